Source: an optimization exercise on an open RTL-to-GDS flow (aim: small area and few clock cycles). Production flows keep margins and buffers that such runs may drop.
In this exercise RTL edits were held to simulation tests only and were not proved equivalent to the original.
The runs stand in the order in which they began. Some may have run side by side, so a run need not build on the results above it, and the first need not be the original design.
Some runs may be left out. An edit can pass the tests and still lose a function that they never use.
No activity file was given, so power comes from the tool's default toggle rates.

==> design/flow/design.v <==
package bsfr_pkg;
  localparam int MAX_RESULTS = 8;
  localparam int CNT_W       = $clog2(MAX_RESULTS + 1);
  localparam int CFG_IDX_W   = 3;
  localparam logic [CFG_IDX_W-1:0] REG_REPLACE_MODE  = 3'd0;
  localparam logic [CFG_IDX_W-1:0] REG_PATTERN_BYTES = 3'd1;
  localparam logic [CFG_IDX_W-1:0] REG_PATTERN_LEN   = 3'd2;
  localparam logic [CFG_IDX_W-1:0] REG_WORD_BYTES    = 3'd3;
  localparam logic [CFG_IDX_W-1:0] REG_WORD_LEN      = 3'd4;
  localparam logic MODE_TOKEN  = 1'b0;
  localparam logic MODE_STRING = 1'b1;
  typedef struct packed {
    logic [MAX_RESULTS-1:0][7:0] data;
    logic [CNT_W-1:0]            count;
    logic                        last;
    logic                        bare;
  } res_t;
endpackage
module bsfr_out_buf (
  input  logic               clk,
  input  logic               rst,
  input  logic               load,
  input  bsfr_pkg::res_t     res,
  output logic               room,
  output logic               result_valid,
  input  logic               result_ready,
  output logic [7:0]         result_byte,
  output logic               result_byte_valid,
  output logic               result_string_end,
  output logic               result_run_end
);
  logic [bsfr_pkg::MAX_RESULTS-1:0][7:0] data;
  logic [bsfr_pkg::CNT_W-1:0]            count;
  logic                                  last;
  logic                                  bare;
  logic                                  pop;
  assign pop  = result_valid && result_ready;
  assign room = (count == '0) || (count == bsfr_pkg::CNT_W'(1) && result_ready);
  assign result_valid      = (count != '0);
  assign result_byte   = data[0];
  assign result_byte_valid = !bare;
  assign result_run_end    = (count == bsfr_pkg::CNT_W'(1));
  assign result_string_end = last && (count == bsfr_pkg::CNT_W'(1));
  always_ff @(posedge clk) begin
    if (rst) begin
      count <= '0;
    end else if (load) begin
      count <= res.count;
    end else if (pop) begin
      count <= count - bsfr_pkg::CNT_W'(1);
    end
  end
  always_ff @(posedge clk) begin
    if (load) begin
      data <= res.data;
      last <= res.last;
      bare <= res.bare;
    end else if (pop) begin
      for (int k = 0; k < bsfr_pkg::MAX_RESULTS - 1; k++) begin
        data[k] <= data[k+1];
      end
    end
  end
endmodule
module byte_stream_find_replace #(
  parameter int MAX_PATTERN = 8,
  parameter int MAX_WORD    = 8
) (
  input  logic        clk,
  input  logic        rst,
  input  logic        text_valid,
  output logic        text_ready,
  input  logic [7:0]  text_byte,
  input  logic        text_last,
  output logic        result_valid,
  input  logic        result_ready,
  output logic [7:0]  result_byte,
  output logic        result_byte_valid,
  output logic        result_string_end,
  output logic        result_run_end,
  input  logic        cfg_valid,
  output logic        cfg_ready,
  input  logic [2:0]  cfg_index,
  input  logic [63:0] cfg_data
);
  localparam int CW = $clog2(MAX_PATTERN + 1);
  logic        replace_mode;
  logic [63:0] pattern_bytes;
  logic [3:0]  pattern_len;
  logic [63:0] word_bytes;
  logic [3:0]  word_len;
  logic [MAX_PATTERN-1:0][7:0] window;
  logic [MAX_PATTERN-1:0][7:0] window_next;
  logic [CW-1:0]               wc;
  logic [CW-1:0]               wc_next;
  logic [MAX_PATTERN-1:0][7:0] wfull;
  logic [MAX_PATTERN-1:0][7:0] wshift;
  logic [CW-1:0]               plen;
  logic [CW-1:0]               wc0;
  logic [CW-1:0]               cnt1;
  logic [3:0]                  wlen;
  logic                        hit;
  logic                        same;
  logic                        full;
  logic                        room;
  logic                        load;
  bsfr_pkg::res_t              res;
  assign plen = (pattern_len > 4'(MAX_PATTERN)) ? CW'(MAX_PATTERN) : pattern_len[CW-1:0];
  assign wlen = (word_len > 4'(MAX_WORD)) ? 4'(MAX_WORD) : word_len;
  assign wc0  = (wc >= plen) ? plen - CW'(1) : wc;
  assign cnt1 = wc0 + CW'(1);
  assign full = (cnt1 == plen);
  always_comb begin
    hit  = 1'b0;
    same = 1'b1;
    for (int i = 0; i < MAX_PATTERN; i++) begin
      wfull[i] = (CW'(i) == wc0) ? text_byte : window[i];
      if (CW'(i) < plen && pattern_bytes[8*i +: 8] == text_byte) begin
        hit = 1'b1;
      end
    end
    for (int i = 0; i < MAX_PATTERN; i++) begin
      if (CW'(i) < plen && wfull[i] != pattern_bytes[8*i +: 8]) begin
        same = 1'b0;
      end
    end
    wshift = wfull;
    for (int i = 0; i < MAX_PATTERN - 1; i++) begin
      if (CW'(i) < plen - CW'(1)) begin
        wshift[i] = wfull[i+1];
      end
    end
  end
  always_comb begin
    res.data    = '0;
    res.count   = '0;
    res.last    = text_last;
    res.bare    = 1'b0;
    window_next = window;
    wc_next     = wc;
    if (replace_mode == bsfr_pkg::MODE_TOKEN || plen == '0) begin
      if (replace_mode == bsfr_pkg::MODE_TOKEN && hit) begin
        res.data  = word_bytes;
        res.count = bsfr_pkg::CNT_W'(wlen);
      end else begin
        res.data[0] = text_byte;
        res.count   = bsfr_pkg::CNT_W'(1);
      end
    end else begin
      window_next = wfull;
      for (int k = 0; k < bsfr_pkg::MAX_RESULTS; k++) begin
        if (k < MAX_PATTERN) begin
          res.data[k] = wfull[k];
        end
      end
      if (full && same) begin
        res.data  = word_bytes;
        res.count = bsfr_pkg::CNT_W'(wlen);
        wc_next   = '0;
      end else if (full) begin
        res.count   = text_last ? bsfr_pkg::CNT_W'(plen) : bsfr_pkg::CNT_W'(1);
        window_next = wshift;
        wc_next     = plen - CW'(1);
      end else begin
        res.count = text_last ? bsfr_pkg::CNT_W'(cnt1) : '0;
        wc_next   = cnt1;
      end
    end
    if (text_last) begin
      wc_next = '0;
      if (res.count == '0) begin
        res.bare    = 1'b1;
        res.count   = bsfr_pkg::CNT_W'(1);
        res.data[0] = 8'h00;
      end
    end
  end
  assign text_ready = room;
  assign load       = text_valid && room;
  assign cfg_ready  = 1'b1;
  bsfr_out_buf u_out_buf (
    .clk    (clk),
    .rst    (rst),
    .load   (load),
    .res    (res),
    .room   (room),
    .result_valid      (result_valid),
    .result_ready      (result_ready),
    .result_byte       (result_byte),
    .result_byte_valid (result_byte_valid),
    .result_string_end (result_string_end),
    .result_run_end    (result_run_end)
  );
  always_ff @(posedge clk) begin
    if (rst) begin
      replace_mode  <= bsfr_pkg::MODE_TOKEN;
      pattern_bytes <= '0;
      pattern_len   <= '0;
      word_bytes    <= '0;
      word_len      <= '0;
      wc            <= '0;
    end else begin
      if (load) begin
        wc <= wc_next;
      end
      if (cfg_valid && cfg_ready) begin
        unique case (cfg_index)
          bsfr_pkg::REG_REPLACE_MODE: begin
            replace_mode <= cfg_data[0];
            wc           <= '0;
          end
          bsfr_pkg::REG_PATTERN_BYTES: pattern_bytes <= cfg_data;
          bsfr_pkg::REG_PATTERN_LEN: begin
            pattern_len <= cfg_data[3:0];
            wc          <= '0;
          end
          bsfr_pkg::REG_WORD_BYTES: word_bytes <= cfg_data;
          bsfr_pkg::REG_WORD_LEN:   word_len   <= cfg_data[3:0];
          default: ;
        endcase
      end
    end
  end
  always_ff @(posedge clk) begin
    if (load) begin
      window <= window_next;
    end
  end
endmodule
==> design/flow/run.sh <==
#!/bin/bash
# synth_recipe.tcl (not shown) runs the flow's synth.tcl, then flattens the netlist and writes it again
# the make line also repeats each setting of config.mk as NAME=value (left out here)
make -C /OpenROAD-flow-scripts/flow DESIGN_CONFIG=/design/flow/config.mk WORK_HOME=/design/flow/orfs CLKGATE_MAP_FILE= SYNTH_SCRIPT=/design/flow/synth_recipe.tcl finish
==> design/flow/config.mk <==
export PLATFORM = sky130hd
export DESIGN_NAME = byte_stream_find_replace
export DESIGN_NICKNAME = byte_stream_find_replace
export VERILOG_FILES = /design/flow/design.v
export SDC_FILE = /design/flow/constraint.sdc
export NUM_CORES = 4
export LEC_CHECK = 0
export CAP_MARGIN = 20
export CORE_MARGIN = 2
export CORE_UTILIZATION = 40
export SLEW_MARGIN = 20
==> design/flow/constraint.sdc <==
create_clock -name core_clock -period 6.0 [get_ports {clk}]
set_input_delay 1.2000 -clock core_clock [delete_from_list [all_inputs] [get_ports {clk}]]
set_output_delay 1.2000 -clock core_clock [all_outputs]
set_load 0.01 [all_outputs]
==> summary.md, run 1 <==
| Metric | Value |
|---|---|
| Leak | 0.00604 uW |
| FF-to-FF path depth | 22 |
| Worst Setup Slack, final | approximately 340 ps |
| Clock sinks | approximately 280 |
| Seq/Total Area, Yosys | 0.455 |
| Initial Utilization | 0.407 |
| Final setup fails | 0 |
| Initial DRC count | 1132 |
| CP max FO | 16 |
| Avg Cell Area, Syn | approximately 8.6 um^2 |
| Fin crit period | 5660 ps |
| Die W | just under 200 um |
| Crit path required time | 6340 ps |
| Fmax | 177 MHz |
| Total track usage | 0.257 |
| Synth Flop Type | dfxtp_1 |
| GP Congestion | 0.958 |
| DR WL/cell | 22.0 um |
| HP Class | reg -> reg |
| Std cell rows | 70 |
| Fillcell total | 3581 |
| Worst skew pair latency | 600 ps |
| IO Port Bufs | a little over 90 |
| Initial antenna violation count | 0 |
| CTS buffer count | 30 |
| Share of cells above drive strength 1 | 0.0859 |
| Leading cell type in the layout, fill and taps excluded | nand2_1 |
| Post-layout nets | 1890 |
| Crit path launch type | flip-flop |
| Worst-path clk slew | roughly 60 ps |
| Outcome | finished clean |
| Hold path depth | 2 |
| Post-CTS Setup Bufs | 0 |
| Post-Synthesis Cells | 1732 |
| P per Cell Area | ~330 mW/mm^2 |
| Clock root cell | clkbuf_16 |
| Final Hold Fails | 0 |
| Yosys warning count | 2 |
| Max clock buf depth | 3 |
| CTS tree | built |
| Dpl hpwl | between 30000 and 40000 um |
| Setup Skew | 26.3 ps |
| Largest net degree at the start of global routing | 84 |
| Crit-path slowest cell | or4_1 |
| Critical path type | reg -> reg |
| Max Cap Viol | 0 |
| Setup TNS | 0 ps |
| Synth async-reset ratio | 0 |
| EDFF count, synth | 130 |
| First-pass GRT wire length | 76600 um |
| Number of synthesized register bits | 275 |
| DR vias | 13104 |
| Core area | about 0.037 mm^2 |
| Most frequent cells in the layout | nand2_1 (364), a21oi_1 (263), dfxtp_1 (145), edfxtp_1 (130), nor2_1 (104) |
| Die height | 197 um |
| CP Data Arrival Time | 6000 ps |
| Final antenna-violating net count | 0 |
| Synthesized netlist net count | 1829 |
| # IOs | 95 |
| Pin slew with the least headroom to its limit | roughly 1100 ps |
| Via density | 5.73 |
| DRC viols | 0 |
| Htree depth | 1 |
| Area of the die | 0.0389 mm^2 |
| Final slew viol count | 0 |
| CP endpoint kind | flip-flop |
| Critical path's most frequent cell | buf_4 |
| Worst IR Drop VDD | 0.254 mV |
| Unrepaired setup endpoints after global routing | no |
| Slew HR | 0.269 |
| Cell area after synthesis | 0.0149 mm^2 |
| Largest stage delay on the critical path | about 550 ps |
| Post-synth cell types | 84 |
| Congestion Overflow GR | 0 |
| Area grow syn2layout | 16.0% |
| N_diodes | 0 |
| Crit-path cells | nor2b_1 > inv_1 > ha_1 > nor3_1 > o21ai_2 > nand2_1 > buf_4 > a21oi_1 > buf_4 > ha_1 > nand3_1 > mux2i_1 > buf_4 > or4_1 > a21boi_0 > a41o_1 > and2_1 > buf_4 > a211oi_2 > nor3_2 > nor2_1 > a21o_1 |
| Vias in the first global route | 12644 |
| DRT Wirelength | 50300 um |
| Post-Place Setup Slack | between 400 and 500 ps |
| Final worst-path cycle share | 0.943 |
| Pre-antenna DRT Iters | 5 |
## critical path: cells and delay by family, from the launching register on
family / cells / cell delay, ps
muxes: 1 / 130
DFF: 1 / 540
and+or+nand+nor: 8 / 2320
adders and majority gates: 2 / 460
buffers and inverters: 5 / 920
AOI/OAI and AO/OA: 6 / 1030
## routing by layer
metal	routed length [um]	track usage
met2	23300	0.421
met4	1760	0.0872
met1	22200	0.349
met3	3040	0.0362
met5	0	0
## final cells by class
type	count	area, um^2	share of cell area
multi-input cells	1293	7470	0.431
flip-flops and latches	275	6810	0.393
repair buffers	148	1370	0.0788
clock buffers	44	843	0.0486
well taps	468	586	0.0338
inverters	45	169	0.00974
clock inverters	12	95.1	0.00548
## metrics by stage
step	cell area (um^2)	hold WS [ps]	cells	power, uW	util
finish	17300	455	2285	5670	0.472
global route	17300	475	2285	5920	0.472
CTS	17300	458	2284	5690	0.471
detailed placement	16400	449	2228	3890	0.446
global placement	16400	445	2228	3870	0.446
floorplan	14900	436	1732	3400	-
## cell usage after synthesis (all sizes together) (19+ instances only)
master / count / share of area
a21oi: 271 / 0.093
xnor2: 63 / 0.037
o22ai: 37 / 0.015
inv: 41 / 0.010
edfxtp: 130 / 0.26
clkbuf: 75 / 0.019
nor2: 110 / 0.028
nand2: 365 / 0.092
nand3: 26 / 0.0087
o21ai: 73 / 0.026
nand4: 19 / 0.0080
xor2: 37 / 0.022
buf: 44 / 0.018
dfxtp: 145 / 0.19
nor3: 24 / 0.0087
mux2i: 55 / 0.037
## timing repair
item	in CTS	in global routing
hold buffers	0	0
setup endpoints to repair	0	25
resized for setup	0	6
endpoints found under the hold margin	0	0
## state kept, by name, indices dropped and copies added, names as in the netlist
signal	count
u_out_buf.count	4
pattern_len	4
window	64
word_bytes	64
pattern_bytes	64
word_len	4
u_out_buf.last	1
wc	4
u_out_buf.data	64
replace_mode	1
u_out_buf.bare	1
## worst paths after layout
path / startpoint / endpoint / slack (ps)
max reg2reg: pattern_len[2] / window[44] / 340
min reg2reg: word_bytes[56] / word_bytes[56] / 450
min: word_bytes[56] / word_bytes[56] / 450
max: pattern_len[2] / window[44] / 340
## report_power, final
part | switching (uW) | total (uW) | internal, uW
clock | 792 | 1800 | 1010
combinational | 865 | 1390 | 521
sequential | 119 | 2480 | 2360
## kinds of logic after synthesis
group,Yosys count,synth area share
AOI/OAI and AO/OA,501,0.203
other,1,0.000251
muxes,59,0.0406
buffers and inverters,164,0.0486
xor gates and xnor gates,100,0.0586
adders and majority gates,16,0.0134
DFF,275,0.455
and+or+nand+nor,616,0.180
Testbench counts, summed over its fixed seeds: cycles 46,194.
==> inputs of run 2 (changes only) <==
==> design/flow/design.v (replaced) <==
package bsfr_pkg;
  localparam int MAX_RESULTS = 8;
  localparam int CFG_IDX_W   = 3;
  localparam logic [CFG_IDX_W-1:0] REG_REPLACE_MODE  = 3'd0;
  localparam logic [CFG_IDX_W-1:0] REG_PATTERN_BYTES = 3'd1;
  localparam logic [CFG_IDX_W-1:0] REG_PATTERN_LEN   = 3'd2;
  localparam logic [CFG_IDX_W-1:0] REG_WORD_BYTES    = 3'd3;
  localparam logic [CFG_IDX_W-1:0] REG_WORD_LEN      = 3'd4;
  localparam logic MODE_TOKEN  = 1'b0;
  localparam logic MODE_STRING = 1'b1;
endpackage
module bsfr_out_buf (
  input  logic               clk,
  input  logic               rst,
  input  logic               accept,      
  input  logic [7:0]         rem_load,    
  input  logic [7:0]         wrem_load,   
  input  logic               bare_load,   
  input  logic               last,        
  input  logic [7:0][7:0]    hist,        
  input  logic [7:0][7:0]    word,
  output logic               more,        
  output logic               top_busy,    
  output logic               result_valid,
  input  logic               result_ready,
  output logic [7:0]         result_byte,
  output logic               result_byte_valid,
  output logic               result_string_end,
  output logic               result_run_end
);
  logic [7:0] rem;
  logic [7:0] wrem;
  logic       bare;
  logic       slast;
  logic [7:0] rem_pop;
  logic [7:0] wrem_pop;
  logic [7:0] rem_base;
  logic [7:0] wrem_base;
  logic [7:0] ssel;
  logic [7:0] wsel;
  logic       pop;
  always_comb begin
    for (int i = 0; i < 8; i++) begin
      rem_pop[i]  = rem[i] && (i < 7 ? rem[i+1] : 1'b0);
      wrem_pop[i] = wrem[i] && (i > 0 ? wrem[i-1] : 1'b0);
      ssel[i]     = rem[i] && !(i < 7 ? rem[i+1] : 1'b0);
      wsel[i]     = wrem[i] && !(i > 0 ? wrem[i-1] : 1'b0);
    end
    result_byte = '0;
    for (int i = 0; i < 8; i++) begin
      result_byte = result_byte | (hist[i] & {8{ssel[i]}}) | (word[i] & {8{wsel[i]}});
    end
  end
  assign result_valid      = (|rem) || (|wrem) || bare;
  assign result_run_end    = !(|rem_pop) && !(|wrem_pop);
  assign result_string_end = slast && result_run_end;
  assign result_byte_valid = !bare;
  assign pop       = result_valid && result_ready;
  assign more      = result_valid && !(result_run_end && result_ready);
  assign top_busy  = rem[7] && !pop;
  assign rem_base  = pop ? rem_pop : rem;
  assign wrem_base = pop ? wrem_pop : wrem;
  always_ff @(posedge clk) begin
    if (rst) begin
      rem  <= '0;
      wrem <= '0;
      bare <= 1'b0;
    end else if (accept) begin
      rem  <= {rem_base[6:0], 1'b0} | rem_load;
      wrem <= wrem_base | wrem_load;
      bare <= (bare && !pop) || bare_load;
    end else if (pop) begin
      rem  <= rem_pop;
      wrem <= wrem_pop;
      bare <= 1'b0;
    end
  end
  always_ff @(posedge clk) begin
    if (accept && !more) begin
      slast <= last;
    end
  end
endmodule
module byte_stream_find_replace (
  input  logic        clk,
  input  logic        rst,
  input  logic        text_valid,
  output logic        text_ready,
  input  logic [7:0]  text_byte,
  input  logic        text_last,
  output logic        result_valid,
  input  logic        result_ready,
  output logic [7:0]  result_byte,
  output logic        result_byte_valid,
  output logic        result_string_end,
  output logic        result_run_end,
  input  logic        cfg_valid,
  output logic        cfg_ready,
  input  logic [2:0]  cfg_index,
  input  logic [63:0] cfg_data
);
  logic              replace_mode;
  logic [7:0][7:0]   pattern_bytes;
  logic [3:0]        pattern_len;
  logic [7:0][7:0]   word_bytes;
  logic [3:0]        word_len;
  logic [7:0][7:0]   hist;       
  logic [6:0]        occ;        
  logic [6:0]        d;          
  logic [7:0]        eq;
  logic [7:0]        pm;         
  logic [7:0]        poh;        
  logic [7:0]        wm;         
  logic [7:0]        occ_app;
  logic [7:0]        dn;
  logic              strm;
  logic              full;
  logic              match;
  logic              hit;
  logic              grow;
  logic              more;
  logic              top_busy;
  logic              accept;
  logic [7:0]        rem_load;
  logic [7:0]        wrem_load;
  logic              bare_load;
  logic [6:0]        occ_next;
  logic [6:0]        d_next;
  logic [63:0]       cfg_d;
  always_comb begin
    for (int i = 0; i < 8; i++) begin
      eq[i] = (text_byte == pattern_bytes[i]);
      pm[i] = pattern_len[3] || (pattern_len[2:0] > 3'(i));
      wm[i] = word_len[3] || (word_len[2:0] > 3'(i));
    end
    for (int i = 0; i < 8; i++) begin
      poh[i] = pm[i] && !(i < 7 ? pm[i+1] : 1'b0);
    end
    occ_app = {occ, 1'b1};
    dn      = {d & eq[7:1], eq[0]};
    strm    = (replace_mode == bsfr_pkg::MODE_STRING) && pm[0];
    full    = |(occ_app & poh);
    match   = |(dn & poh);
    hit     = |(eq & pm);
    grow    = strm && !full && !text_last;
  end
  always_comb begin
    rem_load  = '0;
    wrem_load = '0;
    bare_load = 1'b0;
    occ_next  = '0;
    d_next    = '0;
    if (strm) begin
      if (match) begin
        wrem_load = wm;
        bare_load = text_last && !wm[0];
      end else if (full) begin
        rem_load = text_last ? occ_app : poh;
        if (!text_last) begin
          occ_next = occ;
          d_next   = dn[6:0];
        end
      end else if (text_last) begin
        rem_load = occ_app;
      end else begin
        occ_next = occ_app[6:0];
        d_next   = dn[6:0];
      end
    end else if (replace_mode == bsfr_pkg::MODE_TOKEN && hit) begin
      wrem_load = wm;
      bare_load = text_last && !wm[0];
    end else begin
      rem_load = 8'b1;
    end
  end
  assign text_ready = !more || (grow && !top_busy);
  assign accept     = text_valid && text_ready;
  assign cfg_ready  = 1'b1;
  bsfr_out_buf u_out_buf (
    .clk               (clk),
    .rst               (rst),
    .accept            (accept),
    .rem_load          (rem_load),
    .wrem_load         (wrem_load),
    .bare_load         (bare_load),
    .last              (text_last),
    .hist              (hist),
    .word              (word_bytes),
    .more              (more),
    .top_busy          (top_busy),
    .result_valid      (result_valid),
    .result_ready      (result_ready),
    .result_byte       (result_byte),
    .result_byte_valid (result_byte_valid),
    .result_string_end (result_string_end),
    .result_run_end    (result_run_end)
  );
  assign cfg_d = cfg_data & {64{!rst}};
  always_ff @(posedge clk) begin
    if (rst || (cfg_valid && cfg_index == bsfr_pkg::REG_PATTERN_BYTES)) begin
      pattern_bytes <= cfg_d;
    end
    if (rst || (cfg_valid && cfg_index == bsfr_pkg::REG_WORD_BYTES)) begin
      word_bytes <= cfg_d;
    end
  end
  always_ff @(posedge clk) begin
    if (rst) begin
      replace_mode <= bsfr_pkg::MODE_TOKEN;
      pattern_len  <= '0;
      word_len     <= '0;
      occ          <= '0;
      d            <= '0;
    end else begin
      if (accept) begin
        occ <= occ_next;
        d   <= d_next;
      end
      if (cfg_valid) begin
        unique case (cfg_index)
          bsfr_pkg::REG_REPLACE_MODE: begin
            replace_mode <= cfg_data[0];
            occ          <= '0;
            d            <= '0;
          end
          bsfr_pkg::REG_PATTERN_LEN: begin
            pattern_len <= cfg_data[3:0];
            occ         <= '0;
            d           <= '0;
          end
          bsfr_pkg::REG_WORD_LEN: word_len <= cfg_data[3:0];
          default: ;
        endcase
      end
    end
  end
  always_ff @(posedge clk) begin
    if (accept) begin
      hist <= {hist[6:0], text_byte};
    end
  end
endmodule
==> run 2 against run 1 <==
  * Combinational power fell by 63%
  * Sequential cell count fell by 42
  * Fmax rose by 24%
  * Critical endpoint is now result_byte[1]
  * Global-route usage fell by 5.4 points
  * Hold slack got worse by 2.1 ps
  * First-iteration DRC count fell by 43%
  * Largest cell class is now sequential cells
  * Clock skew fell by 14 ps
  * Synthesized cell count fell by 59%
  * Area after synthesis fell by 34%
  * Still clean
  * Clock power fell by 18%
  * Die area fell by 33%
==> summary.md, run 2 <==
| Metric | Value |
|---|---|
| Outcome | finished clean |
| Final Util | 0.489 (+0.0169) |
| Fin crit period | 4550 ps (-1110 ps) |
| Largest stage delay on the critical path | 1030 ps (+480 ps) |
| Critical path type | reg -> out |
| CP max FO | 13 (-3) |
| First-pass GRT wire length | 39800 um (-48%) |
| # IOs | 95 (unchanged) |
| Most frequent cells in the layout | edfxtp_1 (193), clkdlybuf4s50_1 (92), nor2b_1 (78), xnor2_1 (61), dfxtp_1 (40) |
| # resized after CTS | 0 (unchanged) |
| Crit-path cells | nor2b_1 > a22oi_1 > and4_1 > nand4_1 > clkdlybuf4s50_1 |
| Post-CTS Setup Bufs | 0 (unchanged) |
| Final setup fails | 0 (unchanged) |
| Synth async-reset ratio | 0 (unchanged) |
| Final slew viol count | 0 (unchanged) |
| Worst skew pair latency | 530 ps (-70 ps) |
| Max clock buf depth | 3 (unchanged) |
| Clock root cell | clkbuf_16 |
| DR vias | 6486 (-51%) |
| IO Port Bufs | 93 (unchanged) |
| Number of synthesized register bits | 233 (-15%) |
| Fillcell total | 2106 (-41%) |
| CP endpoint kind | output port |
| Top-count cell post-synth | edfxtp_1 |
| Area grow syn2layout | 19.8% |
| FF-to-FF setup slack | 2500 ps (+2160 ps) |
| Core area | 0.0243 mm^2 (-34%) |
| Final worst-path cycle share | 0.758 (-0.184) |
| Die height | 162 um (-18%) |
| Post-Place Setup Slack | 1690 ps (+1260 ps) |
| Seq/Total Area, Yosys | 0.664 (+0.209) |
| Hold_buf cts | 0 (unchanged) |
| Avg Cell Area, Syn | 13.9 um^2 (+61%) |
| Pre-antenna DRT Iters | 7 (+2) |
| Area of the die | 0.0261 mm^2 (-33%) |
| Crit path required time | 4800 ps (-1540 ps) |
| DR WL/cell | 23.4 um (+6.1%) |
| Largest net degree at the start of global routing | 65 (-23%) |
| Clock sinks | 233 (-15%) |
| Worst hold margin | 453 ps (-2.06 ps) |
| DRC viols | 0 (unchanged) |
| Max Cap Viol | 0 (unchanged) |
| Vias in the first global route | 6392 (-49%) |
| Regs by FF count | hist x64, pattern_bytes x64, word_bytes x64 |
| Cell area after synthesis | 0.00993 mm^2 (-34%) |
| Initial antenna violation count | 2 (+2) |
| Share of cells above drive strength 1 | 0.0771 (-0.00874) |
| Synth area leader | edfxtp_1 |
| Congestion Overflow GR | 0 (unchanged) |
| Leak | 0.00384 uW (-36%) |
| Worst IR Drop VDD | 0.171 mV (-33%) |
| Crit path launch type | flip-flop |
| Post-Synthesis Cells | 716 (-59%) |
| CP Data Arrival Time | 3350 ps (-2650 ps) |
| Synthesized netlist net count | 797 (-56%) |
| Final Power | 4030 uW (-29%) |
| CTS tree | built |
| Post-layout nets | 879 (-53%) |
| Yosys warning count | 2 (unchanged) |
| CTS buffer count | 25 (-17%) |
| Leading cell type in the layout, fill and taps excluded | edfxtp_1 |
| Fmax | 220 MHz (+24%) |
| Synth Flop Type | edfxtp_1 |
| CP delay by family, top | simple AND/OR/NAND/NOR gates |
| Final antenna-violating net count | 0 (unchanged) |
| HP Class | reg -> reg |
| Total track usage | 0.203 (-0.0540) |
| Synth top area cells | edfxtp_1 (58%), dfxtp_1 (8.1%), xnor2_1 (5.4%) |
| Post-synth cell types | 62 (-26%) |
| Std cell rows | 57 (-19%) |
| Pin slew with the least headroom to its limit | 1240 ps (+146 ps) |
| Setup Skew | 12.5 ps (-13.8 ps) |
| Worst Setup Slack, final | 1450 ps (+1110 ps) |
| Htree depth | 1 (unchanged) |
| Via density | 5.68 (-0.96%) |
| Dpl hpwl | 18300 um (-49%) |
| GP Congestion | 0.904 (-5.7%) |
| Final Hold Fails | 0 (unchanged) |
| Post-synth top area share | 0.584 (+0.323) |
| Worst-path clk slew | 60 ps (about the same) |
| Worst path buffer plus inverter count | 1 (-4) |
| Post-synth top cells | edfxtp_1 (193), nor2b_1 (78), xnor2_1 (61) |
| Crit-path slowest cell | nor2b_1 |
| DRT Wirelength | 26700 um (-47%) |
| Initial DRC count | 648 (-43%) |
| Initial Utilization | 0.408 (+0.00105) |
| EDFF count, synth | 193 (+48%) |
| P per Cell Area | 339 mW/mm^2 (+3.6%) |
| Slew HR | 0.172 (-0.0973) |
| Die W | 162 um (-18%) |
| Unrepaired setup endpoints after global routing | no |
run 2: cell count changes after synthesis, sizes merged, moves of 48 or more:
cell,change
nor2,-80
o21ai,-51
a21oi,-262
nor2b,+64
nand2,-350
mux2i,-48
dfxtp,-105
edfxtp,+63
run 2: cell families (layout without fill, tap and decap cells):
family	Yosys count	in the layout	share of synthesized area
AND/OR/NAND/NOR	202	202	0.119
adder cells (fa/ha/maj)	1	1	0.00101
AO/OA/AOI/OAI	150	150	0.120
other	1	2	0.000378
buffers and inverters	58	159	0.0316
multiplexers	7	7	0.00706
flip-flops	233	233	0.664
XOR/XNOR	64	64	0.0565
run 2: worst reg2reg max path: stages, from the launching register on:
cell      delay [ps]
dfxtp_1          500
or4_1            590
nor2_1           150
nand4_2          160
a21boi_4         190
nand2_4           70
nand2_2          170
inv_2            770
buf_4            550
run 2: layer usage:
| metal | global-route usage | wire (um) |
|---|---|---|
| met3 | 0.0375 | 2190 |
| met4 | 0.0564 | 598 |
| met1 | 0.297 | 11800 |
| met2 | 0.311 | 12100 |
| met5 | 0 | 0 |
run 2: power breakdown:
part | total [uW] | switching, uW | internal [uW]
Clock | 1480 | 619 | 859
Sequential | 2050 | 94.6 | 1950
Combinational | 509 | 282 | 227
Total | 4030 | 996 | 3040
run 2: layout make-up:
cell class / count / area (um^2) / area share
Tap cell: 324 / 405 / 0.0341
Inverter: 11 / 41.3 / 0.00347
Clock buffer: 34 / 734 / 0.0617
Clock inverter: 12 / 65.1 / 0.00547
Timing Repair Buffer: 102 / 1010 / 0.0852
Antenna cell: 1 / 2.50 / 0.000210
Multi-Input combinational cell: 425 / 3040 / 0.256
Sequential cell: 233 / 6600 / 0.554
run 2: path summary, 6_finish.rpt:
kind	from	cells after the start	to
hold / removal	hist[0]	0	hist[8]
setup reg to reg	u_out_buf.rem[7]	8	hist[30]
setup / recovery	u_out_buf.wrem[0]	5	result_byte[1]
hold reg to reg	hist[0]	0	hist[8]
run 2: stage by stage:
stage	instance area [um^2]	std cells	TNS, ps
finish	11900	1142	0
global route	11900	1142	0
CTS	11900	1140	0
detailed placement	11100	1094	0
global placement	11100	1094	0
floorplan	9930	716	-53700
Testbench counts for the RTL of run 2, summed over its fixed seeds: cycles 43,086.
==> inputs of run 3 (changes only) <==
--- a/design/flow/design.v
+++ b/design/flow/design.v
@@ -20,4 +20,5 @@
   input  logic [7:0][7:0]    hist,        
   input  logic [7:0][7:0]    word,
+  input  logic               word_set,    
   output logic               more,        
   output logic               top_busy,    
@@ -45,5 +46,5 @@
       wrem_pop[i] = wrem[i] && (i > 0 ? wrem[i-1] : 1'b0);
       ssel[i]     = rem[i] && !(i < 7 ? rem[i+1] : 1'b0);
-      wsel[i]     = wrem[i] && !(i > 0 ? wrem[i-1] : 1'b0);
+      wsel[i]     = word_set && wrem[i] && !(i > 0 ? wrem[i-1] : 1'b0);
     end
     result_byte = '0;
@@ -127,8 +128,11 @@
   logic [6:0]        occ_next;
   logic [6:0]        d_next;
-  logic [63:0]       cfg_d;
+  logic              pat_set;    
+  logic              word_set;   
+  logic              eqz;
+  assign eqz = (text_byte == 8'h00);
   always_comb begin
     for (int i = 0; i < 8; i++) begin
-      eq[i] = (text_byte == pattern_bytes[i]);
+      eq[i] = pat_set ? (text_byte == pattern_bytes[i]) : eqz;
       pm[i] = pattern_len[3] || (pattern_len[2:0] > 3'(i));
       wm[i] = word_len[3] || (word_len[2:0] > 3'(i));
@@ -187,4 +191,5 @@
     .hist              (hist),
     .word              (word_bytes),
+    .word_set          (word_set),
     .more              (more),
     .top_busy          (top_busy),
@@ -196,11 +201,19 @@
     .result_run_end    (result_run_end)
   );
-  assign cfg_d = cfg_data & {64{!rst}};
-  always_ff @(posedge clk) begin
-    if (rst || (cfg_valid && cfg_index == bsfr_pkg::REG_PATTERN_BYTES)) begin
-      pattern_bytes <= cfg_d;
-    end
-    if (rst || (cfg_valid && cfg_index == bsfr_pkg::REG_WORD_BYTES)) begin
-      word_bytes <= cfg_d;
+  always_ff @(posedge clk) begin
+    if (cfg_valid && cfg_index == bsfr_pkg::REG_PATTERN_BYTES) begin
+      pattern_bytes <= cfg_data;
+    end
+    if (cfg_valid && cfg_index == bsfr_pkg::REG_WORD_BYTES) begin
+      word_bytes <= cfg_data;
+    end
+  end
+  always_ff @(posedge clk) begin
+    if (rst) begin
+      pat_set  <= 1'b0;
+      word_set <= 1'b0;
+    end else if (cfg_valid) begin
+      if (cfg_index == bsfr_pkg::REG_PATTERN_BYTES) pat_set  <= 1'b1;
+      if (cfg_index == bsfr_pkg::REG_WORD_BYTES)    word_set <= 1'b1;
     end
   end
==> run 3 against run 2 <==
  * Die area down 1.6%
  * Non-clock buffer count is 3 lower
  * Clock skew increased by 5.5 ps
  * Routed wire length grew 0.47%
  * Hold slack got worse by 4.7 ps
  * Largest cell class unchanged
  * Clock power is 16% higher
  * Critical path depth unchanged
  * Via count down 0.35%
  * Setup slack gained 100 ps
  * Still clean
==> summary.md, run 3 <==
| Metric | Value |
|---|---|
| Outcome | finished clean |
| Unrepaired setup endpoints after global routing | no |
| Cell area after synthesis | 0.00977 mm^2 (-1.6%) |
| EDFF count, synth | 193 (unchanged) |
| Post-CTS Setup Bufs | 0 (unchanged) |
| Worst path buffer plus inverter count | 2 (+1) |
| Max clock buf depth | 3 (unchanged) |
| Congestion Overflow GR | 0 (unchanged) |
| Final worst-path cycle share | 0.742 (-0.0168) |
| Sw power | 1540 uW (+54%) |
| DRC viols | 0 (unchanged) |
| Top-count cell post-synth | edfxtp_1 |
| First-pass GRT wire length | 40000 um (+0.47%) |
| Most frequent cells in the layout | edfxtp_1 (193), clkdlybuf4s50_1 (93), xnor2_1 (56), dfxtp_1 (42), nor2_1 (35) |
| Post-synth top area share | 0.593 (+0.00965) |
| Critical path type | in -> out |
| N_diodes | 0 (-1) |
| CTS tree | built |
| Worst skew pair latency | 540 ps (about the same) |
| Pre-antenna DRT Iters | 7 (unchanged) |
| Final slew viol count | 0 (unchanged) |
| Worst flop-to-flop path startpoint | pattern_len[3] |
| Setup Skew | 17.9 ps (+5.46 ps) |
| Core area | 0.0242 mm^2 (-0.59%) |
| Post-route insts no fill | 1116 (-2.3%) |
| Area of the die | 0.0257 mm^2 (-1.6%) |
| Reg power frac | 0.443 (-0.064) |
| Hold_buf cts | 0 (unchanged) |
| HP Class | reg -> reg |
| Avg Cell Area, Syn | 14.2 um^2 (+2.2%) |
| Critical path's most frequent cell | clkdlybuf4s50_1 |
| Synth area leader | edfxtp_1 |
| DR WL/cell | 24.0 um (+2.8%) |
| Vias in the first global route | 6428 (+0.56%) |
| Post-layout nets | 853 (-3.0%) |
| Post-synth top cells | edfxtp_1 (193), xnor2_1 (56), dfxtp_1 (42) |
| Htree depth | 1 (unchanged) |
| CP max FO | 20 (+7) |
| Die height | 160 um (-0.80%) |
| Crit path from | text_last |
| Largest net degree at the start of global routing | 66 (+1.5%) |
| IO Port Bufs | 93 (unchanged) |
| Post-synth cell types | 71 (+15%) |
| Placed insts | 1068 (-2.4%) |
| Switching Fraction | 0.297 (+0.0496) |
| Slew HR | 0.323 (+0.151) |
| Final Hold Fails | 0 (unchanged) |
| Yosys warning count | 2 (unchanged) |
| Fillcell total | 2074 (-1.5%) |
| Share of cells above drive strength 1 | 0.0846 (+0.00748) |
| Area grow syn2layout | 21.4% |
| Initial DRC count | 558 (-14%) |
| Via density | 5.79 (+2.0%) |
| DRT Wirelength | 26800 um (+0.47%) |
| CP Data Arrival Time | 3250 ps (-100 ps) |
| Leading cell type in the layout, fill and taps excluded | edfxtp_1 |
| Worst-path clk slew | 60 ps (about the same) |
| Leak | 0.00378 uW (-1.6%) |
| Synthesized netlist net count | 770 (-3.4%) |
| # IOs | 95 (unchanged) |
| Final Util | 0.490 (+0.00102) |
| Number of synthesized register bits | 235 (+0.86%) |
| Initial Utilization | 0.404 (-0.00427) |
| Max Cap Viol | 0 (unchanged) |
| Fin crit period | 4450 ps (-101 ps) |
| Initial antenna violation count | 2 (unchanged) |
| Dpl hpwl | 18200 um (-0.33%) |
| Synth async-reset ratio | 0 (unchanged) |
| CTS buffer count | 26 (+4.0%) |
| Die W | 160 um (-0.80%) |
| Std cell rows | 57 (unchanged) |
| CP endpoint kind | output port |
| CP delay by family, top | buffers and inverters |
| Final antenna-violating net count | 0 (unchanged) |
| Worst IR Drop VDD | 0.245 mV (+43%) |
| P per Cell Area | 437 mW/mm^2 (+29%) |
| Synth top area cells | edfxtp_1 (59%), dfxtp_1 (8.6%), xnor2_1 (5.0%) |
| Clock power share | 0.330 (-0.037) |
| # resized after CTS | 0 (unchanged) |
| Fmax | 225 MHz (+2.3%) |
| Crit-path cells | clkdlybuf4s50_1 > nor3_1 > a211o_1 > and2_1 > clkdlybuf4s50_1 |
| Int Power | 3640 uW (+20%) |
| Crit-path slowest cell | clkdlybuf4s50_1 |
| Largest stage delay on the critical path | 930 ps (-100 ps) |
| Regs by FF count | hist x64, pattern_bytes x64, word_bytes x64 |
| Seq/Total Area, Yosys | 0.679 (+0.0151) |
| Final setup fails | 0 (unchanged) |
| Post-Synthesis Cells | 689 (-3.8%) |
| Crit path required time | 4800 ps (about the same) |
| Multi-input logic area | 0.00288 mm^2 (-5.3%) |
| Total track usage | 0.206 (+0.00315) |
| DR vias | 6463 (-0.35%) |
| Hold_sp | hist[1] |
| Synth Flop Type | edfxtp_1 |
| Gate power share | 0.227 (+0.101) |
| Clock root cell | clkbuf_16 |
| Clock sinks | 235 (+0.86%) |
| Pin slew with the least headroom to its limit | 1010 ps (-226 ps) |
| GP Congestion | 0.812 (-10%) |
| Crit path launch type | input pin |
| Setup TNS | 0 ps (unchanged) |
| Area occupied by registers | 0.00664 mm^2 (+0.61%) |
[run 3: changes by cell type after synthesis, moves of 6 or more]
cell / before / now
nand3_1: 5 / 21
a22o_1: 6 / 13
a32o_1: 12 / 3
o211ai_1: 9 / 0
nor2_1: 30 / 37
o2bb2ai_1: 0 / 6
nor2b_1: 78 / 16
o21ai_1: 0 / 11
nand4_1: 25 / 15
[run 3: cells by family (layout without fill, tap and decap cells)]
logic type                 count (synthesis)  after routing  synth area share
buffers and inverters                     52            155            0.0274
and+or+nand+nor                          168            168            0.0972
adders and majority gates                  2              2           0.00205
xor gates and xnor gates                  64             64            0.0574
muxes                                      9              9           0.00922
other                                      1              1          0.000384
AOI/OAI and AO/OA                        158            158             0.127
DFF                                      235            235             0.679
[run 3: final cells by class]
class / count / share of cell area
multi-input cells: 402 / 0.243
clock buffers: 28 / 0.0573
well taps: 324 / 0.0342
flip-flops and latches: 235 / 0.560
repair buffers: 99 / 0.0823
clock inverters: 20 / 0.0210
inverters: 8 / 0.00253
[run 3: path summary, 6_finish.rpt]
kind | to | slack, ps | cells past startpoint
setup / recovery | text_ready | 1550 | 5
hold / removal | hist[9] | 450 | 0
setup reg to reg | hist[1] | 2370 | 7
hold reg to reg | hist[9] | 450 | 0
[run 3: routing by layer]
layer,routed length (um),share of wire,GRT usage,vias up
li1,-,-,-,2879
met1,11400,0.43,0.279,3230
met2,12700,0.47,0.339,312
met3,2190,0.082,0.0478,40
met4,468,0.017,0.0483,2
met5,13,0.00049,0,-
[run 3: metrics by stage]
step | cell area (um^2) | total power [uW] | hold WS (ps) | worst slack (ps)
6_report | 11900 | 5180 | 448 | 1550
5_1_grt | 11900 | 5370 | 461 | 1420
4_1_cts | 11900 | 5200 | 450 | 1540
3_5_place_dp | 10900 | 3480 | 438 | 1490
3_3_place_gp | 10900 | 3450 | 430 | 1550
2_1_floorplan | 9770 | 2900 | 425 | 1370
[run 3: power by group through the flow]
| stage | sequential, uW | combinational (uW) | clock (uW) |
|---|---|---|---|
| finish | 2300 | 1170 | 1710 |
| CTS | 2290 | 1170 | 1740 |
| floorplan | 2260 | 641 | 0 |
| detailed placement | 2320 | 1160 | 0 |
| global route | 2320 | 1250 | 1800 |
| global placement | 2300 | 1150 | 0 |
Testbench counts for the RTL of run 3, summed over its fixed seeds: cycles 43,086.
==> inputs of run 4 (changes only) <==
--- a/design/flow/config.mk
+++ b/design/flow/config.mk
@@ -8,4 +8,5 @@
 export CAP_MARGIN = 20
 export CORE_MARGIN = 2
-export CORE_UTILIZATION = 40
+export CORE_UTILIZATION = 70
+export CTS_BUF_LIST = sky130_fd_sc_hd__clkbuf_4 sky130_fd_sc_hd__clkbuf_8
 export SLEW_MARGIN = 20
==> run 4 against run 3 <==
  * Synthesized cell count unchanged
  * Power is 7.4% lower
  * Via count up 4.8%
  * Clock skew increased by 9.5 ps
  * Setup slack gained 27 ps
  * Die area shrank 42%
  * Global-route usage is 14 points higher
  * Sequential share of layout area grew 2.0 points
  * Sequential cell count stayed put
  * Clock power decreased by 23%
  * Largest cell class unchanged
  * First-iteration DRC count is 93% higher
  * Largest power group unchanged
  * Clock-buffer cell count is 19 higher
==> summary.md, run 4 <==
| Metric | Value |
|---|---|
| Critical path depth | 5 (unchanged) |
| Worst Setup Slack, final | 1580 ps (+27.3 ps) |
| Cell area after synthesis | 0.00977 mm^2 (unchanged) |
| Seq/Total Area, Yosys | 0.679 (unchanged) |
| Post-route insts no fill | 990 (-11%) |
| Die W | 122 um (-24%) |
| Synthesized netlist net count | 770 (unchanged) |
| CTS tree | built |
| Worst IR Drop VDD | 0.307 mV (+25%) |
| Sw power | 1490 uW (-3.1%) |
| CP delay by family, top | buffers and inverters |
| Switching Fraction | 0.310 (+0.0139) |
| Vias in the first global route | 6623 (+3.0%) |
| IO Port Bufs | 93 (unchanged) |
| Worst-path clk slew | 60 ps (about the same) |
| Fillcell total | 699 (-66%) |
| Crit path from | text_last |
| Core area | 0.0138 mm^2 (-43%) |
| First-pass GRT wire length | 37800 um (-5.5%) |
| CP Data Arrival Time | 3220 ps (-30 ps) |
| N_diodes | 0 (unchanged) |
| Critical path type | in -> out |
| Post-synth top area share | 0.593 (unchanged) |
| Crit path launch type | input pin |
| HP Class | reg -> reg |
| Initial antenna violation count | 0 (-2) |
| GP Congestion | 0.930 (+15%) |
| Initial Utilization | 0.709 (+0.305) |
| Hold_buf cts | 0 (unchanged) |
| # resized after CTS | 0 (unchanged) |
| Max clock buf depth | 3 (unchanged) |
| Int Power | 3310 uW (-9.2%) |
| Crit-path cells | clkdlybuf4s50_1 > nor3_1 > a211o_1 > and2_1 > clkdlybuf4s50_1 |
| Final Hold Fails | 0 (unchanged) |
| Share of cells above drive strength 1 | 0.0975 (+0.0129) |
| Final worst-path cycle share | 0.737 (-0.00455) |
| Die height | 122 um (-24%) |
| Placed insts | 924 (-13%) |
| Final antenna-violating net count | 0 (unchanged) |
| DR vias | 6774 (+4.8%) |
| Std cell rows | 43 (-25%) |
| Post-Place Setup Slack | 1550 ps (+63.4 ps) |
| Worst path buffer plus inverter count | 2 (unchanged) |
| Initial DRC count | 1075 (+93%) |
| Most Used Layer, Global Route | met2 |
| Slew HR | 0.267 (-0.0558) |
| DRT Wirelength | 25200 um (-5.9%) |
| Hold path depth | 0 (unchanged) |
| Yosys warning count | 2 (unchanged) |
| Synth async-reset ratio | 0 (unchanged) |
| Post-DP Area | 0.0107 mm^2 (-1.7%) |
| Reg power frac | 0.486 (+0.043) |
| Final Util | 0.831 (+0.341) |
| EDFF count, synth | 193 (unchanged) |
| Crit path required time | 4800 ps (about the same) |
| Final setup fails | 0 (unchanged) |
| Fin crit period | 4420 ps (-27.3 ps) |
| Critical path's most frequent cell | clkdlybuf4s50_1 |
| Final slew viol count | 0 (unchanged) |
| Hold_sp | hist[33] |
| CTS buffer count | 36 (+38%) |
| Setup Skew | 27.4 ps (+9.47 ps) |
| Post-Synthesis Cells | 689 (unchanged) |
| Max Cap Viol | 0 (unchanged) |
| Via density | 6.84 (+18%) |
| Crit-path slowest cell | clkdlybuf4s50_1 |
| Outcome | finished clean |
| # IOs | 95 (unchanged) |
| Dpl hpwl | 17200 um (-5.5%) |
| Met1 Usage GRT | 0.487 (+0.208) |
| Number of synthesized register bits | 235 (unchanged) |
| Post-layout nets | 863 (+1.2%) |
| Worst skew pair latency | 530 ps (about the same) |
| Clock power share | 0.272 (-0.058) |
| Worst flop-to-flop path startpoint | pattern_len[3] |
| Htree depth | 2 (+1) |
| GRT met2 Usage | 0.530 (+0.191) |
| Gate power share | 0.242 (+0.015) |
| Congestion Overflow GR | 0 (unchanged) |
| CP max FO | 20 (unchanged) |
| Leak | 0.00370 uW (-1.9%) |
| Synth area leader | edfxtp_1 |
| Post-route cell area | 0.0114 mm^2 (-3.4%) |
| Largest net degree at the start of global routing | 44 (-33%) |
| Fmax | 226 MHz (+0.62%) |
| Post-CTS Setup Bufs | 0 (unchanged) |
| FF-to-FF setup slack | 2570 ps (+200 ps) |
| Unrepaired setup endpoints after global routing | no |
| Total track usage | 0.348 (+0.142) |
| Clock sinks | 235 (unchanged) |
| FF-to-FF path depth | 8 (+1) |
| Synth top area cells | edfxtp_1 (59%), dfxtp_1 (8.6%), xnor2_1 (5.0%) |
| Largest stage delay on the critical path | 900 ps (-30 ps) |
| DRC viols | 0 (unchanged) |
| Area of the die | 0.0149 mm^2 (-42%) |
| Pin slew with the least headroom to its limit | 1080 ps (+71.0 ps) |
| Most frequent cells in the layout | edfxtp_1 (193), clkdlybuf4s50_1 (93), xnor2_1 (56), dfxtp_1 (42), clkbuf_8 (39) |
| Setup TNS | 0 ps (unchanged) |
| M3 GR Usage | 0.0993 (+0.0515) |
| Top-count cell post-synth | edfxtp_1 |
| Avg Cell Area, Syn | 14.2 um^2 (unchanged) |
| Pre-antenna DRT Iters | 6 (-1) |
| CP endpoint kind | output port |
| Leading cell type in the layout, fill and taps excluded | edfxtp_1 |
| P per Cell Area | 419 mW/mm^2 (-4.1%) |
| Regs by FF count | hist x64, pattern_bytes x64, word_bytes x64 |
| Post-synth top cells | edfxtp_1 (193), xnor2_1 (56), dfxtp_1 (42) |
| Synth Flop Type | edfxtp_1 |
| Area grow syn2layout | 17.2% |
| DR WL/cell | 25.5 um (+6.0%) |
| Clock root cell | clkbuf_8 |
| Post-synth cell types | 71 (unchanged) |
[run 4: cell counts after synthesis]
Identical to the previous run, type by type.
[run 4: power by group through the flow]
stage	sequential (uW)	clock [uW]	combinational (uW)
after floorplan	2260	0	641
after global placement	2310	0	1090
after detailed placement	2330	0	1130
after CTS	2320	1300	1140
after global routing	2340	1370	1220
final	2330	1310	1160
[run 4: worst paths after layout]
kind,endpoint
setup / recovery,text_ready
hold / removal,hist[41]
setup reg to reg,hist[10]
hold reg to reg,hist[41]
[run 4: cell families after synthesis]
family	Yosys count	synth area share
flip-flops	235	0.679
AND/OR/NAND/NOR	168	0.0972
AO/OA/AOI/OAI	158	0.127
XOR/XNOR	64	0.0574
buffers and inverters	52	0.0274
multiplexers	9	0.00922
adder cells (fa/ha/maj)	2	0.00205
other	1	0.000384
[run 4: cell type report]
class | instances | area [um^2] | area share
inverters | 8 | 30.0 | 0.00262
multi-input cells | 402 | 2870 | 0.251
clock buffers | 47 | 597 | 0.0521
clock inverters | 19 | 111 | 0.00973
flip-flops and latches | 235 | 6640 | 0.580
well taps | 180 | 225 | 0.0197
repair buffers | 99 | 976 | 0.0853
[run 4: per-stage QoR]
step | power (uW) | hold WS [ps]
6_report | 4800 | 448
5_1_grt | 4940 | 462
4_1_cts | 4760 | 448
3_5_place_dp | 3460 | 439
3_3_place_gp | 3400 | 429
2_1_floorplan | 2900 | 425
[run 4: worst register-to-register path: stages (launching register included)]
cell and delay (ps):
dfxtp_1 710, nand2b_1 270, o32ai_1 170, a211oi_4 420, a211o_1 220, nand3_2 80, buf_4 240, inv_2 660
buf_4 380
[run 4: per-layer routing]
metal  share of wire  vias up
li1                -     2888
met1            0.38     3232
met2            0.46      578
met3            0.13       76
met4           0.030        0
met5               0        -
==> inputs of run 5 (changes only) <==
--- a/design/flow/design.v
+++ b/design/flow/design.v
@@ -14,6 +14,6 @@
   input  logic               rst,
   input  logic               accept,      
-  input  logic [7:0]         rem_load,    
-  input  logic [7:0]         wrem_load,   
+  input  logic [7:0]         mask_load,   
+  input  logic               wsrc_load,   
   input  logic               bare_load,   
   input  logic               last,        
@@ -30,48 +30,41 @@
   output logic               result_run_end
 );
-  logic [7:0] rem;
-  logic [7:0] wrem;
+  logic [7:0] mask;
+  logic       wsrc;
   logic       bare;
   logic       slast;
-  logic [7:0] rem_pop;
-  logic [7:0] wrem_pop;
-  logic [7:0] rem_base;
-  logic [7:0] wrem_base;
-  logic [7:0] ssel;
-  logic [7:0] wsel;
+  logic [7:0] mask_pop;
+  logic [7:0] mask_base;
+  logic [7:0] sel;
   logic       pop;
   always_comb begin
-    for (int i = 0; i < 8; i++) begin
-      rem_pop[i]  = rem[i] && (i < 7 ? rem[i+1] : 1'b0);
-      wrem_pop[i] = wrem[i] && (i > 0 ? wrem[i-1] : 1'b0);
-      ssel[i]     = rem[i] && !(i < 7 ? rem[i+1] : 1'b0);
-      wsel[i]     = word_set && wrem[i] && !(i > 0 ? wrem[i-1] : 1'b0);
+    for (int k = 0; k < 8; k++) begin
+      mask_pop[k] = mask[k] && (k < 7 ? mask[k+1] : 1'b0);
+      sel[k]      = mask[k] && !(k < 7 ? mask[k+1] : 1'b0);
     end
     result_byte = '0;
-    for (int i = 0; i < 8; i++) begin
-      result_byte = result_byte | (hist[i] & {8{ssel[i]}}) | (word[i] & {8{wsel[i]}});
-    end
-  end
-  assign result_valid      = (|rem) || (|wrem) || bare;
-  assign result_run_end    = !(|rem_pop) && !(|wrem_pop);
+    for (int k = 0; k < 8; k++) begin
+      result_byte = result_byte
+                  | (hist[k]   & {8{sel[k] && !wsrc}})
+                  | (word[7-k] & {8{sel[k] && wsrc && word_set}});
+    end
+  end
+  assign result_valid      = (|mask) || bare;
+  assign result_run_end    = !(|mask_pop);
   assign result_string_end = slast && result_run_end;
   assign result_byte_valid = !bare;
   assign pop       = result_valid && result_ready;
   assign more      = result_valid && !(result_run_end && result_ready);
-  assign top_busy  = rem[7] && !pop;
-  assign rem_base  = pop ? rem_pop : rem;
-  assign wrem_base = pop ? wrem_pop : wrem;
+  assign top_busy  = mask[7] && !wsrc && !pop;
+  assign mask_base = pop ? mask_pop : mask;
   always_ff @(posedge clk) begin
     if (rst) begin
-      rem  <= '0;
-      wrem <= '0;
+      mask <= '0;
       bare <= 1'b0;
     end else if (accept) begin
-      rem  <= {rem_base[6:0], 1'b0} | rem_load;
-      wrem <= wrem_base | wrem_load;
+      mask <= (wsrc ? mask_base : {mask_base[6:0], 1'b0}) | mask_load;
       bare <= (bare && !pop) || bare_load;
     end else if (pop) begin
-      rem  <= rem_pop;
-      wrem <= wrem_pop;
+      mask <= mask_pop;
       bare <= 1'b0;
     end
@@ -80,4 +73,5 @@
     if (accept && !more) begin
       slast <= last;
+      wsrc  <= wsrc_load;
     end
   end
@@ -123,6 +117,7 @@
   logic              top_busy;
   logic              accept;
-  logic [7:0]        rem_load;
-  logic [7:0]        wrem_load;
+  logic [7:0]        mask_load;
+  logic              wsrc_load;
+  logic [7:0]        wm_rev;
   logic              bare_load;
   logic [6:0]        occ_next;
@@ -137,4 +132,5 @@
       pm[i] = pattern_len[3] || (pattern_len[2:0] > 3'(i));
       wm[i] = word_len[3] || (word_len[2:0] > 3'(i));
+      wm_rev[7-i] = wm[i];
     end
     for (int i = 0; i < 8; i++) begin
@@ -150,6 +146,6 @@
   end
   always_comb begin
-    rem_load  = '0;
-    wrem_load = '0;
+    mask_load = '0;
+    wsrc_load = 1'b0;
     bare_load = 1'b0;
     occ_next  = '0;
@@ -157,8 +153,9 @@
     if (strm) begin
       if (match) begin
-        wrem_load = wm;
+        mask_load = wm_rev;
+        wsrc_load = 1'b1;
         bare_load = text_last && !wm[0];
       end else if (full) begin
-        rem_load = text_last ? occ_app : poh;
+        mask_load = text_last ? occ_app : poh;
         if (!text_last) begin
           occ_next = occ;
@@ -166,5 +163,5 @@
         end
       end else if (text_last) begin
-        rem_load = occ_app;
+        mask_load = occ_app;
       end else begin
         occ_next = occ_app[6:0];
@@ -172,8 +169,9 @@
       end
     end else if (replace_mode == bsfr_pkg::MODE_TOKEN && hit) begin
-      wrem_load = wm;
+      mask_load = wm_rev;
+      wsrc_load = 1'b1;
       bare_load = text_last && !wm[0];
     end else begin
-      rem_load = 8'b1;
+      mask_load = 8'b1;
     end
   end
@@ -185,6 +183,6 @@
     .rst               (rst),
     .accept            (accept),
-    .rem_load          (rem_load),
-    .wrem_load         (wrem_load),
+    .mask_load         (mask_load),
+    .wsrc_load         (wsrc_load),
     .bare_load         (bare_load),
     .last              (text_last),
--- a/design/flow/config.mk
+++ b/design/flow/config.mk
@@ -6,7 +6,10 @@
 export NUM_CORES = 4
 export LEC_CHECK = 0
+export ABC_AREA = 1
 export CAP_MARGIN = 20
 export CORE_MARGIN = 2
-export CORE_UTILIZATION = 70
-export CTS_BUF_LIST = sky130_fd_sc_hd__clkbuf_4 sky130_fd_sc_hd__clkbuf_8
+export CORE_UTILIZATION = 85
+export CTS_BUF_LIST = sky130_fd_sc_hd__clkbuf_16
+export CTS_CLUSTER_DIAMETER = 120
+export CTS_CLUSTER_SIZE = 50
 export SLEW_MARGIN = 20
==> run 5 against run 4 <==
  * The run now fails in global placement
  * Area after synthesis up 4.3%
  * Synthesized cell count grew 35%
==> summary.md, run 5 <==
| Metric | Value |
|---|---|
| Number of synthesized register bits | 228 (-3.0%) |
| Synth Flop Type | edfxtp_1 |
| Avg Cell Area, Syn | 10.9 um^2 (-23%) |
| Initial Utilization | 0.881 (+0.172) |
| EDFF count, synth | 194 (+0.52%) |
| Post-Synthesis Cells | 931 (+35%) |
| Synth top area cells | edfxtp_1 (57%), nand2_1 (8.3%), dfxtp_1 (6.7%) |
| Die height | 113 um (-7.1%) |
| Post-synth top area share | 0.572 (-0.0218) |
| Std cell rows | 39 (-9.3%) |
| Yosys warning count | 2 (unchanged) |
| Post-synth cell types | 49 (-31%) |
| IO Port Bufs | 93 (unchanged) |
| Outcome | aborted with a tool error |
| Post-synth top cells | nand2_1 (226), edfxtp_1 (194), inv_1 (87) |
| Synth area leader | edfxtp_1 |
| # IOs | 95 (unchanged) |
| Seq/Total Area, Yosys | 0.638 (-0.0410) |
| Die W | 113 um (-7.1%) |
| First Err | [ERROR GPL-0301] Utilization 100.555 % exceeds 100%. |
| Top-count cell post-synth | nand2_1 |
| Cell area after synthesis | 0.0102 mm^2 (+4.3%) |
| Stop stage | global placement |
| Synth async-reset ratio | 0 (unchanged) |
| Synthesized netlist net count | 1012 (+31%) |
## run 5: kinds of logic after synthesis
family,after synthesis,share of synthesized area
AOI/OAI and AO/OA,128,0.0794
and+or+nand+nor,405,0.182
DFF,228,0.638
xor gates and xnor gates,55,0.0473
other,1,0.000368
buffers and inverters,114,0.0525
Testbench counts for the RTL of run 5, summed over its fixed seeds: cycles 43,086.
==> inputs of run 6 (changes only) <==
--- a/design/flow/config.mk
+++ b/design/flow/config.mk
@@ -9,7 +9,7 @@
 export CAP_MARGIN = 20
 export CORE_MARGIN = 2
-export CORE_UTILIZATION = 85
-export CTS_BUF_LIST = sky130_fd_sc_hd__clkbuf_16
-export CTS_CLUSTER_DIAMETER = 120
-export CTS_CLUSTER_SIZE = 50
+export CORE_UTILIZATION = 70
+export CTS_BUF_LIST = sky130_fd_sc_hd__clkbuf_8 sky130_fd_sc_hd__clkbuf_16
+export CTS_CLUSTER_DIAMETER = 80
+export CTS_CLUSTER_SIZE = 30
 export SLEW_MARGIN = 20
==> run 6 against run 5 <==
  * The run now finishes clean
  * Synthesized cell count stayed put
  * Area after synthesis unchanged
==> summary.md, run 6 <==
| Metric | Value |
|---|---|
| DRC viols | 0 |
| Seq/Total Area, Yosys | 0.638 (unchanged) |
| Htree depth | 1 |
| Core area | 0.0144 mm^2 |
| Final worst-path cycle share | 0.793 |
| Final antenna-violating net count | 0 |
| Yosys warning count | 2 (unchanged) |
| EDFF count, synth | 194 (unchanged) |
| Total track usage | 0.377 |
| Worst flop-to-flop path startpoint | pattern_len[3] |
| Cell area after synthesis | 0.0102 mm^2 (unchanged) |
| Max Cap Viol | 0 |
| CP Data Arrival Time | 3560 ps |
| Max clock buf depth | 3 |
| Initial Utilization | 0.709 (-0.172) |
| Pre-antenna DRT Iters | 7 |
| Multi-input logic area | 0.00316 mm^2 |
| Synthesized netlist net count | 1012 (unchanged) |
| CP max FO | 15 |
| N_diodes | 0 |
| Post-DP Area | roughly 0.011 mm^2 |
| Synth area leader | edfxtp_1 |
| Crit path required time | 4800 ps |
| Std cell rows | 44 (+13%) |
| DR WL/cell | 24.5 um |
| Share of cells above drive strength 1 | 0.0634 |
| Final slew viol count | 0 |
| Slew HR | 0.324 |
| Post-layout nets | 1101 |
| Dpl hpwl | around 20000 um |
| Die W | 125 um (+9.8%) |
| Regs by FF count | hist x64, pattern_bytes x64, word_bytes x64 |
| Post-CTS Setup Bufs | 0 |
| Clock sinks | 228 |
| Area occupied by registers | 0.00651 mm^2 |
| Vias in the first global route | 7878 |
| Worst IR Drop VDD | 0.269 mV |
| Crit-path slowest cell | a2111oi_0 |
| Synth async-reset ratio | 0 (unchanged) |
| Hold path depth | 0 |
| Worst path buffer plus inverter count | 3 |
| Fmax | around 210 MHz |
| P per Cell Area | 307 mW/mm^2 |
| Leading cell type in the layout, fill and taps excluded | nand2_1 |
| R2R Path End | occ[0] |
| Largest stage delay on the critical path | roughly 780 ps |
| CTS buffer count | 12 |
| Critical path type | reg -> out |
| Via density | between 6 and 7 |
| CTS tree | built |
| # IOs | 95 (unchanged) |
| FF-to-FF path depth | 14 |
| Post-route cell area | 0.0116 mm^2 |
| Avg Cell Area, Syn | 10.9 um^2 (unchanged) |
| DRT Wirelength | between 20000 and 30000 um |
| Top-count cell post-synth | nand2_1 |
| Clock root cell | clkbuf_16 |
| GP Congestion | roughly 0.93 |
| DR vias | between 7000 and 8000 |
| Post-Synthesis Cells | 931 (unchanged) |
| Post-synth top area share | 0.572 (unchanged) |
| Critical path depth | 8 |
| Fin crit period | between 4000 and 5000 ps |
| Pin slew with the least headroom to its limit | 1010 ps |
| Post-synth cell types | 49 (unchanged) |
| Hold_buf cts | 0 |
| Crit path from | u_out_buf.wsrc |
| # resized after CTS | 0 |
| Crit-path cells | inv_1 > nand2_1 > inv_1 > nand2_1 > nand3_1 > a2111oi_0 > nand4_1 > clkdlybuf4s50_1 |
| Final setup fails | 0 |
| FF-to-FF setup slack | 3220 ps |
| HP Class | reg -> reg |
| Initial DRC count | between 1000 and 1500 |
| Worst skew pair latency | 490 ps |
| Die height | 125 um (+9.8%) |
| Final Hold Fails | 0 |
| Worst setup path end | result_byte[2] |
| Setup Skew | roughly 42 ps |
| Worst-path clk slew | approximately 100 ps |
| Area grow syn2layout | 13.6% |
| First-pass GRT wire length | around 45000 um |
| Worst hold margin | 461 ps |
| Unrepaired setup endpoints after global routing | no |
| Synth top area cells | edfxtp_1 (57%), nand2_1 (8.3%), dfxtp_1 (6.7%) |
| CP endpoint kind | output port |
| Number of synthesized register bits | 228 (unchanged) |
| Initial antenna violation count | 0 |
| Congestion Overflow GR | 0 |
| Most frequent cells in the layout | nand2_1 (226), edfxtp_1 (194), clkdlybuf4s50_1 (93), inv_1 (91), nor2_1 (78) |
| Post-synth top cells | nand2_1 (226), edfxtp_1 (194), inv_1 (87) |
| Final Util | 0.806 |
| CP delay by family, top | buffers and inverters |
| Fillcell total | 759 |
| IO Port Bufs | 93 (unchanged) |
| Largest net degree at the start of global routing | 92 |
| Synth Flop Type | edfxtp_1 |
| Leak | approximately 0.0043 uW |
| Crit path launch type | flip-flop |
| Area of the die | between 0.015 and 0.02 mm^2 |
| Outcome | finished clean |
[run 6: power breakdown]
part | internal (uW) | switching, uW | total, uW
Clock | 389 | 521 | 910
Sequential | 1900 | 97.0 | 1990
Combinational | 238 | 408 | 647
[run 6: cells by family (layout without fill, tap and decap cells)]
logic type,Yosys count,count (layout),share of synthesized area
xor gates and xnor gates,55,55,0.0473
AOI/OAI and AO/OA,128,128,0.0794
DFF,228,228,0.638
and+or+nand+nor,405,405,0.182
other,1,1,0.000368
buffers and inverters,114,209,0.0525
[run 6: worst min-delay path by stage]
stage | endpoint | slack (ps) | startpoint
finish | hist[54] | 460 | hist[46]
global placement | hist[61] | 430 | hist[53]
floorplan | hist[63] | 420 | hist[55]
detailed placement | hist[54] | 430 | hist[46]
CTS | hist[54] | 460 | hist[46]
global route | hist[59] | 470 | hist[51]
[run 6: area by class of cell]
class | instances | area share
well taps | 184 | 0.0199
inverters | 94 | 0.0316
clock buffers | 12 | 0.0259
flip-flops and latches | 228 | 0.562
multi-input cells | 589 | 0.273
clock inverters | 8 | 0.00594
repair buffers | 95 | 0.0817
[run 6: routing by layer]
metal	global-route usage	routed length (um)	vias up
li1	-	-	3376
met1	0.466	9920	3704
met2	0.624	14200	731
met3	0.0739	3400	157
met4	0.220	2130	0
met5	0	0	-
[run 6: through the flow]
step	setup slack [ps]	TNS [ps]	power [uW]	std cells
after detailed placement	1930	0	2630	1190
after global routing	1140	0	3620	1210
after CTS	1420	0	3510	1210
after floorplan	-318	-40640	2350	931
after global placement	2080	0	2590	1190
final	1240	0	3550	1210
==> inputs of run 7 (changes only) <==
--- a/design/flow/config.mk
+++ b/design/flow/config.mk
@@ -6,10 +6,9 @@
 export NUM_CORES = 4
 export LEC_CHECK = 0
-export ABC_AREA = 1
 export CAP_MARGIN = 20
 export CORE_MARGIN = 2
-export CORE_UTILIZATION = 70
+export CORE_UTILIZATION = 75
 export CTS_BUF_LIST = sky130_fd_sc_hd__clkbuf_8 sky130_fd_sc_hd__clkbuf_16
-export CTS_CLUSTER_DIAMETER = 80
-export CTS_CLUSTER_SIZE = 30
+export CTS_CLUSTER_DIAMETER = 60
+export CTS_CLUSTER_SIZE = 24
 export SLEW_MARGIN = 20
==> run 7 against run 6 <==
  * Still clean on timing, DRC and antenna
  * Critical path depth stayed put
  * Sequential share of layout area is 2.1 points higher
  * Core utilization is 7.9 points higher
  * Clock power rose by 9.9%
  * Clock-buffer cell count increased by 3
  * Final cell count is 21% lower
  * Combinational power fell by 34%
  * Setup slack got worse by 230 ps
  * Hold slack improved by 2.8 ps
  * Via count fell by 6.4%
  * Fmax shrank 4.6%
  * Register-to-register slack worse by 1400 ps
==> summary.md, run 7 <==
| Metric | Value |
|---|---|
| Clock sinks | 228 (unchanged) |
| CP max FO | 33 (+18) |
| Fin crit period | 4990 ps (+230 ps) |
| Post-CTS Setup Bufs | 0 (unchanged) |
| Largest family of logic cells by synthesized area | compound AO/OA/AOI/OAI gates |
| Final setup fails | 0 (unchanged) |
| CP endpoint kind | output port |
| Mux contribution to synthesized area | 0.0160 (+0.0160) |
| Sw power | 878 uW (-14%) |
| Outcome | finished clean |
| Max clock buf depth | 3 (unchanged) |
| Largest stage delay on the critical path | 950 ps (+170 ps) |
| Total track usage | 0.451 (+0.0739) |
| Crit path launch type | flip-flop |
| Post-synthesis simple-gate area fraction | 0.0914 (-0.0906) |
| Pre-antenna DRT Iters | 8 (+1) |
| Synth top area cells | edfxtp_1 (60%), dfxtp_1 (7.0%), xnor2_1 (4.3%) |
| Area of the die | 0.0139 mm^2 (-11%) |
| DR vias | 7459 (-6.4%) |
| Pin slew with the least headroom to its limit | 1210 ps (+201 ps) |
| HP Class | reg -> reg |
| Leak | 0.00356 uW (-17%) |
| Post-synth top area share | 0.599 (+0.0276) |
| CTS buffer count | 14 (+2) |
| IO Port Bufs | 93 (unchanged) |
| # resized after CTS | 0 (unchanged) |
| Area grow syn2layout | 14.8% |
| Largest net degree at the start of global routing | 68 (-26%) |
| Fillcell total | 473 (-38%) |
| Congestion Overflow GR | 0 (unchanged) |
| Initial antenna violation count | 0 (unchanged) |
| Final antenna-violating net count | 0 (unchanged) |
| Htree depth | 1 (unchanged) |
| N_diodes | 0 (unchanged) |
| Leading cell type in the layout, fill and taps excluded | edfxtp_1 |
| Synth Flop Type | edfxtp_1 |
| GP Congestion | 0.929 (-0.19%) |
| Number of synthesized register bits | 228 (unchanged) |
| Crit-path cells | buf_4 > nand2_1 > nor2_1 > a22o_1 > a221oi_1 > o221ai_1 > nand4b_1 > clkdlybuf4s50_1 |
| Unrepaired setup endpoints after global routing | no |
| Final slew viol count | 0 (unchanged) |
| # IOs | 95 (unchanged) |
| Clock power share | 0.298 (+0.042) |
| Gate power share | 0.127 (-0.055) |
| Adder-cell share of the synthesized area | 0 (unchanged) |
| Initial Utilization | 0.770 (+0.0611) |
| Post-synth top cells | edfxtp_1 (194), nor2_1 (51), xnor2_1 (48) |
| DR WL/cell | 32.3 um (+32%) |
| Worst hold margin | 464 ps (+2.83 ps) |
| Most frequent cells in the layout | edfxtp_1 (194), clkdlybuf4s50_1 (93), nor2_1 (49), xnor2_1 (48), dfxtp_1 (34) |
| Synth area leader | edfxtp_1 |
| Final worst-path cycle share | 0.831 (+0.0384) |
| Post-Synthesis Cells | 699 (-25%) |
| DRT Wirelength | 31100 um (+4.7%) |
| Synthesized netlist net count | 780 (-23%) |
| Post-layout nets | 862 (-22%) |
| CP Data Arrival Time | 3790 ps (+230 ps) |
| Die W | 118 um (-5.5%) |
| Max Cap Viol | 0 (unchanged) |
| Setup TNS | 0 ps (unchanged) |
| Synth async-reset ratio | 0 (unchanged) |
| Crit-path slowest cell | nor2_1 |
| Int Power | 2480 uW (-1.7%) |
| Worst skew pair latency | 490 ps (about the same) |
| EDFF count, synth | 194 (unchanged) |
| Core area | 0.0126 mm^2 (-12%) |
| Die height | 118 um (-5.5%) |
| Via density | 7.76 (+18%) |
| First-pass GRT wire length | 46200 um (+3.8%) |
| Clock root cell | clkbuf_16 |
| XOR/XNOR Fraction of Synth Area | 0.0577 (+0.0104) |
| Cell area after synthesis | 0.00972 mm^2 (-4.6%) |
| Post-synth cell types | 77 (+57%) |
| Hold_buf cts | 0 (unchanged) |
| Final Hold Fails | 0 (unchanged) |
| Regs by FF count | hist x64, pattern_bytes x64, word_bytes x64 |
| Post-route insts no fill | 961 (-21%) |
| DRC viols | 0 (unchanged) |
| Share of cells above drive strength 1 | 0.0583 (-0.00505) |
| Initial DRC count | 1565 (+10%) |
| Setup Skew | 15.5 ps (-26.9 ps) |
| P per Cell Area | 301 mW/mm^2 (-1.8%) |
| Seq/Total Area, Yosys | 0.669 (+0.0308) |
| Slew HR | 0.190 (-0.134) |
| Std cell rows | 41 (-6.8%) |
| Placed insts | 937 (-21%) |
| Final Power | 3360 uW (-5.4%) |
| Avg Cell Area, Syn | 13.9 um^2 (+27%) |
| Critical path type | reg -> out |
| Crit path required time | 4800 ps (about the same) |
| Dpl hpwl | 19600 um (-3.2%) |
| Fmax | 200 MHz (-4.6%) |
| Worst-path clk slew | 90 ps (about the same) |
| Top-count cell post-synth | edfxtp_1 |
| Yosys warning count | 2 (unchanged) |
| CTS tree | built |
| Worst IR Drop VDD | 0.304 mV (+13%) |
| Switching Fraction | 0.261 (-0.0279) |
| Vias in the first global route | 7447 (-5.5%) |
| Reg power frac | 0.575 (+0.013) |
| Compound-Gate Fraction of Synth Area | 0.140 (+0.0605) |
[run 7: cell types whose count changed after synthesis, moves of 12 or more]
cell      delta
a21oi_1     -25
a22o_1      +13
a22oi_1     +22
inv_1       -71
nand2_1    -198
nand2b_1    +12
nand3_1     -24
nor2_1      -27
xor2_1      +16
[run 7: worst paths after layout]
path / end / slack [ps] / from / depth (start not counted)
min: hist[37] / 460 / hist[29] / 0
max: result_byte[6] / 1010 / u_out_buf.wsrc / 8
min reg2reg: hist[37] / 460 / hist[29] / 0
max reg2reg: d[5] / 1840 / u_out_buf.mask[7] / 8
[run 7: power by group through the flow]
stage	Clock [uW]	Sequential [uW]	Combinational [uW]
finish	1000	1930	427
global route	1040	1930	440
CTS	987	1920	411
detailed placement	0	1950	396
global placement	0	1940	375
floorplan	0	1910	225
[run 7: cell type report]
class / instances / area, um^2 / share of cell area
sequential: 228 / 6510 / 0.583
clock buffer: 15 / 375 / 0.0336
inverter: 17 / 66.3 / 0.00594
tap: 172 / 215 / 0.0193
clock inverter: 9 / 55.1 / 0.00493
timing repair buffer: 97 / 961 / 0.0861
multi-input combinational: 423 / 2980 / 0.267
[run 7: critical path, delay by kind of cell, from the launching register on]
family | cells | cell delay, ps
buf+inv | 2 | 940
simple gates | 3 | 1490
flops | 1 | 330
compound gates | 3 | 500
[run 7: logic make-up after synthesis]
kind of cell,after synthesis
mux,14
xor+xnor,64
buf+inv,48
compound gates,175
simple gates,169
other cells,1
flops,228
[run 7: routing by layer]
metal	part of all wire	routed length, um	up-vias	GRT usage
li1	-	-	2885	-
met2	0.45	14000	925	0.706
met4	0.086	2670	0	0.282
met5	0	0	-	0
met1	0.31	9600	3436	0.567
met3	0.15	4780	213	0.119
[run 7: through the flow]
stage,setup slack (ps),instance area (um^2),utilization
floorplan,1370,9720,-
global placement,1600,10700,0.850
detailed placement,1390,10700,0.850
CTS,1220,11200,0.884
global route,1030,11200,0.884
finish,1010,11200,0.884
==> inputs of run 8 (changes only) <==
==> design/flow/flow/run.sh (new file) <==
#!/bin/bash
# The standard layout, with each port buffered by the smallest buffer cell.
set -euo pipefail
export BUFFER_PORTS_ARGS="-buffer_cell sky130_fd_sc_hd__buf_1"
bash standard.sh finish > standard_flow.log 2>&1
==> design/flow/standard.sh (new file) <==
#!/bin/bash
# synth_recipe.tcl (not shown) runs the flow's synth.tcl, then flattens the netlist and writes it again
# the make line also repeats each setting of config.mk as NAME=value (left out here)
make -C /OpenROAD-flow-scripts/flow DESIGN_CONFIG=/design/flow/config.mk WORK_HOME=/design/flow/orfs CLKGATE_MAP_FILE= SYNTH_SCRIPT=/design/flow/synth_recipe.tcl "${@:-finish}"
removed: design/flow/run.sh
==> run 8 against run 7 <==
  * Final area down 4.9%
  * Setup slack better by 430 ps
  * Die area unchanged
  * Power down 2.0%
  * First-iteration DRC count down 27%
  * Register-to-register slack better by 680 ps
  * Clock-buffer cell count unchanged
  * Synthesized cell count unchanged
  * Area after synthesis unchanged
  * Via count down 5.2%
  * Largest cell class unchanged
==> summary.md, run 8 <==
| Metric | Value |
|---|---|
| DR WL/cell | 27.8 um (-14%) |
| Congestion Overflow GR | 0 (unchanged) |
| Worst skew pair latency | 480 ps (about the same) |
| DRT Wirelength | 26700 um (-14%) |
| Die height | 118 um (unchanged) |
| Worst-path clk slew | 90 ps (about the same) |
| Synth Flop Type | edfxtp_1 |
| CP Data Arrival Time | 3360 ps (-430 ps) |
| Leading cell type in the layout, fill and taps excluded | edfxtp_1 |
| FF-to-FF setup slack | 2520 ps (+680 ps) |
| Leak | 0.00332 uW (-6.7%) |
| Final Power | 3290 uW (-2.0%) |
| Crit-path cells | buf_4 > nand2_1 > nor2_1 > a22o_1 > a221oi_1 > nand4_1 > buf_1 |
| # IOs | 95 (unchanged) |
| Avg Cell Area, Syn | 13.9 um^2 (unchanged) |
| Post-Synthesis Cells | 699 (unchanged) |
| Worst setup path end | result_byte[5] |
| Number of synthesized register bits | 228 (unchanged) |
| Area of the die | 0.0139 mm^2 (unchanged) |
| Worst IR Drop VDD | 0.334 mV (+9.9%) |
| Fmax | 219 MHz (+9.4%) |
| CP max FO | 33 (unchanged) |
| # resized after CTS | 0 (unchanged) |
| Critical path depth | 7 (-1) |
| Worst Setup Slack, final | 1440 ps (+427 ps) |
| Clock sinks | 228 (unchanged) |
| Cell area after synthesis | 0.00972 mm^2 (unchanged) |
| Total track usage | 0.389 (-0.0627) |
| Post-route insts no fill | 961 (unchanged) |
| Top-count cell post-synth | edfxtp_1 |
| Final slew viol count | 0 (unchanged) |
| Synth top area cells | edfxtp_1 (60%), dfxtp_1 (7.0%), xnor2_1 (4.3%) |
| HP Class | reg -> reg |
| Critical path type | reg -> out |
| Fin crit period | 4560 ps (-427 ps) |
| XOR/XNOR Fraction of Synth Area | 0.0577 (unchanged) |
| Pin slew with the least headroom to its limit | 1280 ps (+74.1 ps) |
| Initial DRC count | 1135 (-27%) |
| Vias in the first global route | 6860 (-7.9%) |
| Largest family of logic cells by synthesized area | compound AO/OA/AOI/OAI gates |
| Largest stage delay on the critical path | 1060 ps (+110 ps) |
| Crit path from | u_out_buf.wsrc |
| IO Port Bufs | 93 (unchanged) |
| First-pass GRT wire length | 40400 um (-13%) |
| Post-DP Area | 0.0102 mm^2 (-5.4%) |
| Regs by FF count | hist x64, pattern_bytes x64, word_bytes x64 |
| GP Congestion | 0.937 (+0.89%) |
| Via density | 7.36 (-5.2%) |
| Max Cap Viol | 0 (unchanged) |
| Post-synth top cells | edfxtp_1 (194), nor2_1 (51), xnor2_1 (48) |
| Mux contribution to synthesized area | 0.0160 (unchanged) |
| Hold_buf cts | 0 (unchanged) |
| Post-CTS Setup Bufs | 0 (unchanged) |
| Post-route cell area | 0.0106 mm^2 (-4.9%) |
| Final setup fails | 0 (unchanged) |
| Crit path required time | 4800 ps (about the same) |
| Outcome | finished clean |
| Htree depth | 1 (unchanged) |
| Worst flop-to-flop path startpoint | u_out_buf.mask[7] |
| Seq/Total Area, Yosys | 0.669 (unchanged) |
| Std cell rows | 41 (unchanged) |
| Area grow syn2layout | 9.12% |
| Max clock buf depth | 3 (unchanged) |
| Final Hold Fails | 0 (unchanged) |
| Post-synthesis simple-gate area fraction | 0.0914 (unchanged) |
| Post-synth top area share | 0.599 (unchanged) |
| CTS buffer count | 14 (unchanged) |
| Post-layout nets | 864 (+0.23%) |
| Core area | 0.0126 mm^2 (unchanged) |
| CTS tree | built |
| Pre-antenna DRT Iters | 6 (-2) |
| R2R Path End | d[2] |
| Post-synth cell types | 77 (unchanged) |
| Synth async-reset ratio | 0 (unchanged) |
| Post-Place Setup Slack | 1870 ps (+480 ps) |
| Crit-path slowest cell | nor2_1 |
| Setup Skew | 15.6 ps (+0.156 ps) |
| P per Cell Area | 310 mW/mm^2 (+3.1%) |
| Compound-Gate Fraction of Synth Area | 0.140 (unchanged) |
| FF-to-FF path depth | 9 (+1) |
| Most frequent cells in the layout | edfxtp_1 (194), buf_1 (93), nor2_1 (49), xnor2_1 (48), dfxtp_1 (34) |
| N_diodes | 0 (unchanged) |
| Crit path launch type | flip-flop |
| DR vias | 7071 (-5.2%) |
| Yosys warning count | 2 (unchanged) |
| EDFF count, synth | 194 (unchanged) |
| Synthesized netlist net count | 780 (unchanged) |
| Final worst-path cycle share | 0.760 (-0.0712) |
| Setup TNS | 0 ps (unchanged) |
| Synth area leader | edfxtp_1 |
| Unrepaired setup endpoints after global routing | no |
| Clock root cell | clkbuf_16 |
| Die W | 118 um (unchanged) |
| Worst path buffer plus inverter count | 2 (unchanged) |
| DRC viols | 0 (unchanged) |
| Largest net degree at the start of global routing | 68 (unchanged) |
| Adder-cell share of the synthesized area | 0 (unchanged) |
| Dpl hpwl | 16900 um (-14%) |
| Slew HR | 0.140 (-0.0496) |
| Final antenna-violating net count | 0 (unchanged) |
| Initial Utilization | 0.770 (unchanged) |
| Share of cells above drive strength 1 | 0.0570 (-0.00127) |
| CP delay by family, top | simple AND/OR/NAND/NOR gates |
| Initial antenna violation count | 0 (unchanged) |
| Placed insts | 938 (+0.11%) |
| CP endpoint kind | output port |
run 8: cell counts after synthesis:
No cell type changed its count.
run 8: report_power, final:
| group | total, uW | switching [uW] | internal, uW |
|---|---|---|---|
| Combinational | 348 | 239 | 109 |
| Sequential | 1920 | 72.8 | 1850 |
| Clock | 1030 | 519 | 507 |
run 8: worst min-delay path by stage:
stage,from,to,slack (ps),depth (start not counted)
global route,hist[8],hist[16],470,0
finish,hist[2],hist[10],470,0
detailed placement,hist[7],hist[15],440,0
CTS,hist[2],hist[10],460,0
floorplan,hist[52],hist[60],420,0
global placement,hist[5],hist[13],430,0
run 8: layer usage:
| layer | global-route usage | wire length (um) | part of all wire |
|---|---|---|---|
| met1 | 0.523 | 9080 | 0.34 |
| met2 | 0.629 | 12600 | 0.47 |
| met3 | 0.0921 | 3740 | 0.14 |
| met4 | 0.141 | 1250 | 0.047 |
| met5 | 0 | 0 | 0 |
run 8: area by class of cell:
class                           instances  area (um^2)
Clock inverter                          7         72.6
Clock buffer                           15          375
Sequential cell                       228         6510
Fill cell                             627         2010
Timing Repair Buffer                   99          394
Tap cell                              172          215
Multi-Input combinational cell        423         2980
Inverter                               17         66.3
run 8: logic make-up (layout without fill, tap and decap cells):
| logic type | Yosys count | count (layout) |
|---|---|---|
| flops | 228 | 228 |
| buf+inv | 48 | 138 |
| compound gates | 175 | 175 |
| xor+xnor | 64 | 64 |
| simple gates | 169 | 169 |
| mux | 14 | 14 |
| other cells | 1 | 1 |
run 8: stage by stage:
step                utilization  hold WS (ps)
floorplan                     -           418
global placement          0.804           430
detailed placement        0.804           436
CTS                       0.840           459
global route              0.841           468
finish                    0.841           465
==> inputs of run 9 (changes only) <==
--- a/design/flow/config.mk
+++ b/design/flow/config.mk
@@ -9,6 +9,6 @@
 export CORE_MARGIN = 2
 export CORE_UTILIZATION = 75
-export CTS_BUF_LIST = sky130_fd_sc_hd__clkbuf_8 sky130_fd_sc_hd__clkbuf_16
-export CTS_CLUSTER_DIAMETER = 60
-export CTS_CLUSTER_SIZE = 24
+export CTS_BUF_LIST = sky130_fd_sc_hd__clkbuf_16
+export CTS_CLUSTER_DIAMETER = 40
+export CTS_CLUSTER_SIZE = 30
 export SLEW_MARGIN = 20
==> run 9 against run 8 <==
  * Critical path depth grew 1
  * Combinational power hardly changed
  * Die area stayed put
  * Still clean on timing, DRC and antenna
  * Hold slack worse by 8.6 ps
  * Critical endpoint is now result_byte[1]
  * Setup slack got worse by 48 ps
  * Global-route usage increased by 1.7 points
  * Sequential power hardly changed
==> summary.md, run 9 <==
| Metric | Value |
|---|---|
| Std cell rows | 41 (unchanged) |
| Core area | 0.0126 mm^2 (unchanged) |
| Synth top area cells | edfxtp_1 (60%), dfxtp_1 (7.0%), xnor2_1 (4.3%) |
| Dpl hpwl | 16900 um (unchanged) |
| Pre-antenna DRT Iters | 9 (+3) |
| Slew HR | 0.133 (-0.00786) |
| Via density | 7.30 (-0.73%) |
| FF-to-FF path depth | 9 (unchanged) |
| Die W | 118 um (unchanged) |
| Hold_sp | hist[2] |
| Htree depth | 1 (unchanged) |
| Mux contribution to synthesized area | 0.0160 (unchanged) |
| First-pass GRT wire length | 42100 um (+4.3%) |
| Top-count cell post-synth | edfxtp_1 |
| Post-route insts no fill | 982 (+2.2%) |
| Clock sinks | 228 (unchanged) |
| XOR/XNOR Fraction of Synth Area | 0.0577 (unchanged) |
| Clock root cell | clkbuf_16 |
| Worst skew pair latency | 530 ps (+50 ps) |
| Avg Cell Area, Syn | 13.9 um^2 (unchanged) |
| DRT Wirelength | 27700 um (+3.7%) |
| Number of synthesized register bits | 228 (unchanged) |
| Synth Flop Type | edfxtp_1 |
| Unrepaired setup endpoints after global routing | no |
| P per Cell Area | 344 mW/mm^2 (+11%) |
| Final Hold Fails | 0 (unchanged) |
| Die height | 118 um (unchanged) |
| CP Data Arrival Time | 3410 ps (+50 ps) |
| Fin crit period | 4610 ps (+48.4 ps) |
| CTS tree | built |
| Post-synth top area share | 0.599 (unchanged) |
| Compound-Gate Fraction of Synth Area | 0.140 (unchanged) |
| Leak | 0.00349 uW (+4.9%) |
| Post-CTS Setup Bufs | 0 (unchanged) |
| DRC viols | 0 (unchanged) |
| Area of the die | 0.0139 mm^2 (unchanged) |
| Setup Skew | 25.1 ps (+9.47 ps) |
| Total track usage | 0.405 (+0.0166) |
| Post-synthesis simple-gate area fraction | 0.0914 (unchanged) |
| DR WL/cell | 28.2 um (+1.5%) |
| Initial DRC count | 1100 (-3.1%) |
| EDFF count, synth | 194 (unchanged) |
| Critical path type | reg -> out |
| Post-layout nets | 873 (+1.0%) |
| N_diodes | 0 (unchanged) |
| GP Congestion | 0.937 (unchanged) |
| Initial Utilization | 0.770 (unchanged) |
| Cell area after synthesis | 0.00972 mm^2 (unchanged) |
| Synth area leader | edfxtp_1 |
| Hold path depth | 0 (unchanged) |
| Outcome | finished clean |
| Final slew viol count | 0 (unchanged) |
| Crit path required time | 4800 ps (about the same) |
| Worst-path clk slew | 60 ps (-30 ps) |
| IO Port Bufs | 93 (unchanged) |
| Largest family of logic cells by synthesized area | compound AO/OA/AOI/OAI gates |
| FF-to-FF setup slack | 2530 ps (about the same) |
| Seq/Total Area, Yosys | 0.669 (unchanged) |
| Post-synth top cells | edfxtp_1 (194), nor2_1 (51), xnor2_1 (48) |
| DR vias | 7173 (+1.4%) |
| Congestion Overflow GR | 0 (unchanged) |
| Hold worst-path end | hist[10] |
| Largest net degree at the start of global routing | 68 (unchanged) |
| # IOs | 95 (unchanged) |
| Hold_buf cts | 0 (unchanged) |
| Adder-cell share of the synthesized area | 0 (unchanged) |
| Final setup fails | 0 (unchanged) |
| # resized after CTS | 0 (unchanged) |
| Worst flop-to-flop path startpoint | u_out_buf.mask[7] |
| Worst IR Drop VDD | 0.302 mV (-9.6%) |
| HP Class | reg -> reg |
| Max Cap Viol | 0 (unchanged) |
| Most frequent cells in the layout | edfxtp_1 (194), buf_1 (93), nor2_1 (50), xnor2_1 (48), dfxtp_1 (34) |
| Initial antenna violation count | 0 (unchanged) |
| Share of cells above drive strength 1 | 0.0765 (+0.0195) |
| Post-synth cell types | 77 (unchanged) |
| CTS buffer count | 24 (+10) |
| Pin slew with the least headroom to its limit | 1300 ps (+11.7 ps) |
| Vias in the first global route | 7143 (+4.1%) |
| Final antenna-violating net count | 0 (unchanged) |
| Setup TNS | 0 ps (unchanged) |
| Final worst-path cycle share | 0.768 (+0.00806) |
| R2R Path End | d[5] |
| Regs by FF count | hist x64, pattern_bytes x64, word_bytes x64 |
| Area grow syn2layout | 12.6% |
| Synth async-reset ratio | 0 (unchanged) |
| CP endpoint kind | output port |
| Max clock buf depth | 3 (unchanged) |
| CP max FO | 33 (unchanged) |
| Post-Synthesis Cells | 699 (unchanged) |
| Crit path launch type | flip-flop |
| Leading cell type in the layout, fill and taps excluded | edfxtp_1 |
| Synthesized netlist net count | 780 (unchanged) |
| Yosys warning count | 2 (unchanged) |
| Placed insts | 938 (unchanged) |
| Fmax | 217 MHz (-1.0%) |
[run 9: changes by cell type in the layout (fill, tap and decap cells not counted), sizes merged]
cell / change
clkinvlp: +2
bufinv: +1
buf: -1
inv: +2
clkinv: +8
clkbuf: +9
[run 9: through the flow]
stage               worst slack (ps)  hold slack (ps)  utilization  area, um^2  power [uW]
floorplan                       1370              418            -        9720        2140
global placement                2000              430        0.804       10200        2250
detailed placement              1870              436        0.804       10200        2270
CTS                             1630              454        0.867       10900        3750
global route                    1440              462        0.867       10900        3840
finish                          1390              457        0.867       10900        3770
[run 9: kinds of logic after synthesis]
| logic type | Yosys count |
|---|---|
| AOI/OAI and AO/OA | 175 |
| buffers and inverters | 48 |
| and+or+nand+nor | 169 |
| muxes | 14 |
| DFF | 228 |
| other | 1 |
| xor gates and xnor gates | 64 |
[run 9: worst max-delay path: stages, from the launching register on]
cell and delay [ps]:
edfxtp_1 330, buf_4 370, nand2_1 350, nor2_1 910, a22oi_1 360, nand2_1 170
a221oi_1 80, nand4_1 150, buf_1 160
[run 9: cell type report]
class	instances	area (um^2)
well taps	172	215
fillers	556	1670
inverters	17	66.3
flip-flops and latches	228	6510
clock buffers	24	601
multi-input cells	423	2980
repair buffers	98	387
clock inverters	20	195
[run 9: power by group]
| group | switching, uW | internal [uW] | leakage (uW) | total (uW) |
|---|---|---|---|---|
| registers | 74.8 | 1850 | 0.00207 | 1920 |
| logic | 239 | 109 | 0.00103 | 348 |
| clock network | 663 | 837 | 0.000391 | 1500 |
[run 9: worst max-delay path by stage]
stage               slack (ps)           start  cells past startpoint                end
floorplan                 1370       cfg_valid                      3   pattern_bytes[0]
global placement          2000    text_byte[5]                      9  u_out_buf.mask[7]
detailed placement        1870    text_byte[5]                      9             occ[3]
CTS                       1630  u_out_buf.wsrc                      8     result_byte[1]
global route              1440  u_out_buf.wsrc                      8     result_byte[1]
finish                    1390  u_out_buf.wsrc                      8     result_byte[1]
[run 9: layer usage]
metal / track usage / up-vias / wire length, um
li1: - / 2914 / -
met1: 0.523 / 3363 / 9320
met2: 0.649 / 761 / 13000
met3: 0.104 / 135 / 3790
met4: 0.197 / 0 / 1600
met5: 0 / - / 0
==> inputs of run 10 (changes only) <==
--- a/design/flow/design.v
+++ b/design/flow/design.v
@@ -32,4 +32,5 @@
   logic [7:0] mask;
   logic       wsrc;
+  logic       hsrc;
   logic       bare;
   logic       slast;
@@ -46,6 +47,6 @@
     for (int k = 0; k < 8; k++) begin
       result_byte = result_byte
-                  | (hist[k]   & {8{sel[k] && !wsrc}})
-                  | (word[7-k] & {8{sel[k] && wsrc && word_set}});
+                  | (hist[k]   & {8{sel[k] && hsrc}})
+                  | (word[7-k] & {8{sel[k] && wsrc}});
     end
   end
@@ -56,5 +57,5 @@
   assign pop       = result_valid && result_ready;
   assign more      = result_valid && !(result_run_end && result_ready);
-  assign top_busy  = mask[7] && !wsrc && !pop;
+  assign top_busy  = mask[7] && hsrc && !pop;
   assign mask_base = pop ? mask_pop : mask;
   always_ff @(posedge clk) begin
@@ -63,5 +64,5 @@
       bare <= 1'b0;
     end else if (accept) begin
-      mask <= (wsrc ? mask_base : {mask_base[6:0], 1'b0}) | mask_load;
+      mask <= (hsrc ? {mask_base[6:0], 1'b0} : mask_base) | mask_load;
       bare <= (bare && !pop) || bare_load;
     end else if (pop) begin
@@ -73,5 +74,6 @@
     if (accept && !more) begin
       slast <= last;
-      wsrc  <= wsrc_load;
+      wsrc  <= wsrc_load && word_set;
+      hsrc  <= !wsrc_load;
     end
   end
--- a/design/flow/config.mk
+++ b/design/flow/config.mk
@@ -9,6 +9,6 @@
 export CORE_MARGIN = 2
 export CORE_UTILIZATION = 75
-export CTS_BUF_LIST = sky130_fd_sc_hd__clkbuf_16
-export CTS_CLUSTER_DIAMETER = 40
-export CTS_CLUSTER_SIZE = 30
+export CTS_BUF_LIST = sky130_fd_sc_hd__clkbuf_8 sky130_fd_sc_hd__clkbuf_16
+export CTS_CLUSTER_DIAMETER = 60
+export CTS_CLUSTER_SIZE = 24
 export SLEW_MARGIN = 20
==> run 10 against run 9 <==
  * Non-clock buffer count increased by 3
  * Power shrank 11%
  * Global-route usage shrank 0.87 points
  * Core utilization is 2.7 points lower
  * Area after synthesis shrank 0.69%
  * Critical endpoint is now result_byte[0]
  * Final area decreased by 3.5%
  * Largest power group unchanged
  * Die area fell by 0.67%
  * Combinational power up 9.5%
  * Via count shrank 2.4%
  * Clock skew fell by 11 ps
  * Still clean on timing, DRC and antenna
==> summary.md, run 10 <==
| Metric | Value |
|---|---|
| Leading cell type in the layout, fill and taps excluded | edfxtp_1 |
| Unrepaired setup endpoints after global routing | no |
| Area of the die | 0.0138 mm^2 (-0.67%) |
| Post-synth top area share | 0.607 (+0.00730) |
| Std cell rows | 41 (unchanged) |
| Seq/Total Area, Yosys | 0.677 (+0.00779) |
| Post-Place Setup Slack | 1620 ps (-249 ps) |
| Initial antenna violation count | 0 (unchanged) |
| Avg Cell Area, Syn | 13.8 um^2 (-0.69%) |
| DRT Wirelength | 27600 um (-0.49%) |
| Setup Skew | 14.0 ps (-11.1 ps) |
| DRC viols | 0 (unchanged) |
| Worst Setup Slack, final | 1160 ps (-231 ps) |
| Post-CTS Setup Bufs | 0 (unchanged) |
| Initial Utilization | 0.768 (-0.00223) |
| Final antenna-violating net count | 0 (unchanged) |
| Leak | 0.00329 uW (-5.7%) |
| IO Port Bufs | 93 (unchanged) |
| Synth area leader | edfxtp_1 |
| Die height | 117 um (-0.34%) |
| EDFF count, synth | 195 (+0.52%) |
| Area grow syn2layout | 9.40% |
| Congestion Overflow GR | 0 (unchanged) |
| Share of cells above drive strength 1 | 0.0716 (-0.00493) |
| Critical path type | reg -> out |
| Outcome | finished clean |
| Pre-antenna DRT Iters | 7 (-2) |
| Crit path launch type | flip-flop |
| Worst IR Drop VDD | 0.339 mV (+12%) |
| N_diodes | 0 (unchanged) |
| Crit path required time | 4800 ps (about the same) |
| Synth async-reset ratio | 0 (unchanged) |
| Number of synthesized register bits | 229 (+0.44%) |
| Most frequent cells in the layout | edfxtp_1 (195), buf_1 (93), xnor2_1 (48), a22oi_1 (44) |
| Final setup fails | 0 (unchanged) |
| Worst-path clk slew | 90 ps (+30 ps) |
| CP Data Arrival Time | 3640 ps (+230 ps) |
| DR vias | 7001 (-2.4%) |
| Synth top area cells | edfxtp_1 (61%), dfxtp_1 (7.1%), xnor2_1 (4.4%) |
| Final worst-path cycle share | 0.807 (+0.0385) |
| Cell area after synthesis | 0.00965 mm^2 (-0.69%) |
| Worst hold margin | 461 ps (+4.35 ps) |
| Max clock buf depth | 3 (unchanged) |
| CTS buffer count | 15 (-38%) |
| Max Cap Viol | 0 (unchanged) |
| Dpl hpwl | 18000 um (+6.7%) |
| Fmax | 207 MHz (-4.8%) |
| Synthesized netlist net count | 780 (unchanged) |
| Htree depth | 1 (unchanged) |
| # resized after CTS | 0 (unchanged) |
| Vias in the first global route | 6883 (-3.6%) |
| HP Class | reg -> reg |
| CP max FO | 18 (-45%) |
| Fin crit period | 4840 ps (+231 ps) |
| P per Cell Area | 317 mW/mm^2 (-7.9%) |
| Post-synth cell types | 69 (-10%) |
| Post-Synthesis Cells | 699 (unchanged) |
| Clock sinks | 229 (+0.44%) |
| Core area | 0.0126 mm^2 (-0.41%) |
| GP Congestion | 0.977 (+4.2%) |
| Final slew viol count | 0 (unchanged) |
| Slew HR | 0.208 (+0.0759) |
| Final Hold Fails | 0 (unchanged) |
| Die W | 117 um (-0.34%) |
| Post-synth top cells | edfxtp_1 (195), xnor2_1 (48), a22oi_1 (44) |
| Total track usage | 0.397 (-0.00873) |
| Hold_buf cts | 0 (unchanged) |
| Via density | 7.34 (+0.47%) |
| Clock root cell | clkbuf_16 |
| Regs by FF count | hist x64, pattern_bytes x64, word_bytes x64 |
| Top-count cell post-synth | edfxtp_1 |
| Largest net degree at the start of global routing | 38 (-44%) |
| Synth Flop Type | edfxtp_1 |
| Final Util | 0.840 (-0.0271) |
| Pin slew with the least headroom to its limit | 1180 ps (-114 ps) |
| First-pass GRT wire length | 40800 um (-3.1%) |
| Post-layout nets | 855 (-2.1%) |
| Setup TNS | 0 ps (unchanged) |
| Yosys warning count | 2 (unchanged) |
| CP endpoint kind | output port |
| Initial DRC count | 1310 (+19%) |
| CTS tree | built |
| Worst skew pair latency | 480 ps (-50 ps) |
| DR WL/cell | 28.9 um (+2.4%) |
| # IOs | 95 (unchanged) |
-- run 10: final cells by class --
class	instances	area, um^2
flip-flops and latches	229	6540
multi-input cells	420	2910
fillers	616	2010
repair buffers	101	409
clock buffers	16	389
well taps	172	215
clock inverters	9	78.8
inverters	7	26.3
-- run 10: kinds of logic (layout without fill, tap and decap cells) --
group                  after synthesis  count (layout)  share of synthesized area
flip-flops                         229             229                      0.677
AND/OR/NAND/NOR                    176             176                      0.101
AO/OA/AOI/OAI                      162             162                      0.120
XOR/XNOR                            64              64                     0.0581
buffers and inverters               50             133                     0.0250
multiplexers                        17              17                     0.0183
other                                1               1                   0.000388
-- run 10: critical path: stages (launching register included) --
cell	delay (ps)
edfxtp_1	940
inv_1	440
nor3b_2	1050
a22oi_1	160
and4_1	260
nand4_1	110
buf_1	190
-- run 10: worst paths after layout --
check | end | startpoint | slack [ps] | cells after the start
worst max register to register | occ[0] | u_out_buf.mask[7] | 1660 | 9
worst max-delay path | result_byte[0] | u_out_buf.hsrc | 1160 | 6
worst min register to register | hist[53] | hist[45] | 460 | 0
worst min-delay path | hist[53] | hist[45] | 460 | 0
-- run 10: power by group --
| part | total, uW | leakage [uW] | internal [uW] | switching [uW] |
|---|---|---|---|---|
| combinational | 381 | 0.000972 | 125 | 255 |
| clock | 1040 | 0.000242 | 492 | 550 |
| sequential | 1930 | 0.00207 | 1850 | 81.2 |
| total | 3350 | 0.00329 | 2460 | 887 |
-- run 10: routing by layer --
metal / up-vias / wire [um] / global-route usage
met5: - / 0 / 0
met4: 0 / 1660 / 0.201
met3: 131 / 3570 / 0.0877
met2: 673 / 13000 / 0.628
met1: 3347 / 9340 / 0.527
li1: 2850 / - / -
-- run 10: through the flow --
| step | std cells | instance area, um^2 | power, uW |
|---|---|---|---|
| 6_report | 954 | 10600 | 3350 |
| 5_1_grt | 954 | 10600 | 3420 |
| 4_1_cts | 954 | 10600 | 3320 |
| 3_5_place_dp | 929 | 10100 | 2310 |
| 3_3_place_gp | 929 | 10100 | 2280 |
| 2_1_floorplan | 699 | 9650 | 2150 |
Testbench counts for the RTL of run 10, summed over its fixed seeds: cycles 43,086.
==> inputs of run 11 (changes only) <==
--- a/design/flow/config.mk
+++ b/design/flow/config.mk
@@ -8,7 +8,7 @@
 export CAP_MARGIN = 20
 export CORE_MARGIN = 2
-export CORE_UTILIZATION = 75
-export CTS_BUF_LIST = sky130_fd_sc_hd__clkbuf_8 sky130_fd_sc_hd__clkbuf_16
-export CTS_CLUSTER_DIAMETER = 60
-export CTS_CLUSTER_SIZE = 24
+export CORE_UTILIZATION = 78
+export CTS_BUF_LIST = sky130_fd_sc_hd__clkbuf_16
+export CTS_CLUSTER_DIAMETER = 100
+export CTS_CLUSTER_SIZE = 27
 export SLEW_MARGIN = 20
==> run 11 against run 10 <==
  * Still clean
  * Non-clock buffer count is 1 higher
  * Register-to-register slack improved by 500 ps
  * Global-route usage up 0.20 points
  * Via count shrank 1.1%
  * Core utilization rose by 2.6 points
  * Fmax rose by 3.5%
  * Critical path depth stayed put
  * Sequential cell count unchanged
  * Final cell count fell by 0.84%
  * Final area is 1.0% lower
  * Setup slack improved by 170 ps
  * Combinational power down 2%
  * Critical path type unchanged
  * Highest routed layer unchanged
==> summary.md, run 11 <==
| Metric | Value |
|---|---|
| # IOs | 95 (unchanged) |
| Clock sinks | 229 (unchanged) |
| Largest net degree at the start of global routing | 66 (+74%) |
| CP endpoint kind | output port |
| Most frequent cells in the layout | edfxtp_1 (195), buf_1 (93), xnor2_1 (48), a22oi_1 (44) |
| Pre-antenna DRT Iters | 7 (unchanged) |
| Fillcell total | 537 (-13%) |
| Htree depth | 1 (unchanged) |
| DR WL/cell | 27.6 um (-4.3%) |
| Hold_buf cts | 0 (unchanged) |
| Synth area leader | edfxtp_1 |
| Total track usage | 0.399 (+0.00197) |
| Final Util | 0.867 (+0.0264) |
| CP max FO | 18 (unchanged) |
| Regs by FF count | hist x64, pattern_bytes x64, word_bytes x64 |
| Max Cap Viol | 0 (unchanged) |
| DRC viols | 0 (unchanged) |
| Via density | 7.32 (-0.26%) |
| Top-count cell post-synth | edfxtp_1 |
| Max clock buf depth | 3 (unchanged) |
| Critical path type | reg -> out |
| Post-synth cell types | 69 (unchanged) |
| Post-Place Setup Slack | 1570 ps (-49.3 ps) |
| CTS buffer count | 12 (-3) |
| Crit-path slowest cell | nor3b_2 |
| Synth async-reset ratio | 0 (unchanged) |
| Gate power share | 0.118 (+0.004) |
| Number of synthesized register bits | 229 (unchanged) |
| Sw power | 801 uW (-9.6%) |
| EDFF count, synth | 195 (unchanged) |
| Post-Synthesis Cells | 699 (unchanged) |
| DRT Wirelength | 26200 um (-5.1%) |
| Crit-path cells | inv_1 > nor3b_2 > a22oi_1 > and4_1 > nand4_1 > buf_1 |
| DR vias | 6924 (-1.1%) |
| Die W | 115 um (-1.9%) |
| Die height | 115 um (-1.9%) |
| Slew HR | 0.302 (+0.0936) |
| Final worst-path cycle share | 0.779 (-0.0276) |
| Fin crit period | 4670 ps (-166 ps) |
| Dpl hpwl | 17600 um (-2.5%) |
| Leading cell type in the layout, fill and taps excluded | edfxtp_1 |
| Post-DP Area | 0.0101 mm^2 (about the same) |
| Post-synth top area share | 0.607 (unchanged) |
| Final Hold Fails | 0 (unchanged) |
| Core area | 0.0121 mm^2 (-4.0%) |
| Avg Cell Area, Syn | 13.8 um^2 (unchanged) |
| Final slew viol count | 0 (unchanged) |
| Outcome | finished clean |
| Crit path required time | 4800 ps (about the same) |
| Initial Utilization | 0.800 (+0.0323) |
| N_diodes | 0 (unchanged) |
| CTS tree | built |
| Setup Skew | 19.4 ps (+5.39 ps) |
| Post-layout nets | 853 (-0.23%) |
| Initial DRC count | 1388 (+6.0%) |
| Synthesized netlist net count | 780 (unchanged) |
| Clock power share | 0.276 (-0.035) |
| HP Class | reg -> reg |
| Pin slew with the least headroom to its limit | 1040 ps (-140 ps) |
| Synth top area cells | edfxtp_1 (61%), dfxtp_1 (7.1%), xnor2_1 (4.4%) |
| Yosys warning count | 2 (unchanged) |
| Int Power | 2380 uW (-3.6%) |
| Vias in the first global route | 6633 (-3.6%) |
| CP Data Arrival Time | 3470 ps (-170 ps) |
| Crit path launch type | flip-flop |
| Reg power frac | 0.607 (+0.032) |
| # resized after CTS | 0 (unchanged) |
| Post-CTS Setup Bufs | 0 (unchanged) |
| Initial antenna violation count | 0 (unchanged) |
| Post-synth top cells | edfxtp_1 (195), xnor2_1 (48), a22oi_1 (44) |
| First-pass GRT wire length | 38400 um (-5.9%) |
| Final antenna-violating net count | 0 (unchanged) |
| Congestion Overflow GR | 0 (unchanged) |
| Placed insts | 926 (-0.32%) |
| Area of the die | 0.0133 mm^2 (-3.7%) |
| Worst IR Drop VDD | 0.336 mV (-0.76%) |
| Seq/Total Area, Yosys | 0.677 (unchanged) |
| Setup TNS | 0 ps (unchanged) |
| Area grow syn2layout | 8.28% |
| P per Cell Area | 304 mW/mm^2 (-4.2%) |
| Switching Fraction | 0.252 (-0.0124) |
| IO Port Bufs | 93 (unchanged) |
| Unrepaired setup endpoints after global routing | no |
| Share of cells above drive strength 1 | 0.0617 (-0.00991) |
| Cell area after synthesis | 0.00965 mm^2 (unchanged) |
| Worst Setup Slack, final | 1330 ps (+166 ps) |
| Post-route insts no fill | 946 (-0.84%) |
| Largest stage delay on the critical path | 930 ps (-120 ps) |
| Leak | 0.00325 uW (-1.2%) |
| Clock root cell | clkbuf_16 |
| Worst-path clk slew | 110 ps (+20 ps) |
| Fmax | 214 MHz (+3.5%) |
| GP Congestion | 0.948 (-2.9%) |
| Synth Flop Type | edfxtp_1 |
| Worst skew pair latency | 460 ps (-20 ps) |
| Post-route cell area | 0.0105 mm^2 (-1.0%) |
| Final setup fails | 0 (unchanged) |
| Std cell rows | 40 (-2.4%) |
-- run 11: cell counts after synthesis --
No cell type changed its count.
-- run 11: kinds of logic after synthesis --
group                  after synthesis  share of synthesized area
multiplexers                        17                     0.0183
buffers and inverters               50                     0.0250
XOR/XNOR                            64                     0.0581
AND/OR/NAND/NOR                    176                      0.101
flip-flops                         229                      0.677
AO/OA/AOI/OAI                      162                      0.120
other                                1                   0.000388
-- run 11: worst paths after layout --
check | startpoint | to | slack [ps] | cells past startpoint
setup / recovery | u_out_buf.hsrc | result_byte[0] | 1330 | 6
hold / removal | hist[1] | hist[9] | 460 | 0
setup reg to reg | u_out_buf.mask[7] | d[6] | 2160 | 10
hold reg to reg | hist[1] | hist[9] | 460 | 0
-- run 11: per-stage QoR --
stage,hold WS (ps),power (uW)
floorplan,425,2150
global placement,432,2290
detailed placement,435,2310
CTS,459,3150
global route,467,3240
finish,461,3180
-- run 11: metal layers --
layer  up-vias  share of wire  GRT usage
met1      3233           0.33      0.503
li1       2843              -          -
met2       696           0.48      0.661
met3       152           0.14     0.0917
met4         0          0.060      0.192
met5         -              0          0
-- run 11: final cells by class --
| type | count | area, um^2 | area share |
|---|---|---|---|
| sequential | 229 | 6540 | 0.625 |
| inverter | 7 | 26.3 | 0.00251 |
| clock inverter | 7 | 38.8 | 0.00371 |
| tap | 168 | 210 | 0.0201 |
| timing repair buffer | 102 | 417 | 0.0399 |
| multi-input combinational | 420 | 2900 | 0.277 |
| clock buffer | 13 | 325 | 0.0311 |
-- run 11: power by group through the flow --
stage / Combinational [uW] / Sequential, uW / Clock, uW
6_report: 374 / 1930 / 875
5_1_grt: 392 / 1930 / 915
4_1_cts: 362 / 1920 / 868
3_5_place_dp: 356 / 1950 / 0
3_3_place_gp: 342 / 1940 / 0
2_1_floorplan: 239 / 1910 / 0
-- run 11: worst max-delay path, delay by kind of cell (launching register included) --
| kind | cells | cell delay, ps |
|---|---|---|
| and+or+nand+nor | 3 | 1270 |
| buffers and inverters | 2 | 570 |
| DFF | 1 | 920 |
| AOI/OAI and AO/OA | 1 | 220 |

## re-timing with driven ports
In the flow no input, the clock included, has a driving cell. The finished layouts below were timed again as built, in two steps. Step 1: set_driving_cell puts a clkbuf_16 on clk and a buf_2 on each other input, an assumption about the parent block. Step 2 moves the port delays by t, midway between the first and last clock arrival at a register: inputs arrive t later, outputs are due t later. That takes back most of the time a late clock gives input paths. a / b / c = no drivers / after step 1 / after step 2; a / b = the first two.
run	shift t [ns]	slack for setup (ns)	clock arrival spread, ns
run 1	0.640	0.344 / 0.344 / 0.344	0.026 / 0.026
run 2	0.571	1.449 / 1.400 / 1.671	0.014 / 0.014
run 3	0.570	1.550 / 1.521 / 1.481	0.023 / 0.023
run 4	0.559	1.577 / 1.541 / 1.457	0.028 / 0.028
run 6	0.520	1.243 / 1.196 / 1.716	0.042 / 0.042
run 7	0.522	1.012 / 0.974 / 1.145	0.016 / 0.016
run 8	0.520	1.440 / 1.394 / 1.686	0.016 / 0.015
run 9	0.565	1.391 / 1.348 / 1.600	0.025 / 0.025
run 10	0.521	1.160 / 1.117 / 1.523	0.014 / 0.014
run 11	0.500	1.326 / 1.281 / 1.490	0.020 / 0.020
After both steps setup and hold are still met in every run listed. The setup slack of run 4, which loses most, moves by -0.036 ns with the drivers and by -0.120 ns with both steps.
